Context: an optimization exercise on an open-source flow, tuned for small area. The choices shown serve that exercise and are no tape-out recipe.
Only simulation tests tie the RTL to the original design; equivalence was not proved.
Order is by start time. A run may have started before the one above it ended, and the first run may already hold edits.
The series may have gaps, and a smaller design here may also do less where the tests do not look.
Power and IR drop assume default switching activity.

`flow/run.sh`:
```
#!/bin/bash
# synth_recipe.tcl (not shown) runs the flow's synth.tcl, then flattens the netlist and writes it again
# the make line also repeats each setting of config.mk as NAME=value (left out here)
make -C /OpenROAD-flow-scripts/flow DESIGN_CONFIG=/design/flow/config.mk WORK_HOME=/design/flow/orfs CLKGATE_MAP_FILE= SYNTH_SCRIPT=/design/flow/synth_recipe.tcl finish
```
`flow/config.mk`:
```
export PLATFORM = sky130hd
export DESIGN_NAME = reg_file_mp
export DESIGN_NICKNAME = reg_file_mp
export VERILOG_FILES = /design/flow/design.v
export SDC_FILE = /design/flow/constraint.sdc
export NUM_CORES = 8
export LEC_CHECK = 0
export CAP_MARGIN = 20
export CORE_MARGIN = 2
export CORE_UTILIZATION = 40
export SLEW_MARGIN = 20
```
`flow/constraint.sdc`:
```
create_clock -name core_clock -period 5.0 [get_ports {clk_i}]
set_input_delay 1.0000 -clock core_clock [delete_from_list [all_inputs] [get_ports {clk_i}]]
set_output_delay 1.0000 -clock core_clock [all_outputs]
set_load 0.01 [all_outputs]
```
`flow/design.v`:
```
module reg_file_mp #(
  parameter int DATA_WIDTH = 32,
  parameter int ADDR_WIDTH = 5,
  parameter int NUM_RD     = 2
) (
  input  logic                         clk_i,
  input  logic                         rst_i,
  input  logic [NUM_RD-1:0]            rd_en_i,
  input  logic [NUM_RD*ADDR_WIDTH-1:0] raddr_i,
  output logic [NUM_RD*DATA_WIDTH-1:0] rdata_o,
  input  logic                         wa_en_i,
  input  logic [ADDR_WIDTH-1:0]        wa_addr_i,
  input  logic [DATA_WIDTH-1:0]        wa_data_i,
  input  logic                         wb_en_i,
  input  logic [ADDR_WIDTH-1:0]        wb_addr_i,
  input  logic [DATA_WIDTH-1:0]        wb_data_i,
  input  logic                         clr_i,
  output logic                         busy_o
);
  localparam int DEPTH = 2 ** ADDR_WIDTH;
  localparam logic [ADDR_WIDTH-1:0] LAST_ADDR = '1;
  typedef enum logic {
    ST_IDLE  = 1'b0,
    ST_SWEEP = 1'b1
  } state_t;
  state_t                  r_state;
  logic [ADDR_WIDTH-1:0]   r_cnt;
  logic                    r_busy;
  logic [DATA_WIDTH-1:0]   r_mem [DEPTH];
  logic                    w_r0_zero;
  logic                    w_wa_commit;
  logic                    w_wb_commit;
  assign w_r0_zero = 1'b0;
  assign w_wa_commit = wa_en_i && !r_busy && !(w_r0_zero && (wa_addr_i == '0));
  assign w_wb_commit = wb_en_i && !r_busy && !(w_r0_zero && (wb_addr_i == '0));
  assign busy_o = r_busy;
  always_ff @(posedge clk_i or posedge rst_i) begin
    if (rst_i) begin
      r_state <= ST_IDLE;
      r_cnt   <= '0;
      r_busy  <= 1'b0;
    end else begin
      case (r_state)
        ST_IDLE: begin
          if (clr_i) begin
            r_state <= ST_SWEEP;
            r_cnt   <= '0;
            r_busy  <= 1'b1;
          end
        end
        ST_SWEEP: begin
          if (r_cnt == LAST_ADDR) begin
            r_state <= ST_IDLE;
            r_cnt   <= '0;
            r_busy  <= 1'b0;
          end else begin
            r_cnt <= r_cnt + 1'b1;
          end
        end
        default: begin
          r_state <= ST_IDLE;
          r_cnt   <= '0;
          r_busy  <= 1'b0;
        end
      endcase
    end
  end
  always_ff @(posedge clk_i or posedge rst_i) begin
    if (rst_i) begin
      for (int i = 0; i < DEPTH; i++) r_mem[i] <= '0;
    end else if (r_state == ST_SWEEP) begin
      r_mem[r_cnt] <= '0;
    end else begin
      if (w_wa_commit) r_mem[wa_addr_i] <= wa_data_i;
      if (w_wb_commit) r_mem[wb_addr_i] <= wb_data_i;
    end
  end
  for (genvar p = 0; p < NUM_RD; p++) begin : g_rd
    logic [ADDR_WIDTH-1:0] w_raddr;
    logic [DATA_WIDTH-1:0] r_rdata;
    assign w_raddr = raddr_i[p*ADDR_WIDTH +: ADDR_WIDTH];
    assign rdata_o[p*DATA_WIDTH +: DATA_WIDTH] = r_rdata;
    always_ff @(posedge clk_i or posedge rst_i) begin
      if (rst_i) begin
        r_rdata <= '0;
      end else if (rd_en_i[p]) begin
        if (r_busy)
          r_rdata <= '0;
        else if (w_wb_commit && (wb_addr_i == w_raddr))
          r_rdata <= wb_data_i;
        else if (w_wa_commit && (wa_addr_i == w_raddr))
          r_rdata <= wa_data_i;
        else if (w_r0_zero && (w_raddr == '0))
          r_rdata <= '0;
        else
          r_rdata <= r_mem[w_raddr];
      end
    end
  end
endmodule
```
==> flow_summary.yaml, run 1 <==
synthesis:
  synthFlopType: "dfrtp_1"
  synth_fp_nets: 9368
  yosysSeqAreaShare_pct: 36.5
  synth_common_cells: "1,371 x nand2_1, 1,095 x dfrtp_1, 1,023 x o21ai_0, 739 x mux2i_1, 678 x clkbuf_1"
  synth_area_um2: 75000
  synthArstFlopShare_pct: 100
  yosysWarnings: 2
  synth_edf_count: 0
  synth_top_area_share_pct: 36.5
  syn_inst: 9271
  avgSynthCellArea_um2: 8.09
  ys_types: 89
  synth-seq-cells: 1095
  synth_top_area_cell: "dfrtp_1"
  yosysMostFrequentCell: "nand2_1"
  netlist_top_cells_area: "dfrtp_1 37%, mux2i_1 9.9%, nand2_1 6.9%"
global_routing:
  grt_use_total_pct: 63.4
  grt_pass1_vias: 83700
  grt_antenna_before_repair: 103
  grt_start_max_net_pins: 180
  globalRouteOverflowTotal: 0
  grt_pass1_wl_mm: 813
pwr:
  p_comb_share_pct: 32.2
  seq_power_share_pct: 38.1
  pwr-share-clk_pct: 29.7
  max-vdd-ir-drop_uv: 1210
  internal_power_w: 0.0209
  p_switching_w: 0.0175
  power_density_nw_per_um2: 439
  p_sw_share_pct: 45.6
  leakagePower_nw: 37.0
worst_setup_path:
  r2r_end: "r_mem[9][15]"
  critPathLaunch: "raddr_i[7]"
  cp-end-kind: "register"
  endpoint: "g_rd[1].r_rdata[4]"
  criticalPathCategory: "in -> reg"
  arrival_ns: 4.97
  crit_required_ns: 5.78
  r2r_start: "r_busy"
  path_max_fanout: 18
  r2r_setup_slack_ns: 1.43
  crit_path_start_kind: "input port"
  r2r_cells: 8
timing:
  setup_viol: 0
  fmax_ghz: 0.239
  holdWs_ns: 0.526
  finalCriticalPeriod_ns: 4.19
  maxSlewViolCount: 0
  finalHoldViolations: 0
  relSlewSlack_pct: 6.89
  worst_slack_ns: 0.811
  period_share_pct: 83.8
  final.setup_skew_ns: 0.0258
  rsz0062_at_grt: "no"
  worstMarginPinSlew_ns: 1.40
  tns_ns: 0
clock_network:
  path_clk_slew_ns: 0.06
  clk_latency_ns: 0.85
  hold_buffers: 0
  clk_path_buf_depth: 3
  postCtsSetupRepairBufs: 0
  numCtsBuffers: 145
  cts_tree: "built"
  clockRootBuffer: "clkbuf_16"
  clkSinkCount: 1095
  cts-htree-levels: 4
  cts_resized: 0
floorplan:
  dieArea_um2: 191000
  initial_core_util_pct: 40.4
  die_w_um: 437
  die_h_um: 437
  coreArea_um2: 186000
  core.rowCount: 158
  io_pins: 156
min_path:
  hp-class: "reg -> reg"
drt:
  routedWlPerCell_um: 53.0
  dr_total_vias: 98400
  initialDrtViolationCount: 22600
  drt_first_pass_iters: 11
  vias_per_cell: 8.30
  wl_mm: 628
  ant_nets: 0
  post-route-drc-count: 0
outcome:
  status: "complete, no violations"
final_layout:
  num-nets-final: 9179
  syn_to_final_growth_pct: 16.6
  design_area_um2: 87500
  stdcell_count: 11900
  drive_gt1_share_pct: 11.7
placement:
  io_buffers: 155
  post-place-ws_ns: 0.288
  gp_congestion: 1.09
  dp_hpwl_mm: 380
  placed_area_um2: 81900
  dp_cells: 11400
job:
  drv_cap: 0
[cell type report]
cell class / count / area [µm²]
fill: 17800 / 98300
multi-input combinational: 7063 / 43700
sequential: 1095 / 27400
timing repair buffer: 752 / 7850
clock buffer: 215 / 4320
tap: 2480 / 3100
clock inverter: 48 / 587
antenna: 182 / 455
inverter: 25 / 105
[state kept, by name, indices dropped and copies added (netlist names)]
signal	flops
r_busy	1
r_mem	1024
r_cnt	5
r_state	1
g_rd.r_rdata	64
[metal layers]
layer	share of wire (%)	global-route usage (%)	vias to the layer above
met2	37	78.9	12800
met3	18	40.6	4570
met4	12	56.9	42
met5	0.16	4.49	-
met1	33	72.3	46900
li1	-	-	34100
[cells in the final DEF (no fill, tap or decap), types with 21 or more instances in the layout]
cell                n
nand2_1          1332
dfrtp_1          1094
o21ai_0          1018
mux2i_1           739
a21oi_1           609
a22oi_1           540
nor2_1            503
buf_4             453
a22o_1            384
nand3_1           355
o21ai_1           316
diode_2           182
a221oi_1          159
clkbuf_16         147
clkdlybuf4s50_1   145
nand4_1           144
buf_12            131
nor2_4            102
o2bb2ai_1         101
a211oi_1           76
a21o_1             76
o221ai_1           59
nor3_1             55
a31oi_1            50
a222oi_1           46
o22ai_1            39
nor4_1             39
clkbuf_8           39
clkbuf_1           29
nand2_4            27
nand2b_1           21
inv_1              21
[how the worst min path moves through the flow]
stage	from	end	cells past startpoint	slack (ns)
after floorplan	r_mem[31][24]	r_mem[31][24]	1	0.47
after global placement	r_mem[0][4]	r_mem[0][4]	1	0.50
after detailed placement	r_mem[0][2]	r_mem[0][2]	1	0.50
after CTS	r_mem[0][22]	r_mem[0][22]	1	0.52
after global routing	r_mem[0][22]	r_mem[0][22]	1	0.52
final	r_mem[0][14]	r_mem[0][14]	1	0.53
[critical path, cell delays in order]
cell and delay [ns]:
clkdlybuf4s50_1 0.69, buf_4 0.35, buf_4 0.31, nand3b_1 0.44, nor2_4 0.95, buf_4 0.57
a22oi_1 0.20, nand4_1 0.14, nor4_1 0.07, o21ai_1 0.12
[power groups by stage]
| stage | registers, W | clock network (W) | logic, W |
|---|---|---|---|
| after floorplan | 0.0127 | 0 | 0.00647 |
| final | 0.0147 | 0.0114 | 0.0124 |
| after global placement | 0.0144 | 0 | 0.0110 |
| after global routing | 0.0145 | 0.0116 | 0.0127 |
| after CTS | 0.0142 | 0.0112 | 0.0113 |
| after detailed placement | 0.0144 | 0 | 0.0113 |
[per-stage QoR]
step	utilization (%)	power, W
6_report	47.1	0.0385
5_1_grt	46.9	0.0388
4_1_cts	46.7	0.0368
3_5_place_dp	44.1	0.0257
3_3_place_gp	44.0	0.0253
2_1_floorplan	-	0.0191
[kinds of logic after synthesis]
family | after synthesis | share of synthesized area, %
AO/OA/AOI/OAI | 3568 | 30.5
AND/OR/NAND/NOR | 2722 | 16.0
buffers and inverters | 1113 | 6.68
flip-flops | 1095 | 36.5
multiplexers | 746 | 9.98
XOR/XNOR | 21 | 0.245
adder cells (fa/ha/maj) | 6 | 0.100
==> inputs of run 2 (changes only) <==
==> flow/design.v (replaced) <==
module reg_file_mp #(
  parameter int DATA_WIDTH = 32,
  parameter int ADDR_WIDTH = 5,
  parameter int NUM_RD     = 2
) (
  input  logic                         clk_i,
  input  logic                         rst_i,
  input  logic [NUM_RD-1:0]            rd_en_i,
  input  logic [NUM_RD*ADDR_WIDTH-1:0] raddr_i,
  output logic [NUM_RD*DATA_WIDTH-1:0] rdata_o,
  input  logic                         wa_en_i,
  input  logic [ADDR_WIDTH-1:0]        wa_addr_i,
  input  logic [DATA_WIDTH-1:0]        wa_data_i,
  input  logic                         wb_en_i,
  input  logic [ADDR_WIDTH-1:0]        wb_addr_i,
  input  logic [DATA_WIDTH-1:0]        wb_data_i,
  input  logic                         clr_i,
  output logic                         busy_o
);
  localparam int DEPTH = 2 ** ADDR_WIDTH;
  localparam int NGRP  = (DEPTH + 1 + 2) / 3;    
  localparam logic [ADDR_WIDTH-1:0] LAST_ADDR = '1;
  logic [ADDR_WIDTH-1:0]   r_cnt;
  logic                    r_busy;
  logic [DEPTH-1:0]        r_valid;
  logic [DATA_WIDTH-1:0]   r_mem [DEPTH];
  logic [DATA_WIDTH-1:0]   w_mem_nx [DEPTH];   
  logic [DEPTH-1:0]        w_sel_a;    
  logic [DEPTH-1:0]        w_sel_b;    
  logic [DEPTH-1:0]        w_hold;     
  logic [DEPTH-1:0]        w_valid_nx;
  assign busy_o = r_busy;
  always_ff @(posedge clk_i or posedge rst_i) begin
    if (rst_i) begin
      r_cnt  <= '0;
      r_busy <= 1'b0;
    end else if (r_busy) begin
      r_cnt  <= r_cnt + 1'b1;
      r_busy <= (r_cnt != LAST_ADDR);
    end else begin
      r_busy <= clr_i;
    end
  end
  for (genvar r = 0; r < DEPTH; r++) begin : g_wsel
    assign w_sel_b[r] = wb_en_i && (wb_addr_i == ADDR_WIDTH'(r));
    assign w_sel_a[r] = wa_en_i && (wa_addr_i == ADDR_WIDTH'(r)) && !w_sel_b[r];
    assign w_hold[r]  = !(w_sel_a[r] || w_sel_b[r]);
  end
  assign w_valid_nx = r_valid | w_sel_a | w_sel_b;
  always_ff @(posedge clk_i or posedge rst_i) begin
    if (rst_i) r_valid <= '0;
    else if (r_busy) r_valid <= '0;
    else r_valid <= w_valid_nx;
  end
  logic [DATA_WIDTH-1:0] w_wb_n;
  assign w_wb_n = ~wb_data_i;
  for (genvar r = 0; r < DEPTH; r++) begin : g_row
    logic w_nsel_b;
    assign w_nsel_b = !w_sel_b[r];
    for (genvar i = 0; i < DATA_WIDTH; i++) begin : g_bit
      reg_file_mp_wcell u_w (
        .hold_i (w_hold[r]),  .q_i   (r_mem[r][i]),
        .sel_a_i(w_sel_a[r]), .wa_i  (wa_data_i[i]),
        .nsel_b_i(w_nsel_b),  .nwb_i (w_wb_n[i]),
        .d_o    (w_mem_nx[r][i])
      );
    end
    always_ff @(posedge clk_i) r_mem[r] <= w_mem_nx[r];
  end
  for (genvar p = 0; p < NUM_RD; p++) begin : g_rd
    logic [ADDR_WIDTH-1:0] w_raddr;
    logic [DATA_WIDTH-1:0] r_rdata;
    logic                  w_rd;
    logic [3*NGRP-1:0]     w_sel;                  
    logic [DATA_WIDTH-1:0] w_term [3*NGRP];        
    logic [DATA_WIDTH-1:0] w_grp_n [NGRP];
    logic [DATA_WIDTH-1:0] w_next;
    assign w_raddr = raddr_i[p*ADDR_WIDTH +: ADDR_WIDTH];
    assign rdata_o[p*DATA_WIDTH +: DATA_WIDTH] = r_rdata;
    assign w_rd = rd_en_i[p] && !r_busy;
    for (genvar r = 0; r < DEPTH; r++) begin : g_rsel
      assign w_sel[r]  = w_rd && w_valid_nx[r] && (w_raddr == ADDR_WIDTH'(r));
      assign w_term[r] = w_mem_nx[r];
    end
    assign w_sel[DEPTH]  = !rd_en_i[p];
    assign w_term[DEPTH] = r_rdata;
    for (genvar t = DEPTH + 1; t < 3 * NGRP; t++) begin : g_pad
      assign w_sel[t]  = 1'b0;
      assign w_term[t] = '0;
    end
    for (genvar g = 0; g < NGRP; g++) begin : g_grp
      for (genvar i = 0; i < DATA_WIDTH; i++) begin : g_bit
        reg_file_mp_aoi222 u_grp (
          .a0_i(w_sel[3*g]),   .b0_i(w_term[3*g][i]),
          .a1_i(w_sel[3*g+1]), .b1_i(w_term[3*g+1][i]),
          .a2_i(w_sel[3*g+2]), .b2_i(w_term[3*g+2][i]),
          .y_no(w_grp_n[g][i])
        );
      end
    end
    for (genvar i = 0; i < DATA_WIDTH; i++) begin : g_or
      logic [NGRP-1:0] w_in;
      for (genvar g = 0; g < NGRP; g++) begin : g_in
        assign w_in[g] = w_grp_n[g][i];
      end
      reg_file_mp_nandn #(.N(NGRP)) u_or (
        .a_i(w_in),
        .y_o(w_next[i])
      );
    end
    always_ff @(posedge clk_i or posedge rst_i) begin
      if (rst_i) r_rdata <= '0;
      else r_rdata <= w_next;
    end
  end
endmodule
module reg_file_mp_aoi222 (
  input  logic a0_i,
  input  logic b0_i,
  input  logic a1_i,
  input  logic b1_i,
  input  logic a2_i,
  input  logic b2_i,
  output logic y_no
);
  assign y_no = ~((a0_i & b0_i) | (a1_i & b1_i) | (a2_i & b2_i));
endmodule
module reg_file_mp_nandn #(
  parameter int N = 11
) (
  input  logic [N-1:0] a_i,
  output logic         y_o
);
  assign y_o = ~&a_i;
endmodule
module reg_file_mp_wcell (
  input  logic hold_i,
  input  logic q_i,
  input  logic sel_a_i,
  input  logic wa_i,
  input  logic nsel_b_i,
  input  logic nwb_i,
  output logic d_o
);
  logic g;
  assign g   = ~((hold_i & q_i) | (sel_a_i & wa_i));
  assign d_o = ~((nsel_b_i | nwb_i) & g);
endmodule
--- a/flow/config.mk
+++ b/flow/config.mk
@@ -11 +11,2 @@
 export SLEW_MARGIN = 20
+export SYNTH_HIERARCHICAL = 1
==> run 2 against run 1 <==
Flip-flop and latch count up 31. Critical endpoint is now g_rd[1].r_rdata[28]. Routed wire length down 57%. Largest cell class unchanged. Still clean. Largest power group unchanged. Die area decreased by 37%.
==> flow_summary.yaml, run 2 <==
outcome:
  status: "complete, no violations"
floorplan:
  die_w_um: 346
  io_pins: 156
  coreArea_um2: 116000
  die_h_um: 346
  core.rowCount: 125
  dieArea_um2: 120000
  initial_core_util_pct: 40.4
clock_network:
  clk_path_buf_depth: 3
  cts_resized: 0
  cts_tree: "built"
  clk_latency_ns: 0.75
  postCtsSetupRepairBufs: 0
  path_clk_slew_ns: 0.06
  clockRootBuffer: "clkbuf_16"
  hold_buffers: 0
  clkSinkCount: 1126
  numCtsBuffers: 117
  cts-htree-levels: 3
placement:
  dp_hpwl_mm: 159
  gp_congestion: 0.978
  io_buffers: 155
timing:
  worstMarginPinSlew_ns: 1.27
  final.setup_skew_ns: 0.0364
  setup_viol: 0
  maxSlewViolCount: 0
  finalCriticalPeriod_ns: 4.43
  relSlewSlack_pct: 15.1
  period_share_pct: 88.5
  finalHoldViolations: 0
  tns_ns: 0
  rsz0062_at_grt: "no"
  fmax_ghz: 0.226
worst_setup_path:
  path_max_fanout: 17
  crit_chain: "clkdlybuf4s50_1 -> and2_2 -> buf_4 -> nand2_2 -> and2_2 -> buf_4 -> a22oi_1 -> o21ai_1 -> a222oi_1 -> nand4_1 -> or3_1"
  r2r_start: "r_busy"
  worst-path-buf-inv: 3
  r2r_cells: 8
  arrival_ns: 5.03
  cpMaxStageDelayCell: "clkdlybuf4s50_1"
  critPathMaxStageDelay_ns: 0.62
  crit_path_start_kind: "input port"
  critPathTopFamily: "simple AND/OR/NAND/NOR gates"
  crit_required_ns: 5.60
  r2r_end: "g_rd[0].r_rdata[0]"
  cp-end-kind: "register"
  criticalPathCategory: "in -> reg"
  r2r_setup_slack_ns: 1.30
global_routing:
  grt_pass1_wl_mm: 377
  grt_start_max_net_pins: 56
  grt_antenna_before_repair: 14
  globalRouteOverflowTotal: 0
  grt_use_total_pct: 42.6
  grt_pass1_vias: 51700
pwr:
  pwr-share-clk_pct: 36.9
  seq_power_share_pct: 46.2
  p_comb_share_pct: 17.0
  power_density_nw_per_um2: 434
  p_sw_share_pct: 28.7
  max-vdd-ir-drop_uv: 310
  p_switching_w: 0.00724
  internal_power_w: 0.0180
  leakagePower_nw: 21.5
final_layout:
  layout.cells.most_common_list: "1,024 x a22oi_1, 1,024 x o21ai_1, 1,024 x dfxtp_1"
  drive_gt1_share_pct: 14.1
  regMostFlops: "r_mem"
  num-nets-final: 5204
  largest_reg_flops: 1024
  syn_to_final_growth_pct: 23.9
  top_regs: "r_mem: 1024 flops, g_rd.r_rdata: 64 flops, r_valid: 32 flops"
  fill_cells: 10800
  post-route-util_pct: 50.0
synthesis:
  synth-seq-cells: 1126
  synthArstFlopShare_pct: 9.06
  ys_types: 42
  yosysSeqAreaShare_pct: 49.2
  syn_inst: 4538
  synth_fp_nets: 4631
  synth_area_um2: 46900
  netlist_top_cells_area: "dfxtp_1 44%, a22oi_1 16%, a222oi_1 15%"
  avgSynthCellArea_um2: 10.3
  synth_common_cells: "1,024 x a22oi_1, 1,024 x dfxtp_1, 1,024 x o21ai_1, 704 x a222oi_1, 129 x nand4_1"
  synth_edf_count: 0
  synth_top_area_share_pct: 43.7
  synthFlopType: "dfxtp_1"
  synth_top_area_cell: "dfxtp_1"
  yosysWarnings: 16
drt:
  drt_first_pass_iters: 14
  ant_nets: 0
  initialDrtViolationCount: 12600
  vias_per_cell: 8.09
  post-route-drc-count: 0
  wl_mm: 269
  routedWlPerCell_um: 39.9
  dr_total_vias: 54600
job:
  drv_cap: 0
min_path:
  whs_endpoint: "r_cnt[3]"
  hp-start: "r_cnt[3]"
  hold_depth: 1
  hp-class: "reg -> reg"
[run 2: how the worst max path moves through the flow]
| stage | start | to | cells after the start |
|---|---|---|---|
| after detailed placement | wb_addr_i[0] | g_rd[1].r_rdata[28] | 11 |
| final | wb_addr_i[0] | g_rd[1].r_rdata[28] | 11 |
| after floorplan | wa_addr_i[4] | g_rd[0].r_rdata[0] | 6 |
| after CTS | wb_addr_i[0] | g_rd[1].r_rdata[28] | 11 |
| after global placement | wb_addr_i[0] | g_rd[1].r_rdata[28] | 11 |
| after global routing | wb_addr_i[0] | g_rd[0].r_rdata[0] | 11 |
[run 2: routing by layer]
| metal | GRT usage (%) | part of all wire, % |
|---|---|---|
| met5 | 0.920 | 0.078 |
| met4 | 32.0 | 9.2 |
| met3 | 18.9 | 17 |
| met2 | 57.6 | 39 |
| met1 | 52.5 | 35 |
[run 2: power by group through the flow]
stage | logic, W | registers (W) | clock network (W)
finish | 0.00427 | 0.0116 | 0.00929
global route | 0.00470 | 0.0118 | 0.00964
floorplan | 0.00293 | 0.0117 | 0
CTS | 0.00412 | 0.0116 | 0.00925
global placement | 0.00397 | 0.0117 | 0
detailed placement | 0.00411 | 0.0118 | 0
[run 2: per-stage QoR]
| step | instance area, µm² | hold slack (ns) | cells | worst slack (ns) | power (W) |
|---|---|---|---|---|---|
| final | 58100 | 0.478 | 6747 | 0.573 | 0.0252 |
| after CTS | 58000 | 0.478 | 6734 | 0.766 | 0.0250 |
| after global placement | 53900 | 0.464 | 6513 | 0.0326 | 0.0157 |
| after global routing | 58100 | 0.514 | 6738 | 0.590 | 0.0261 |
| after detailed placement | 53900 | 0.466 | 6513 | 0.0135 | 0.0159 |
| after floorplan | 46900 | 0.439 | 4538 | 1.05 | 0.0146 |
[run 2: area by class of cell]
cell class	count	area, µm²	area share (%)
flip-flops and latches	1126	23100	39.7
clock buffers	177	3570	6.14
diodes	10	25.0	0.0431
repair buffers	497	4650	8.00
inverters	36	138	0.237
well taps	1524	1910	3.28
multi-input cells	3333	24300	41.8
clock inverters	44	485	0.836
[run 2: per-module statistics from Yosys, one instance, submodules excluded, a selection]
module | flops+latches | cells inside | cell area [µm²]
reg_file_mp_wcell | 0 | 2 | 12.5
reg_file_mp | 1126 | 1530 | 25500
reg_file_mp_aoi222 | 0 | 1 | 10.0
[run 2: worst reg2reg max path, cell delays in order, from the launching register on]
cell and delay, ns:
dfrtp_1 0.36, buf_4 0.28, nor3b_1 0.49, nand3_1 0.38
nor3_2 0.75, buf_4 0.58, a222oi_1 0.23, nand4_1 0.42
or3_1 0.18
[run 2: kinds of logic (layout without fill, tap and decap cells)]
| group | Yosys count | after routing | synth area share (%) |
|---|---|---|---|
| compound gates | 2816 | 2816 | 43.8 |
| xor+xnor | 3 | 3 | 0.0560 |
| fa+ha+maj | 2 | 2 | 0.0534 |
| buf+inv | 79 | 754 | 0.843 |
| flops | 1126 | 1126 | 49.2 |
| mux | 3 | 3 | 0.0694 |
| other cells | 0 | 10 | 0 |
| simple gates | 509 | 509 | 6.04 |
==> inputs of run 3 (changes only) <==
==> flow/flow/run.sh (new file) <==
#!/bin/bash
# Layout flow: the standard flow (standard.sh) step by step, with two
# changes: the clock tree is built from clkbuf_8 sink clusters without dummy
# loads, and the port buffers are buf_1 cells. Each step's output goes to a
# log of its own in this folder.
set -euo pipefail

bash standard.sh synth > synth.log 2>&1
bash standard.sh floorplan > floorplan.log 2>&1
BUFFER_PORTS_ARGS="-buffer_cell sky130_fd_sc_hd__buf_1" \
  bash standard.sh place > place.log 2>&1
CTS_ARGS="-sink_clustering_enable -repair_clock_nets -dont_use_dummy_load -buf_list sky130_fd_sc_hd__clkbuf_8 -root_buf sky130_fd_sc_hd__clkbuf_16 -sink_clustering_size 15 -sink_clustering_max_diameter 45" \
  bash standard.sh cts > cts.log 2>&1
bash standard.sh route > route.log 2>&1
bash standard.sh finish > finish.log 2>&1
==> flow/standard.sh (new file) <==
#!/bin/bash
# synth_recipe.tcl (not shown) runs the flow's synth.tcl, then flattens the netlist and writes it again
# the make line also repeats each setting of config.mk as NAME=value (left out here)
make -C /OpenROAD-flow-scripts/flow DESIGN_CONFIG=/design/flow/config.mk WORK_HOME=/design/flow/orfs CLKGATE_MAP_FILE= SYNTH_SCRIPT=/design/flow/synth_recipe.tcl "${@:-finish}"
--- a/flow/config.mk
+++ b/flow/config.mk
@@ -7,6 +7,6 @@
 export LEC_CHECK = 0
-export CAP_MARGIN = 20
+export CAP_MARGIN = 5
 export CORE_MARGIN = 2
 export CORE_UTILIZATION = 40
-export SLEW_MARGIN = 20
+export SLEW_MARGIN = 5
 export SYNTH_HIERARCHICAL = 1
removed: flow/run.sh
==> run 3 against run 2 <==
Synthesized cell count is the same. Global-route usage shrank 1.8 points. Sequential share of layout area grew 2.8 points. Flip-flop and latch count is the same. Final area shrank 6.6%. First-iteration DRC count shrank 0.64%. Clock-buffer cell count shrank 42. Power shrank 15%. Clock power shrank 38%. Die area is the same. Critical path type unchanged. Largest cell class unchanged.
==> flow_summary.yaml, run 3 <==
timing:
  setup_viol: 0
  final.setup_skew_ns: 0.0731
  worstMarginPinSlew_ns: 1.26
  rsz0062_at_grt: "no"
  finalHoldViolations: 0
  finalCriticalPeriod_ns: 4.36
  tns_ns: 0
  fmax_ghz: 0.230
  maxSlewViolCount: 0
  period_share_pct: 87.1
  relSlewSlack_pct: 15.6
synthesis:
  synth_fp_nets: 4631
  synth_edf_count: 0
  yosysWarnings: 16
  syn_inst: 4538
  synth_top_area_cell: "dfxtp_1"
  synth_common_cells: "1,024 x a22oi_1, 1,024 x dfxtp_1, 1,024 x o21ai_1, 704 x a222oi_1, 129 x nand4_1"
  netlist_top_cells_area: "dfxtp_1 44%, a22oi_1 16%, a222oi_1 15%"
  synth_top_area_share_pct: 43.7
  synth_area_um2: 46900
  yosysSeqAreaShare_pct: 49.2
  ys_types: 42
  avgSynthCellArea_um2: 10.3
  synthFlopType: "dfxtp_1"
  synthArstFlopShare_pct: 9.06
  synth-seq-cells: 1126
floorplan:
  coreArea_um2: 116000
  dieArea_um2: 120000
  core.rowCount: 125
  die_h_um: 346
  io_pins: 156
  die_w_um: 346
  initial_core_util_pct: 40.4
worst_setup_path:
  crit_chain: "buf_1 -> nor2b_2 -> nand2_1 -> and2_2 -> buf_4 -> a22oi_1 -> o21ai_1 -> a222oi_1 -> nand4_1 -> or3_1"
  cpMaxStageDelayCell: "nor2b_2"
  crit_path_start_kind: "input port"
  path_max_fanout: 27
  cp-end-kind: "register"
  r2r_setup_slack_ns: 1.34
  critPathMaxStageDelay_ns: 0.75
  crit_required_ns: 5.56
  arrival_ns: 4.92
  criticalPathCategory: "in -> reg"
clock_network:
  hold_buffers: 0
  clkSinkCount: 1126
  clk_latency_ns: 0.75
  numCtsBuffers: 135
  postCtsSetupRepairBufs: 0
  clockRootBuffer: "clkbuf_16"
  clk_path_buf_depth: 3
  cts_resized: 0
  path_clk_slew_ns: 0.09
  cts-htree-levels: 4
  cts_tree: "built"
drt:
  post-route-drc-count: 0
  initialDrtViolationCount: 12600
  wl_mm: 257
  drt_first_pass_iters: 14
  vias_per_cell: 8.01
  ant_nets: 0
  routedWlPerCell_um: 39.0
  dr_total_vias: 52800
final_layout:
  layout.cells.most_common_list: "1,024 x a22oi_1, 1,024 x o21ai_1, 1,024 x dfxtp_1"
  multi_input_area_um2: 24300
  regArea_um2: 23100
  largest_reg_flops: 1024
  post-route-util_pct: 46.7
  top_regs: "r_mem: 1024 flops, g_rd.r_rdata: 64 flops, r_valid: 32 flops"
  syn_to_final_growth_pct: 15.7
  fill_cells: 11200
  drive_gt1_share_pct: 12.4
  num-nets-final: 5158
  regMostFlops: "r_mem"
pwr:
  max-vdd-ir-drop_uv: 318
  leakagePower_nw: 19.7
  power_density_nw_per_um2: 397
global_routing:
  grt_pass1_wl_mm: 361
  grt_start_max_net_pins: 44
  grt_pass1_vias: 50000
  globalRouteOverflowTotal: 0
  grt_antenna_before_repair: 10
  grt_use_total_pct: 40.8
placement:
  gp_congestion: 0.976
  io_buffers: 155
  dp_hpwl_mm: 149
min_path:
  hp-class: "in -> async"
outcome:
  status: "complete, no violations"
job:
  drv_cap: 0
[run 3: per-stage QoR]
stage | setup WS [ns] | instance area (µm²) | std cells | total power (W) | hold slack, ns
after global routing | 0.453 | 54200 | 6587 | 0.0224 | 0.344
after floorplan | 1.05 | 46900 | 4538 | 0.0146 | 0.439
after CTS | 0.961 | 54200 | 6587 | 0.0213 | 0.320
after detailed placement | 0.225 | 52400 | 6452 | 0.0158 | 0.467
after global placement | 0.248 | 52400 | 6452 | 0.0156 | 0.464
final | 0.645 | 54200 | 6591 | 0.0215 | 0.322
[run 3: cell type report]
cell class	count	area share, %
timing repair buffer	433	5.52
inverter	36	0.254
clock buffer	135	3.45
antenna	4	0.0185
sequential	1126	42.5
multi-input combinational	3333	44.7
tap	1524	3.52
[run 3: per-module statistics from Yosys, one instance, submodules excluded, excerpt]
module / flip-flops and latches / cells
reg_file_mp_wcell: 0 / 2
reg_file_mp: 1126 / 1530
reg_file_mp_aoi222: 0 / 1
[run 3: power breakdown]
part           switching, W  leakage (nW)  internal [W]  total, W
clock               0.00334         0.976       0.00242   0.00576
sequential         0.000553          9.97        0.0111    0.0116
combinational       0.00266          8.77       0.00146   0.00412
[run 3: metal layers]
layer | global-route usage, % | wire length (µm)
met3 | 15.9 | 43800
met1 | 53.2 | 93400
met5 | 0.600 | 36
met2 | 54.6 | 99300
met4 | 28.7 | 20500
[run 3: final timing paths]
path / from / cells after the start / to
setup reg to reg: r_busy / 7 / g_rd[0].r_rdata[28]
hold reg to reg: r_cnt[3] / 1 / r_cnt[3]
setup / recovery: wa_addr_i[1] / 10 / g_rd[0].r_rdata[22]
min in group core_clock: r_cnt[3] / 1 / r_cnt[3]
max in group asynchronous: rst_i / 3 / g_rd[0].r_rdata[22]
hold / removal: rst_i / 2 / g_rd[0].r_rdata[2]
[run 3: critical path, delay by kind of cell]
kind | cells | cell delay (ns)
simple gates | 5 | 2.63
compound gates | 3 | 0.75
buf+inv | 2 | 0.49
[run 3: kinds of logic after synthesis]
| logic type | synth area share (%) |
|---|---|
| buffers and inverters | 0.843 |
| flip-flops | 49.2 |
| XOR/XNOR | 0.0560 |
| AO/OA/AOI/OAI | 43.8 |
| AND/OR/NAND/NOR | 6.04 |
| adder cells (fa/ha/maj) | 0.0534 |
| multiplexers | 0.0694 |
==> inputs of run 4 (changes only) <==
==> flow/flow/run.sh (replaced) <==
#!/bin/bash
# Layout flow: the standard flow (standard.sh) step by step, with these
# changes: the clock tree is built from clkbuf_8 sink clusters of at most 15
# flip-flops without dummy loads, the port buffers are buf_1 cells, and the
# global-route step downsizes gates that have slack (RECOVER_POWER). Each
# step's output goes to a log of its own in this folder.
set -euo pipefail

bash standard.sh synth > synth.log 2>&1
bash standard.sh floorplan > floorplan.log 2>&1
BUFFER_PORTS_ARGS="-buffer_cell sky130_fd_sc_hd__buf_1" \
  bash standard.sh place > place.log 2>&1
CTS_ARGS="-sink_clustering_enable -repair_clock_nets -dont_use_dummy_load -buf_list sky130_fd_sc_hd__clkbuf_8 -root_buf sky130_fd_sc_hd__clkbuf_16 -sink_clustering_size 15 -sink_clustering_max_diameter 80" \
  bash standard.sh cts > cts.log 2>&1
RECOVER_POWER=100 bash standard.sh route > route.log 2>&1
bash standard.sh finish > finish.log 2>&1
==> run 4 against run 3 <==
The layout now fails its checks (capacitance limit, slew limit). Non-clock buffer count stayed put. Largest power group unchanged. Fmax is 7.4% lower. Via count hardly changed. Clock-buffer cell count is 49 lower. Final cell count is 0.70% lower. Synthesized area stayed put.
==> flow_summary.yaml, run 4 <==
synthesis:
  netlist_top_cells_area: "dfxtp_1 44%, a22oi_1 16%, a222oi_1 15%"
  synth_edf_count: 0
  muxShareOfSynthArea_pct: 0.0694
  ys_types: 42
  synthAdderAreaFrac_pct: 0.0534
  synth_top_area_share_pct: 43.7
  synthArstFlopShare_pct: 9.06
  syn_inst: 4538
  synth_fp_nets: 4631
  synth-seq-cells: 1126
  synth_comb_area_leader: "compound AO/OA/AOI/OAI gates"
  synth_compound_area_share_pct: 43.8
  synth_top_area_cell: "dfxtp_1"
  yosysSeqAreaShare_pct: 49.2
  synth_area_um2: 46900
  yosysWarnings: 16
  synthFlopType: "dfxtp_1"
  avgSynthCellArea_um2: 10.3
  synthXorXnorAreaFrac_pct: 0.0560
  yosys.area_share.simple_pct: 6.04
  synth_common_cells: "1,024 x a22oi_1, 1,024 x dfxtp_1, 1,024 x o21ai_1, 704 x a222oi_1, 129 x nand4_1"
placement:
  post-place-ws_ns: 0.225
  io_buffers: 155
  dp_hpwl_mm: 149
  gp_congestion: 0.976
final_layout:
  layout.cells.most_common_list: "1,024 x a22oi_1, 1,024 x dfxtp_1, 892 x o21ai_0"
  regArea_um2: 23100
  drive_gt1_share_pct: 10.1
  post-route-util_pct: 45.9
  multi_input_area_um2: 24200
  fill_cells: 11300
  largest_reg_flops: 1024
  top_regs: "r_mem: 1024 flops, g_rd.r_rdata: 64 flops, r_valid: 32 flops"
  syn_to_final_growth_pct: 13.7
  num-nets-final: 5109
  regMostFlops: "r_mem"
worst_setup_path:
  path_max_fanout: 13
  crit_required_ns: 5.55
  crit_path_start_kind: "input port"
  criticalPathCategory: "in -> reg"
  cp-end-kind: "register"
  arrival_ns: 5.25
drt:
  post-route-drc-count: 0
  routedWlPerCell_um: 39.3
  ant_nets: 0
  wl_mm: 257
  initialDrtViolationCount: 12600
  dr_total_vias: 52800
  drt_first_pass_iters: 11
  vias_per_cell: 8.06
global_routing:
  met2_usage_pct: 54.4
  grt_util_met1_pct: 52.9
  grt_antenna_before_repair: 11
  use_met3_pct: 15.9
  grt_pass1_wl_mm: 360
  grt_pass1_vias: 49800
  grt_start_max_net_pins: 44
  grt_use_total_pct: 40.6
  globalRouteOverflowTotal: 0
  top_usage_layer: "met2"
clock_network:
  clk_latency_ns: 0.69
  clkSinkCount: 1126
  numCtsBuffers: 86
  cts_tree: "built"
  cts-htree-levels: 3
  clockRootBuffer: "clkbuf_16"
  path_clk_slew_ns: 0.11
  cts_resized: 0
  hold_buffers: 0
  clk_path_buf_depth: 3
  postCtsSetupRepairBufs: 0
pwr:
  leakagePower_nw: 19.2
  max-vdd-ir-drop_uv: 246
  power_density_nw_per_um2: 383
timing:
  holdWs_ns: 0.482
  relSlewSlack_pct: -58.1
  final.setup_skew_ns: 0.0608
  worst_slack_ns: 0.298
  finalCriticalPeriod_ns: 4.70
  maxSlewViolCount: 257
  tns_ns: 0
  fmax_ghz: 0.213
  finalHoldViolations: 0
  rsz0062_at_grt: "no"
  period_share_pct: 94.0
  setup_viol: 0
  worstMarginPinSlew_ns: 2.37
min_path:
  hp-class: "reg -> reg"
outcome:
  violations: "capacitance limit, slew limit"
  status: "failed layout checks"
floorplan:
  core.rowCount: 125
  die_w_um: 346
  dieArea_um2: 120000
  initial_core_util_pct: 40.4
  coreArea_um2: 116000
  die_h_um: 346
  io_pins: 156
job:
  drv_cap: 12
==> run 4: cell counts after synthesis <==
Identical to the previous run, type by type.
==> run 4: area by class of cell <==
| cell class | instances | share of cell area (%) |
|---|---|---|
| Antenna cell | 7 | 0.0329 |
| Clock buffer | 86 | 2.41 |
| Inverter | 36 | 0.256 |
| Multi-Input combinational cell | 3333 | 45.3 |
| Sequential cell | 1126 | 43.2 |
| Tap cell | 1524 | 3.58 |
| Timing Repair Buffer | 433 | 5.17 |
==> run 4: power breakdown <==
group / internal (W) / leakage (nW) / switching (W) / total (W)
clock: 0.00172 / 0.665 / 0.00315 / 0.00487
sequential: 0.0111 / 9.97 / 0.000553 / 0.0116
combinational: 0.00133 / 8.57 / 0.00260 / 0.00393
total: 0.0141 / 19.2 / 0.00630 / 0.0204
==> run 4: worst max-delay path, cell delays in order <==
cell      delay (ns)
buf_1           0.17
nor2b_1         0.55
clkbuf_1        0.61
nand2_1         0.22
and2_0          0.84
buf_4           0.52
a22oi_1         0.17
o21ai_0         0.18
a222oi_1        0.35
nand3_1         0.27
or3_1           0.36
==> run 4: Yosys stat by module (local to each module, per instance), excerpt <==
module / area (µm²) / flip-flops and latches
reg_file_mp: 25500 / 1126
reg_file_mp_wcell: 12.5 / 0
reg_file_mp_aoi222: 10.0 / 0
==> run 4: cells by family (layout without fill, tap and decap cells) <==
kind of cell / Yosys count / count (layout)
simple gates: 509 / 509
xor+xnor: 3 / 3
flops: 1126 / 1126
other cells: 0 / 7
fa+ha+maj: 2 / 2
compound gates: 2816 / 2816
buf+inv: 79 / 555
mux: 3 / 3
==> run 4: through the flow <==
stage / cells / power (W) / instance area [µm²]
2_1_floorplan: 4538 / 0.0146 / 46900
3_5_place_dp: 6452 / 0.0158 / 52400
3_3_place_gp: 6452 / 0.0156 / 52400
6_report: 6545 / 0.0204 / 53300
5_1_grt: 6538 / 0.0213 / 53300
4_1_cts: 6538 / 0.0204 / 53600
==> run 4: worst paths after layout <==
check | start | cells past startpoint | slack [ns] | to
worst min register to register | r_cnt[3] | 1 | 0.48 | r_cnt[3]
worst max-delay path | wa_addr_i[0] | 11 | 0.30 | g_rd[0].r_rdata[31]
max in group asynchronous | rst_i | 3 | 1.61 | r_valid[10]
worst min-delay path | r_cnt[3] | 1 | 0.48 | r_cnt[3]
min in group asynchronous | rst_i | 2 | 0.83 | r_valid[13]
worst max register to register | r_busy | 7 | 1.34 | g_rd[0].r_rdata[28]
==> run 4: routing by layer <==
metal  wire (µm)  vias to the layer above
met2       98800                     5102
met5          45                        -
met1       94100                    25400
met3       42800                     1093
li1            -                    21200
met4       21400                        8
==> inputs of run 5 (changes only) <==
==> flow/flow/run.sh (replaced) <==
#!/bin/bash
# Layout flow: the standard flow (standard.sh) step by step, with two
# changes: the port buffers are buf_1 cells, and the clock tree is built from
# clkbuf_8 sink clusters of at most 15 flip-flops without dummy loads. Each
# step's output goes to a log of its own in this folder.
set -euo pipefail

bash standard.sh synth > synth.log 2>&1
bash standard.sh floorplan > floorplan.log 2>&1
BUFFER_PORTS_ARGS="-buffer_cell sky130_fd_sc_hd__buf_1" \
  bash standard.sh place > place.log 2>&1
CTS_ARGS="-sink_clustering_enable -repair_clock_nets -dont_use_dummy_load -buf_list sky130_fd_sc_hd__clkbuf_8 -root_buf sky130_fd_sc_hd__clkbuf_16 -sink_clustering_size 15 -sink_clustering_max_diameter 80" \
  bash standard.sh cts > cts.log 2>&1
bash standard.sh route > route.log 2>&1
bash standard.sh finish > finish.log 2>&1
==> run 5 against run 4 <==
Final cell count is essentially flat. Now clean on timing, DRC and antenna. Die area is the same. Final area grew 0.64%. Critical endpoint is now g_rd[1].r_rdata[9]. Fmax grew 6.8%. Flip-flop and latch count is the same.
==> flow_summary.yaml, run 5 <==
timing:
  fmax_ghz: 0.227
  relSlewSlack_pct: 13.3
  final.setup_skew_ns: 0.0583
  rsz0062_at_grt: "no"
  tns_ns: 0
  setup_viol: 0
  period_share_pct: 88.1
  worst_slack_ns: 0.597
  finalHoldViolations: 0
  maxSlewViolCount: 0
  worstMarginPinSlew_ns: 1.30
  finalCriticalPeriod_ns: 4.40
worst_setup_path:
  r2r_cells: 7
  critPathTopFamily: "simple AND/OR/NAND/NOR gates"
  r2r_setup_slack_ns: 1.34
  criticalPathCategory: "in -> reg"
  path_max_fanout: 19
  cp-end-kind: "register"
  r2r_end: "g_rd[0].r_rdata[28]"
  cpMaxStageDelayCell: "and4b_1"
  arrival_ns: 4.96
  endpoint: "g_rd[1].r_rdata[9]"
  worst-path-buf-inv: 3
  critPathMaxStageDelay_ns: 0.74
  critPathLaunch: "wb_addr_i[4]"
  cp_common_cell: "buf_4"
  crit_required_ns: 5.56
  r2r_start: "r_busy"
  crit_path_start_kind: "input port"
  crit_cells: 11
  crit_chain: "buf_1 -> and4b_1 -> buf_4 -> nand2_2 -> and2_2 -> buf_4 -> a22oi_1 -> o21ai_1 -> a222oi_1 -> nand4_1 -> or3_1"
drt:
  initialDrtViolationCount: 12700
  dr_total_vias: 52600
  drt_first_pass_iters: 13
  ant_nets: 0
  vias_per_cell: 8.04
  routedWlPerCell_um: 39.3
  post-route-drc-count: 0
  wl_mm: 257
pwr:
  max-vdd-ir-drop_uv: 249
  leakagePower_nw: 19.4
  power_density_nw_per_um2: 384
clock_network:
  hold_buffers: 0
  clk_path_buf_depth: 3
  clk_latency_ns: 0.68
  cts_tree: "built"
  clockRootBuffer: "clkbuf_16"
  postCtsSetupRepairBufs: 0
  numCtsBuffers: 86
  cts_resized: 0
  path_clk_slew_ns: 0.10
  cts-htree-levels: 3
  clkSinkCount: 1126
floorplan:
  coreArea_um2: 116000
  dieArea_um2: 120000
  core.rowCount: 125
  die_h_um: 346
  io_pins: 156
  initial_core_util_pct: 40.4
  die_w_um: 346
synthesis:
  synthArstFlopShare_pct: 9.06
  netlist_top_cells_area: "dfxtp_1 44%, a22oi_1 16%, a222oi_1 15%"
  synth-seq-cells: 1126
  synth_edf_count: 0
  avgSynthCellArea_um2: 10.3
  syn_inst: 4538
  yosysSeqAreaShare_pct: 49.2
  ys_types: 42
  synth_top_area_share_pct: 43.7
  synth_area_um2: 46900
  synth_top_area_cell: "dfxtp_1"
  synth_common_cells: "1,024 x a22oi_1, 1,024 x dfxtp_1, 1,024 x o21ai_1, 704 x a222oi_1, 129 x nand4_1"
  synthFlopType: "dfxtp_1"
  yosysWarnings: 16
  synth_fp_nets: 4631
global_routing:
  grt_antenna_before_repair: 10
  met2_usage_pct: 54.4
  grt_use_total_pct: 40.6
  use_met3_pct: 15.9
  globalRouteOverflowTotal: 0
  grt_pass1_vias: 49800
  grt_pass1_wl_mm: 360
  top_usage_layer: "met2"
  grt_start_max_net_pins: 44
  grt_util_met1_pct: 52.9
final_layout:
  layout.cells.most_common_list: "1,024 x a22oi_1, 1,024 x o21ai_1, 1,024 x dfxtp_1"
  design_area_um2: 53600
  num-nets-final: 5109
  post-route-util_pct: 46.2
  regMostFlops: "r_mem"
  largest_reg_flops: 1024
  syn_to_final_growth_pct: 14.4
  drive_gt1_share_pct: 11.6
  top_regs: "r_mem: 1024 flops, g_rd.r_rdata: 64 flops, r_valid: 32 flops"
  fill_cells: 11200
placement:
  post-place-ws_ns: 0.225
  dp_hpwl_mm: 149
  io_buffers: 155
  gp_congestion: 0.976
  placed_area_um2: 52400
min_path:
  hp-class: "in -> async"
job:
  drv_cap: 0
outcome:
  status: "complete, no violations"
-- run 5: cell count changes in the layout (fill, tap and decap cells not counted), moves of 5 or more --
cell,previous run,this run
buf_1,125,134
and2_0,6,0
buf_4,195,254
o21ai_1,132,1024
clkbuf_1,66,0
a21oi_4,27,32
o21ai_0,892,0
a221oi_1,11,3
a221oi_2,17,25
-- run 5: cells by family (layout without fill, tap and decap cells) --
logic type	Yosys count	after routing	synth area share, %
mux	3	3	0.0694
other cells	0	3	0
simple gates	509	509	6.04
xor+xnor	3	3	0.0560
compound gates	2816	2816	43.8
fa+ha+maj	2	2	0.0534
buf+inv	79	555	0.843
flops	1126	1126	49.2
-- run 5: per-stage QoR --
stage / hold WS, ns / power, W / std cells
3_3_place_gp: 0.464 / 0.0156 / 6452
4_1_cts: 0.375 / 0.0204 / 6538
6_report: 0.373 / 0.0206 / 6541
2_1_floorplan: 0.439 / 0.0146 / 4538
3_5_place_dp: 0.467 / 0.0158 / 6452
5_1_grt: 0.388 / 0.0215 / 6538
-- run 5: worst min-delay path by stage --
stage | start | to | slack [ns] | cells past startpoint
2_1_floorplan | r_cnt[3] | r_cnt[3] | 0.44 | 1
3_3_place_gp | r_cnt[3] | r_cnt[3] | 0.46 | 1
3_5_place_dp | r_cnt[3] | r_cnt[3] | 0.47 | 1
4_1_cts | rst_i | g_rd[0].r_rdata[3] | 0.38 | 2
5_1_grt | rst_i | r_valid[13] | 0.39 | 2
6_report | rst_i | g_rd[1].r_rdata[16] | 0.37 | 2
-- run 5: modules after synthesis, one instance, submodules excluded, excerpt --
module,area (µm²),times used
reg_file_mp_wcell,12.5,1024
reg_file_mp_aoi222,10.0,704
reg_file_mp,25500,1
-- run 5: power by group --
| part | switching, W | leakage, nW | internal, W |
|---|---|---|---|
| Clock | 0.00315 | 0.665 | 0.00172 |
| Sequential | 0.000554 | 9.97 | 0.0111 |
| Combinational | 0.00267 | 8.77 | 0.00146 |
| Total | 0.00637 | 19.4 | 0.0142 |
-- run 5: layout make-up --
cell class              count  area (µm²)  share of cell area (%)
clock buffers              86        1280                    2.40
well taps                1524        1910                    3.55
flip-flops and latches   1126       23100                    43.0
inverters                  36         138                   0.257
repair buffers            433        3000                    5.58
diodes                      3        7.51                  0.0140
multi-input cells        3333       24300                    45.2
-- run 5: metal layers --
metal | routed length [µm] | share of wire [%] | vias to the layer above
met5 | 67 | 0.026 | -
met4 | 20800 | 8.1 | 10
met3 | 43000 | 17 | 1044
met2 | 99000 | 39 | 5058
met1 | 93900 | 37 | 25300
li1 | - | - | 21200
==> inputs of run 6 (changes only) <==
--- a/flow/config.mk
+++ b/flow/config.mk
@@ -7,6 +7,6 @@
 export LEC_CHECK = 0
-export CAP_MARGIN = 5
+export CAP_MARGIN = 0
 export CORE_MARGIN = 2
 export CORE_UTILIZATION = 40
-export SLEW_MARGIN = 5
+export SLEW_MARGIN = 0
 export SYNTH_HIERARCHICAL = 1
==> run 6 against run 5 <==
Still clean. Fmax unchanged. Global-route usage unchanged. Critical path depth unchanged. Worst setup slack unchanged. First-iteration DRC count unchanged. Worst hold slack unchanged. Clock-buffer cell count unchanged. Via count unchanged. Power unchanged. Critical path type unchanged.
==> flow_summary.yaml, run 6 <==
global_routing:
  grt_antenna_before_repair: 10
  grt_use_total_pct: 40.6
  grt_pass1_wl_mm: 360
  globalRouteOverflowTotal: 0
  grt_pass1_vias: 49800
  grt_start_max_net_pins: 44
synthesis:
  synthArstFlopShare_pct: 9.06
  synth_fp_nets: 4631
  yosysSeqAreaShare_pct: 49.2
  netlist_top_cells_area: "dfxtp_1 44%, a22oi_1 16%, a222oi_1 15%"
  synth_edf_count: 0
  yosysWarnings: 16
  ys_types: 42
  avgSynthCellArea_um2: 10.3
  synthFlopType: "dfxtp_1"
  synth_top_area_cell: "dfxtp_1"
  synth_top_area_share_pct: 43.7
  synth_area_um2: 46900
  synth_common_cells: "1,024 x a22oi_1, 1,024 x dfxtp_1, 1,024 x o21ai_1, 704 x a222oi_1, 129 x nand4_1"
  synth-seq-cells: 1126
  syn_inst: 4538
placement:
  placed_area_um2: 52400
  gp_congestion: 0.976
  dp_cells: 6452
  io_buffers: 155
  dp_hpwl_mm: 149
pwr:
  leakagePower_nw: 19.4
  internal_power_w: 0.0142
  pwr-share-clk_pct: 23.6
  p_switching_w: 0.00637
  seq_power_share_pct: 56.4
  power_w: 0.0206
  p_comb_share_pct: 20.0
  power_density_nw_per_um2: 384
  p_sw_share_pct: 30.9
  max-vdd-ir-drop_uv: 249
drt:
  initialDrtViolationCount: 12700
  vias_per_cell: 8.04
  routedWlPerCell_um: 39.3
  dr_total_vias: 52600
  drt_first_pass_iters: 13
  post-route-drc-count: 0
  wl_mm: 257
  ant_nets: 0
final_layout:
  stdcell_count: 6541
  drive_gt1_share_pct: 11.6
  regMostFlops: "r_mem"
  largest_reg_flops: 1024
  num-nets-final: 5109
  multi_input_area_um2: 24300
  layout.cells.most_common_list: "1,024 x a22oi_1, 1,024 x o21ai_1, 1,024 x dfxtp_1"
  regArea_um2: 23100
  design_area_um2: 53600
  syn_to_final_growth_pct: 14.4
  fill_cells: 11200
  top_regs: "r_mem: 1024 flops, g_rd.r_rdata: 64 flops, r_valid: 32 flops"
outcome:
  status: "complete, no violations"
worst_setup_path:
  r2r_end: "g_rd[0].r_rdata[28]"
  path_max_fanout: 19
  arrival_ns: 4.96
  crit_path_start_kind: "input port"
  endpoint: "g_rd[1].r_rdata[9]"
  crit_required_ns: 5.56
  critPathLaunch: "wb_addr_i[4]"
  r2r_start: "r_busy"
  cp-end-kind: "register"
  criticalPathCategory: "in -> reg"
  r2r_setup_slack_ns: 1.34
  r2r_cells: 7
clock_network:
  clockRootBuffer: "clkbuf_16"
  path_clk_slew_ns: 0.10
  numCtsBuffers: 86
  postCtsSetupRepairBufs: 0
  clk_path_buf_depth: 3
  cts-htree-levels: 3
  hold_buffers: 0
  clk_latency_ns: 0.68
  cts_resized: 0
  cts_tree: "built"
  clkSinkCount: 1126
timing:
  finalHoldViolations: 0
  final.setup_skew_ns: 0.0583
  setup_viol: 0
  worstMarginPinSlew_ns: 1.30
  finalCriticalPeriod_ns: 4.40
  tns_ns: 0
  rsz0062_at_grt: "no"
  period_share_pct: 88.1
  relSlewSlack_pct: 13.3
  holdWs_ns: 0.373
  maxSlewViolCount: 0
  fmax_ghz: 0.227
job:
  drv_cap: 0
min_path:
  hp-class: "in -> async"
floorplan:
  dieArea_um2: 120000
  die_w_um: 346
  core.rowCount: 125
  die_h_um: 346
  coreArea_um2: 116000
  io_pins: 156
  initial_core_util_pct: 40.4
[run 6: cell counts in the layout (fill, tap and decap cells not counted)]
Identical to the previous run, type by type.
[run 6: worst min-delay path by stage]
stage             start                   to  cells past startpoint
5_1_grt           rst_i          r_valid[13]                      2
2_1_floorplan  r_cnt[3]             r_cnt[3]                      1
6_report          rst_i  g_rd[1].r_rdata[16]                      2
3_5_place_dp   r_cnt[3]             r_cnt[3]                      1
4_1_cts           rst_i   g_rd[0].r_rdata[3]                      2
3_3_place_gp   r_cnt[3]             r_cnt[3]                      1
[run 6: cell type report]
class	count	area share, %
repair buffers	433	5.58
well taps	1524	3.55
flip-flops and latches	1126	43.0
multi-input cells	3333	45.2
diodes	3	0.0140
clock buffers	86	2.40
inverters	36	0.257
[run 6: modules after synthesis (local to each module, per instance), excerpt]
module              cells  cell area (µm²)  flip-flops and latches  times used
reg_file_mp          1530            25500                    1126           1
reg_file_mp_wcell       2             12.5                       0        1024
reg_file_mp_aoi222      1             10.0                       0         704
[run 6: critical path, cell delays in order]
cell	delay [ns]
buf_1	0.27
and4b_1	0.74
buf_4	0.29
nand2_2	0.06
and2_2	0.35
buf_4	0.34
a22oi_1	0.20
o21ai_1	0.13
a222oi_1	0.35
nand4_1	0.63
or3_1	0.56
[run 6: logic make-up after synthesis]
logic type,synth area share (%)
AO/OA/AOI/OAI,43.8
flip-flops,49.2
AND/OR/NAND/NOR,6.04
buffers and inverters,0.843
XOR/XNOR,0.0560
multiplexers,0.0694
adder cells (fa/ha/maj),0.0534
[run 6: power groups by stage]
stage / sequential, W / combinational, W / clock [W]
detailed placement: 0.0118 / 0.00398 / 0
floorplan: 0.0117 / 0.00293 / 0
global route: 0.0118 / 0.00456 / 0.00514
finish: 0.0116 / 0.00412 / 0.00487
global placement: 0.0118 / 0.00384 / 0
CTS: 0.0116 / 0.00399 / 0.00483
[run 6: through the flow]
step	setup slack (ns)	util, %
floorplan	1.05	-
global placement	0.248	45.1
detailed placement	0.225	45.1
CTS	0.956	46.2
global route	0.591	46.2
finish	0.597	46.2
[run 6: layer usage]
metal | vias to the layer above | routed length, µm | part of all wire (%) | track usage, %
li1 | 21200 | - | - | -
met1 | 25300 | 93900 | 37 | 52.9
met2 | 5058 | 99000 | 39 | 54.4
met3 | 1044 | 43000 | 17 | 15.9
met4 | 10 | 20800 | 8.1 | 28.4
met5 | - | 67 | 0.026 | 0.240
==> inputs of run 7 (changes only) <==
--- a/flow/config.mk
+++ b/flow/config.mk
@@ -7,6 +7,7 @@
 export LEC_CHECK = 0
-export CAP_MARGIN = 0
+export CAP_MARGIN = 5
 export CORE_MARGIN = 2
-export CORE_UTILIZATION = 40
-export SLEW_MARGIN = 0
+export CORE_UTILIZATION = 60
+export PLACE_DENSITY = 0.7
+export SLEW_MARGIN = 5
 export SYNTH_HIERARCHICAL = 1
==> run 7 against run 6 <==
Still clean. Clock power down 2%. Clock skew up 0.0020 ns. Critical path depth down 1. Routed wire length down 6.2%. Combinational power up 1%. Sequential share of layout area up 0.78 points. Utilization up 22 points. Largest cell class unchanged. Largest power group unchanged.
==> flow_summary.yaml, run 7 <==
timing:
  period_share_pct: 89.8
  finalCriticalPeriod_ns: 4.49
  worstMarginPinSlew_ns: 1.34
  relSlewSlack_pct: 10.5
  setup_viol: 0
  finalHoldViolations: 0
  final.setup_skew_ns: 0.0604
  worst_slack_ns: 0.509
  tns_ns: 0
  maxSlewViolCount: 0
  fmax_ghz: 0.223
  rsz0062_at_grt: "no"
worst_setup_path:
  r2r_setup_slack_ns: 1.12
  criticalPathCategory: "in -> reg"
  r2r_cells: 7
  cpMaxStageDelayCell: "nor2b_4"
  r2r_end: "g_rd[0].r_rdata[20]"
  crit_chain: "buf_1 -> nor2b_4 -> buf_4 -> nand2_2 -> and2_2 -> a22oi_1 -> o21ai_1 -> a222oi_1 -> nand4_1 -> or3_1"
  arrival_ns: 5.05
  cp-end-kind: "register"
  r2r_start: "r_busy"
  crit_path_start_kind: "input port"
  crit_required_ns: 5.56
  critPathMaxStageDelay_ns: 0.72
  path_max_fanout: 32
floorplan:
  die_w_um: 284
  initial_core_util_pct: 60.5
  io_pins: 156
  coreArea_um2: 77500
  core.rowCount: 102
  dieArea_um2: 80400
  die_h_um: 284
drt:
  dr_total_vias: 54300
  initialDrtViolationCount: 13900
  vias_per_cell: 8.99
  post-route-drc-count: 0
  wl_mm: 241
  routedWlPerCell_um: 39.9
  drt_first_pass_iters: 17
  ant_nets: 0
final_layout:
  layout.cells.most_common_list: "1,024 x a22oi_1, 1,024 x o21ai_1, 1,024 x dfxtp_1"
  drive_gt1_share_pct: 10.7
  top_regs: "r_mem: 1024 flops, g_rd.r_rdata: 64 flops, r_valid: 32 flops"
  regMostFlops: "r_mem"
  largest_reg_flops: 1024
  syn_to_final_growth_pct: 12.4
  num-nets-final: 5079
synthesis:
  yosysSeqAreaShare_pct: 49.2
  synth_common_cells: "1,024 x a22oi_1, 1,024 x dfxtp_1, 1,024 x o21ai_1, 704 x a222oi_1, 129 x nand4_1"
  synthArstFlopShare_pct: 9.06
  ys_types: 42
  yosysWarnings: 16
  synthFlopType: "dfxtp_1"
  synth_top_area_share_pct: 43.7
  synth_top_area_cell: "dfxtp_1"
  synth_fp_nets: 4631
  synth_area_um2: 46900
  syn_inst: 4538
  synth_edf_count: 0
  netlist_top_cells_area: "dfxtp_1 44%, a22oi_1 16%, a222oi_1 15%"
  avgSynthCellArea_um2: 10.3
  synth-seq-cells: 1126
clock_network:
  clockRootBuffer: "clkbuf_16"
  clkSinkCount: 1126
  hold_buffers: 0
  clk_latency_ns: 0.68
  clk_path_buf_depth: 3
  numCtsBuffers: 85
  path_clk_slew_ns: 0.10
  cts_resized: 0
  cts-htree-levels: 3
  postCtsSetupRepairBufs: 0
  cts_tree: "built"
pwr:
  power_density_nw_per_um2: 391
  leakagePower_nw: 19.2
  max-vdd-ir-drop_uv: 354
placement:
  io_buffers: 155
  dp_hpwl_mm: 137
  post-place-ws_ns: 0.277
  gp_congestion: 1.10
global_routing:
  grt_use_total_pct: 56.7
  grt_start_max_net_pins: 55
  grt_pass1_wl_mm: 340
  globalRouteOverflowTotal: 0
  grt_antenna_before_repair: 20
  grt_pass1_vias: 50500
job:
  drv_cap: 0
outcome:
  status: "complete, no violations"
min_path:
  hp-class: "in -> async"
[run 7: cell counts after synthesis]
Identical to the previous run, type by type.
[run 7: how the worst max path moves through the flow]
stage,endpoint,from,cells past startpoint
6_report,g_rd[0].r_rdata[20],wb_addr_i[0],10
5_1_grt,g_rd[0].r_rdata[31],wb_addr_i[4],10
4_1_cts,g_rd[0].r_rdata[10],wb_addr_i[3],10
3_5_place_dp,g_rd[0].r_rdata[27],wb_addr_i[1],10
3_3_place_gp,g_rd[0].r_rdata[27],wb_addr_i[4],10
2_1_floorplan,g_rd[0].r_rdata[0],wa_addr_i[4],6
[run 7: cell type report]
cell class | instances | area [µm²]
diodes | 11 | 27.5
clock buffers | 85 | 1270
fillers | 6474 | 24800
inverters | 36 | 138
multi-input cells | 3333 | 24300
flip-flops and latches | 1126 | 23100
well taps | 1040 | 1300
repair buffers | 404 | 2640
[run 7: metal layers]
metal | vias up | global-route usage, % | share of wire (%) | wire [µm]
met4 | 20 | 47.6 | 11 | 25400
met3 | 1657 | 26.6 | 19 | 46700
met5 | - | 0.417 | 0.072 | 173
met1 | 25100 | 69.1 | 32 | 77500
li1 | 21100 | - | - | -
met2 | 6360 | 75.0 | 38 | 91100
[run 7: worst max-delay path: cells and delay by family]
family                 cells  cell delay (ns)
and+or+nand+nor            5             2.63
AOI/OAI and AO/OA          3             0.77
buffers and inverters      2             0.59
[run 7: cells by family after synthesis]
| kind of cell | share of synthesized area, % |
|---|---|
| multiplexers | 0.0694 |
| AO/OA/AOI/OAI | 43.8 |
| flip-flops | 49.2 |
| buffers and inverters | 0.843 |
| adder cells (fa/ha/maj) | 0.0534 |
| AND/OR/NAND/NOR | 6.04 |
| XOR/XNOR | 0.0560 |
[run 7: per-stage QoR]
| step | utilization (%) | hold WS, ns | cells | total power, W | instance area [µm²] |
|---|---|---|---|---|---|
| 2_1_floorplan | - | 0.439 | 4538 | 0.0146 | 46900 |
| 6_report | 68.0 | 0.474 | 6035 | 0.0206 | 52700 |
| 4_1_cts | 68.0 | 0.475 | 6024 | 0.0203 | 52700 |
| 3_3_place_gp | 66.3 | 0.456 | 5939 | 0.0156 | 51400 |
| 5_1_grt | 68.0 | 0.488 | 6026 | 0.0214 | 52700 |
| 3_5_place_dp | 66.3 | 0.459 | 5939 | 0.0158 | 51400 |
[run 7: per-module statistics from Yosys, one instance, submodules excluded, a selection]
module              copies in the design  area, µm²  flops+latches
reg_file_mp                            1      25500           1126
reg_file_mp_wcell                   1024       12.5              0
reg_file_mp_aoi222                   704       10.0              0
[run 7: power breakdown]
part	switching, W	internal (W)	leakage, nW
registers	0.000579	0.0111	9.97
logic	0.00271	0.00146	8.55
clock network	0.00309	0.00170	0.657
==> inputs of run 8 (changes only) <==
==> flow/flow/run.sh (replaced) <==
#!/bin/bash
# Layout flow: the standard flow (standard.sh) step by step, with two
# changes: the port buffers are buf_1 cells, and the clock tree is built from
# clkbuf_8 sink clusters of at most 13 flip-flops without dummy loads. Each
# step's output goes to a log of its own in this folder.
set -euo pipefail

bash standard.sh synth > synth.log 2>&1
bash standard.sh floorplan > floorplan.log 2>&1
BUFFER_PORTS_ARGS="-buffer_cell sky130_fd_sc_hd__buf_1" \
  bash standard.sh place > place.log 2>&1
CTS_ARGS="-sink_clustering_enable -repair_clock_nets -dont_use_dummy_load -buf_list sky130_fd_sc_hd__clkbuf_8 -root_buf sky130_fd_sc_hd__clkbuf_16 -sink_clustering_size 13 -sink_clustering_max_diameter 60" \
  bash standard.sh cts > cts.log 2>&1
bash standard.sh route > route.log 2>&1
bash standard.sh finish > finish.log 2>&1
==> run 8 against run 7 <==
Combinational power barely moved. Synthesized area is the same. Die area did not move. Critical path depth is the same. Non-clock buffer count stayed put. Flip-flop and latch count unchanged. Sequential share of layout area is 0.18 points lower. Worst hold slack gained 0.0096 ns. First-iteration DRC count fell by 1.8%. Fmax shrank 1.7%. Critical path type unchanged.
==> flow_summary.yaml, run 8 <==
pwr:
  leakagePower_nw: 19.3
  p_sw_share_pct: 30.6
  pwr-share-clk_pct: 24.4
  p_comb_share_pct: 19.9
  max-vdd-ir-drop_uv: 339
  p_switching_w: 0.00640
  power_density_nw_per_um2: 395
  internal_power_w: 0.0145
  seq_power_share_pct: 55.7
placement:
  dp_hpwl_mm: 137
  dp_cells: 5939
  gp_congestion: 1.10
  io_buffers: 155
worst_setup_path:
  criticalPathCategory: "in -> reg"
  r2r_cells: 7
  path_max_fanout: 32
  r2r_start: "r_busy"
  crit_required_ns: 5.52
  cp-end-kind: "register"
  critPathLaunch: "wb_addr_i[0]"
  crit_path_start_kind: "input port"
  r2r_setup_slack_ns: 1.10
  endpoint: "g_rd[0].r_rdata[31]"
  arrival_ns: 5.09
  r2r_end: "g_rd[0].r_rdata[31]"
clock_network:
  cts-htree-levels: 3
  postCtsSetupRepairBufs: 0
  clkSinkCount: 1126
  clk_path_buf_depth: 3
  path_clk_slew_ns: 0.09
  hold_buffers: 0
  clockRootBuffer: "clkbuf_16"
  cts_resized: 0
  clk_latency_ns: 0.66
  cts_tree: "built"
  numCtsBuffers: 101
global_routing:
  grt_pass1_vias: 50800
  met2_usage_pct: 75.0
  grt_use_total_pct: 56.7
  grt_start_max_net_pins: 55
  globalRouteOverflowTotal: 0
  top_usage_layer: "met2"
  grt_antenna_before_repair: 18
  grt_util_met1_pct: 68.6
  use_met3_pct: 26.8
  grt_pass1_wl_mm: 341
synthesis:
  synth_common_cells: "1,024 x a22oi_1, 1,024 x dfxtp_1, 1,024 x o21ai_1, 704 x a222oi_1, 129 x nand4_1"
  synthArstFlopShare_pct: 9.06
  ys_types: 42
  synthFlopType: "dfxtp_1"
  yosysWarnings: 16
  avgSynthCellArea_um2: 10.3
  synth-seq-cells: 1126
  netlist_top_cells_area: "dfxtp_1 44%, a22oi_1 16%, a222oi_1 15%"
  synth_area_um2: 46900
  synth_edf_count: 0
  synth_top_area_share_pct: 43.7
  synth_top_area_cell: "dfxtp_1"
  synth_fp_nets: 4631
  syn_inst: 4538
  yosysSeqAreaShare_pct: 49.2
final_layout:
  post-route-util_pct: 68.3
  regMostFlops: "r_mem"
  top_regs: "r_mem: 1024 flops, g_rd.r_rdata: 64 flops, r_valid: 32 flops"
  drive_gt1_share_pct: 11.0
  stdcell_count: 6049
  num-nets-final: 5095
  layout.cells.most_common_list: "1,024 x a22oi_1, 1,024 x o21ai_1, 1,024 x dfxtp_1"
  syn_to_final_growth_pct: 12.8
  largest_reg_flops: 1024
timing:
  maxSlewViolCount: 0
  setup_viol: 0
  period_share_pct: 91.4
  final.setup_skew_ns: 0.0429
  finalCriticalPeriod_ns: 4.57
  rsz0062_at_grt: "no"
  tns_ns: 0
  worstMarginPinSlew_ns: 1.30
  fmax_ghz: 0.219
  relSlewSlack_pct: 13.1
  finalHoldViolations: 0
drt:
  post-route-drc-count: 0
  dr_total_vias: 54100
  vias_per_cell: 8.94
  wl_mm: 241
  routedWlPerCell_um: 39.8
  initialDrtViolationCount: 13700
  ant_nets: 0
  drt_first_pass_iters: 15
floorplan:
  initial_core_util_pct: 60.5
  core.rowCount: 102
  die_w_um: 284
  io_pins: 156
  die_h_um: 284
  dieArea_um2: 80400
  coreArea_um2: 77500
job:
  drv_cap: 0
outcome:
  status: "complete, no violations"
min_path:
  hp-class: "reg -> reg"
-- run 8: layer usage --
layer / up-vias / wire length [µm] / share of wire [%]
met1: 25100 / 77700 / 32
met5: - / 175 / 0.073
met3: 1638 / 46400 / 19
met2: 6215 / 90800 / 38
li1: 21200 / - / -
met4: 20 / 25600 / 11
-- run 8: how the worst min path moves through the flow --
stage	end	from	slack, ns	depth (start not counted)
final	r_cnt[3]	r_cnt[3]	0.48	1
after global routing	r_cnt[3]	r_cnt[3]	0.49	1
after CTS	r_cnt[3]	r_cnt[3]	0.47	1
after detailed placement	r_cnt[3]	r_cnt[3]	0.46	1
after global placement	r_cnt[3]	r_cnt[3]	0.46	1
after floorplan	r_cnt[3]	r_cnt[3]	0.44	1
-- run 8: final cells by class --
| class | count | area, µm² |
|---|---|---|
| fillers | 6460 | 24600 |
| diodes | 9 | 22.5 |
| well taps | 1040 | 1300 |
| flip-flops and latches | 1126 | 23100 |
| repair buffers | 404 | 2640 |
| clock buffers | 101 | 1490 |
| multi-input cells | 3333 | 24300 |
| inverters | 36 | 138 |
-- run 8: per-stage QoR --
stage | hold WS (ns) | cell area [µm²] | setup slack (ns) | total power [W]
final | 0.483 | 52900 | 0.432 | 0.0209
after global routing | 0.486 | 52900 | 0.525 | 0.0217
after CTS | 0.474 | 52900 | 0.954 | 0.0206
after detailed placement | 0.459 | 51400 | 0.277 | 0.0158
after global placement | 0.456 | 51400 | 0.348 | 0.0156
after floorplan | 0.439 | 46900 | 1.05 | 0.0146
-- run 8: logic make-up (layout without fill, tap and decap cells) --
group	Yosys count	after routing	synth area share [%]
AO/OA/AOI/OAI	2816	2816	43.8
XOR/XNOR	3	3	0.0560
adder cells (fa/ha/maj)	2	2	0.0534
buffers and inverters	79	541	0.843
flip-flops	1126	1126	49.2
multiplexers	3	3	0.0694
other	0	9	0
AND/OR/NAND/NOR	509	509	6.04
-- run 8: worst max-delay path, cell delays in order --
cell	delay (ns)
buf_1	0.25
nor2b_4	0.71
buf_4	0.35
nand2_2	0.08
and2_2	0.56
a22oi_1	0.34
o21ai_1	0.15
a222oi_1	0.33
nand4_1	0.69
or3_1	0.59
-- run 8: power by group through the flow --
| stage | logic (W) | clock network, W | registers, W |
|---|---|---|---|
| after floorplan | 0.00293 | 0 | 0.0117 |
| after CTS | 0.00399 | 0.00499 | 0.0116 |
| after global placement | 0.00381 | 0 | 0.0118 |
| after global routing | 0.00456 | 0.00531 | 0.0118 |
| final | 0.00416 | 0.00509 | 0.0117 |
| after detailed placement | 0.00397 | 0 | 0.0118 |
-- run 8: modules after synthesis, one instance, submodules excluded, a selection --
module,cells,area (µm²)
reg_file_mp,1530,25500
reg_file_mp_aoi222,1,10.0
reg_file_mp_wcell,2,12.5
==> inputs of run 9 (changes only) <==
==> flow/flow/run.sh (replaced) <==
#!/bin/bash
# Layout flow: the standard flow (standard.sh) step by step, with two
# changes: the port buffers are buf_1 cells, and the clock tree is built from
# clkbuf_8 sink clusters of at most 14 flip-flops without dummy loads. Each
# step's output goes to a log of its own in this folder.
set -euo pipefail

bash standard.sh synth > synth.log 2>&1
bash standard.sh floorplan > floorplan.log 2>&1
BUFFER_PORTS_ARGS="-buffer_cell sky130_fd_sc_hd__buf_1" \
  bash standard.sh place > place.log 2>&1
CTS_ARGS="-sink_clustering_enable -repair_clock_nets -dont_use_dummy_load -buf_list sky130_fd_sc_hd__clkbuf_8 -root_buf sky130_fd_sc_hd__clkbuf_16 -sink_clustering_size 14 -sink_clustering_max_diameter 70" \
  bash standard.sh cts > cts.log 2>&1
bash standard.sh route > route.log 2>&1
bash standard.sh finish > finish.log 2>&1
--- a/flow/config.mk
+++ b/flow/config.mk
@@ -9,4 +9,4 @@
 export CORE_MARGIN = 2
-export CORE_UTILIZATION = 60
-export PLACE_DENSITY = 0.7
+export CORE_UTILIZATION = 50
+export PLACE_DENSITY = 0.65
 export SLEW_MARGIN = 5
==> run 9 against run 8 <==
Power decreased by 0.61%. Worst hold slack got worse by 0.067 ns. Clock power decreased by 3%. Global-route usage decreased by 6.2 points. Critical path depth increased by 1. Clock skew increased by 0.016 ns. Sequential share of layout area decreased by 0.56 points. Die area increased by 20%. Final cell count increased by 4.2%. Synthesized cell count unchanged. Critical endpoint is now g_rd[0].r_rdata[4]. Largest cell class unchanged.
==> flow_summary.yaml, run 9 <==
pwr:
  max-vdd-ir-drop_uv: 241
  leakagePower_nw: 19.5
  pwr-share-clk_pct: 23.9
  seq_power_share_pct: 56.0
  p_sw_share_pct: 30.9
  p_comb_share_pct: 20.2
  internal_power_w: 0.0144
  p_switching_w: 0.00642
  power_density_nw_per_um2: 388
placement:
  io_buffers: 155
  gp_congestion: 1.03
  dp_hpwl_mm: 149
drt:
  wl_mm: 253
  ant_nets: 0
  top_layer: "met5"
  drt_first_pass_iters: 14
  initialDrtViolationCount: 13900
  met2WireLength_mm: 97.3
  wl_met3_mm: 43.1
  routedWlPerCell_um: 40.1
  wl_met1_mm: 87.8
  post-route-drc-count: 0
  vias_per_cell: 8.49
  dr_total_vias: 53500
synthesis:
  netlist_top_cells_area: "dfxtp_1 44%, a22oi_1 16%, a222oi_1 15%"
  synth-seq-cells: 1126
  synth_comb_area_leader: "compound AO/OA/AOI/OAI gates"
  muxShareOfSynthArea_pct: 0.0694
  synth_top_area_share_pct: 43.7
  ys_types: 42
  synthXorXnorAreaFrac_pct: 0.0560
  synthAdderAreaFrac_pct: 0.0534
  synthArstFlopShare_pct: 9.06
  synth_fp_nets: 4631
  synth_top_area_cell: "dfxtp_1"
  yosysSeqAreaShare_pct: 49.2
  synth_edf_count: 0
  synth_area_um2: 46900
  avgSynthCellArea_um2: 10.3
  synth_common_cells: "1,024 x a22oi_1, 1,024 x dfxtp_1, 1,024 x o21ai_1, 704 x a222oi_1, 129 x nand4_1"
  synthFlopType: "dfxtp_1"
  syn_inst: 4538
  synth_compound_area_share_pct: 43.8
  yosysWarnings: 16
  yosys.area_share.simple_pct: 6.04
final_layout:
  syn_to_final_growth_pct: 14.3
  regMostFlops: "r_mem"
  layout.cells.most_common_list: "1,024 x a22oi_1, 1,024 x o21ai_1, 1,024 x dfxtp_1"
  drive_gt1_share_pct: 11.9
  top_regs: "r_mem: 1024 flops, g_rd.r_rdata: 64 flops, r_valid: 32 flops"
  num-nets-final: 5143
  largest_reg_flops: 1024
outcome:
  status: "complete, no violations"
floorplan:
  core.rowCount: 112
  initial_core_util_pct: 50.3
  dieArea_um2: 96200
  io_pins: 156
  coreArea_um2: 93200
  die_h_um: 310
  die_w_um: 310
timing:
  rsz0062_at_grt: "no"
  tns_ns: 0
  final.setup_skew_ns: 0.0586
  holdWs_ns: 0.416
  period_share_pct: 89.7
  worstMarginPinSlew_ns: 1.34
  finalHoldViolations: 0
  setup_viol: 0
  finalCriticalPeriod_ns: 4.48
  relSlewSlack_pct: 10.7
  maxSlewViolCount: 0
  fmax_ghz: 0.223
clock_network:
  cts-htree-levels: 3
  cts_tree: "built"
  clkSinkCount: 1126
  clk_latency_ns: 0.69
  hold_buffers: 0
  cts_resized: 0
  clk_path_buf_depth: 3
  path_clk_slew_ns: 0.10
  clockRootBuffer: "clkbuf_16"
  numCtsBuffers: 92
  postCtsSetupRepairBufs: 0
global_routing:
  grt_antenna_before_repair: 7
  globalRouteOverflowTotal: 0
  grt_use_total_pct: 50.5
  grt_pass1_wl_mm: 354
  grt_start_max_net_pins: 41
  grt_pass1_vias: 49400
min_path:
  hp-class: "in -> async"
worst_setup_path:
  cp-end-kind: "register"
  crit_required_ns: 5.53
  crit_path_start_kind: "input port"
  path_max_fanout: 18
  arrival_ns: 5.02
  criticalPathCategory: "in -> reg"
job:
  drv_cap: 0
-- run 9: cell families (layout without fill, tap and decap cells) --
logic type | Yosys count | after routing
and+or+nand+nor | 509 | 509
AOI/OAI and AO/OA | 2816 | 2816
buffers and inverters | 79 | 589
other | 0 | 3
xor gates and xnor gates | 3 | 3
muxes | 3 | 3
DFF | 1126 | 1126
adders and majority gates | 2 | 2
-- run 9: metrics by stage --
step / area (µm²) / util [%] / power, W / std cells / setup WS, ns
2_1_floorplan: 46900 / - / 0.0146 / 4538 / 1.05
3_3_place_gp: 52200 / 56.0 / 0.0156 / 6210 / 0.236
3_5_place_dp: 52200 / 56.0 / 0.0158 / 6210 / 0.143
4_1_cts: 53600 / 57.5 / 0.0205 / 6302 / 0.825
5_1_grt: 53600 / 57.5 / 0.0216 / 6302 / 0.400
6_report: 53600 / 57.5 / 0.0208 / 6305 / 0.516
-- run 9: final timing paths --
| kind | from | cells past startpoint | slack (ns) | end |
|---|---|---|---|---|
| setup / recovery | wb_addr_i[4] | 11 | 0.52 | g_rd[0].r_rdata[4] |
| hold / removal | rst_i | 2 | 0.42 | r_valid[11] |
| setup reg to reg | r_busy | 8 | 1.45 | g_rd[1].r_rdata[23] |
| hold reg to reg | r_cnt[3] | 1 | 0.48 | r_cnt[3] |
| max in group asynchronous | rst_i | 3 | 3.40 | g_rd[0].r_rdata[18] |
| min in group core_clock | r_cnt[3] | 1 | 0.48 | r_cnt[3] |
-- run 9: layer usage --
metal	global-route usage (%)	up-vias
met3	19.6	1333
met2	67.7	5648
met4	39.7	12
li1	-	21300
met5	0.657	-
met1	64.1	25300
-- run 9: worst max-delay path, stage by stage --
cell and delay [ns]:
buf_1 0.27, and4b_1 0.80, nand2_2 0.19, and2_2 0.43, buf_4 0.34, buf_4 0.19
a22oi_1 0.15, o21ai_1 0.12, a222oi_1 0.36, nand4_1 0.57, or3_1 0.54
-- run 9: modules after synthesis (local to each module, per instance), excerpt --
module              copies in the design  flip-flops and latches  cell area (µm²)  cells inside
reg_file_mp                            1                    1126            25500          1530
reg_file_mp_aoi222                   704                       0             10.0             1
reg_file_mp_wcell                   1024                       0             12.5             2
-- run 9: final cells by class --
class / instances / area (µm²)
clock buffers: 92 / 1370
inverters: 36 / 138
multi-input cells: 3333 / 24300
fillers: 8338 / 39600
repair buffers: 461 / 3200
diodes: 3 / 7.51
well taps: 1254 / 1570
flip-flops and latches: 1126 / 23100
-- run 9: power by group through the flow --
stage	registers, W	clock network [W]	logic [W]
2_1_floorplan	0.0117	0	0.00293
3_3_place_gp	0.0118	0	0.00388
3_5_place_dp	0.0118	0	0.00403
4_1_cts	0.0116	0.00489	0.00403
5_1_grt	0.0118	0.00523	0.00459
6_report	0.0116	0.00496	0.00419

==> separate check: timing with driven ports <==
The results above use ideal ports. As a check the final layouts listed here were re-extracted and re-timed, cells and wires unchanged. Step 1 assumes that a clkbuf_16 drives the clock port and a buf_2 every other input. Step 2, shift: input delay + t, output delay - t, t = (earliest + latest rising clock arrival at the registers) / 2. This alone moves slack from input paths to output paths. Three values: ideal ports, drivers, drivers and shift; two values: the first two.
run	t (ns)	slack for setup (ns)	worst setup path at the end
run 1	0.947	0.811 / 0.884 / -0.062	input to register
run 2	0.809	0.573 / 0.630 / -0.180	input to register
run 3	0.778	0.645 / 0.690 / -0.088	input to register
run 4	0.732	0.298 / 0.346 / -0.386	input to register
run 5	0.728	0.597 / 0.651 / -0.076	input to register
run 6	0.728	0.597 / 0.651 / -0.076	input to register
run 7	0.732	0.509 / 0.563 / -0.169	input to register
run 8	0.714	0.432 / 0.486 / -0.228	input to register
run 9	0.726	0.516 / 0.563 / -0.163	input to register
For run 1, which loses most, drivers alone change the setup slack by +0.073 ns; drivers and shift together by -0.873 ns.
